Background: an optimization exercise with open tools, aiming at small area, a short achievable clock period and few clock cycles. Do not read the settings as production practice.
RTL that was checked went through simulation tests only; none was proved equivalent to the original.
The runs stand in the order in which they began. Some may have run side by side, so a run need not build on the results above it, and the first need not be the original design.
Not every run is shown, and edits may drop behaviour that the tests do not exercise.
For run 2, only the layout was checked, not whether the RTL still works.
Power figures rest on the tool's default switching activity, not on a simulated workload.

**flow/design.v**
```verilog
`default_nettype none
package cnn_pkg;
	localparam int MAX_DIM   = 16;    
	localparam int DIM_W     = 5;
	localparam int IMG_DEPTH = 256;   
	localparam int IMG_AW    = 8;
	localparam int PIX_W     = 8;
	localparam int N_KERN    = 4;
	localparam int N_TAPS    = 9;     
	localparam int TAP_W     = 4;
	localparam int BIAS_W    = 16;
	localparam int ACC_W     = 32;
	localparam int REG_AW    = 6;
	localparam int DATA_W    = 32;
	localparam logic [REG_AW-1:0] REG_DIM         = 6'd0;   
	localparam logic [REG_AW-1:0] REG_LAYER_CFG   = 6'd1;   
	localparam logic [REG_AW-1:0] REG_START       = 6'd2;
	localparam logic [REG_AW-1:0] REG_DONE        = 6'd3;
	localparam logic [REG_AW-1:0] REG_IMG_INDEX   = 6'd4;
	localparam logic [REG_AW-1:0] REG_IMG_DATA    = 6'd5;   
	localparam logic [REG_AW-1:0] REG_BIAS_BASE   = 6'd8;   
	localparam logic [REG_AW-1:0] REG_WEIGHT_BASE = 6'd16;  
	localparam logic [4:0] RESET_BIAS_SHIFT = 5'd9;
	localparam logic [2:0] RESET_ACT_SHIFT  = 3'd7;
	localparam logic ACT_RELU   = 1'b0;   
	localparam logic ACT_LINEAR = 1'b1;   
	localparam logic [1:0] SEQ_IDLE  = 2'd0;
	localparam logic [1:0] SEQ_RUN   = 2'd1;
	localparam logic [1:0] SEQ_DRAIN = 2'd2;
	localparam logic [1:0] BUS_IDLE      = 2'd0;
	localparam logic [1:0] BUS_ACK       = 2'd1;
	localparam logic [1:0] BUS_WAIT_DROP = 2'd2;
endpackage
`default_nettype wire
`timescale 1ns/1ps
`default_nettype none
import cnn_pkg::*;
module image_buffer (
	input  wire logic              clk,
	input  wire logic              we_i,
	input  wire logic [IMG_AW-1:0] waddr_i,
	input  wire logic [PIX_W-1:0]  wdata_i,
	input  wire logic [IMG_AW-1:0] raddr_i,
	output      logic [PIX_W-1:0]  rdata_o
);
	logic [PIX_W-1:0] mem [IMG_DEPTH];
	always_ff @(posedge clk) begin
		if (we_i) begin
			mem[waddr_i] <= wdata_i;
		end
	end
	always_ff @(posedge clk) begin
		rdata_o <= mem[raddr_i];
	end
endmodule
`default_nettype wire
`timescale 1ns/1ps
`default_nettype none
import cnn_pkg::*;
module reg_bank (
	input  wire logic                                    clk,
	input  wire logic                                    rstn,
	input  wire logic                                    req_i,
	input  wire logic                                    we_i,
	input  wire logic [REG_AW-1:0]                       addr_i,
	input  wire logic [DATA_W-1:0]                       wdata_i,
	input  wire logic                                    layer_done_i,
	output      logic                                    ack_o,
	output      logic [DATA_W-1:0]                       rdata_o,
	output      logic [DIM_W-1:0]                        width_o,
	output      logic [DIM_W-1:0]                        height_o,
	output      logic                                    act_type_o,
	output      logic [4:0]                              bias_shift_o,
	output      logic [2:0]                              act_shift_o,
	output      logic [N_KERN-1:0][BIAS_W-1:0]           bias_o,
	output      logic [N_TAPS-1:0][N_KERN-1:0][PIX_W-1:0] weight_o,
	output      logic                                    start_o,
	output      logic                                    img_we_o,
	output      logic [IMG_AW-1:0]                       img_waddr_o,
	output      logic [PIX_W-1:0]                        img_wdata_o
);
	logic [1:0]        bus_state_q;
	logic              access;    
	logic              wr;
	logic [IMG_AW:0]   img_idx_q;  
	logic [DATA_W-1:0] rd_mux;
	assign access = (bus_state_q == BUS_IDLE) && req_i;
	assign wr     = access && we_i;
	assign ack_o  = (bus_state_q != BUS_IDLE);
	always_ff @(posedge clk or negedge rstn) begin
		if (!rstn) begin
			bus_state_q <= BUS_IDLE;
		end else begin
			case (bus_state_q)
				BUS_IDLE:      if (req_i) bus_state_q <= BUS_ACK;
				BUS_ACK:       bus_state_q <= req_i ? BUS_WAIT_DROP : BUS_IDLE;
				BUS_WAIT_DROP: if (!req_i) bus_state_q <= BUS_IDLE;
				default:       bus_state_q <= BUS_IDLE;
			endcase
		end
	end
	always_ff @(posedge clk or negedge rstn) begin
		if (!rstn) begin
			width_o      <= DIM_W'(MAX_DIM);
			height_o     <= DIM_W'(MAX_DIM);
			act_type_o   <= ACT_RELU;
			bias_shift_o <= RESET_BIAS_SHIFT;
			act_shift_o  <= RESET_ACT_SHIFT;
			img_idx_q    <= '0;
		end else if (wr) begin
			case (addr_i)
				REG_DIM: begin
					width_o  <= wdata_i[DIM_W-1:0];
					height_o <= wdata_i[16+DIM_W-1:16];
				end
				REG_LAYER_CFG: begin
					act_type_o   <= wdata_i[3];
					bias_shift_o <= wdata_i[12:8];
					act_shift_o  <= wdata_i[15:13];
				end
				REG_IMG_INDEX: img_idx_q <= wdata_i[IMG_AW:0];
				REG_IMG_DATA:  img_idx_q <= img_idx_q + 1'b1;
				default: ;
			endcase
		end
	end
	always_ff @(posedge clk) begin
		if (wr) begin
			for (int k = 0; k < N_KERN; k++) begin
				if (addr_i == REG_BIAS_BASE + REG_AW'(k)) bias_o[k] <= wdata_i[BIAS_W-1:0];
			end
			for (int t = 0; t < N_TAPS; t++) begin
				if (addr_i == REG_WEIGHT_BASE + REG_AW'(t)) weight_o[t] <= wdata_i;
			end
		end
	end
	assign start_o     = wr && (addr_i == REG_START) && wdata_i[0];
	assign img_we_o    = wr && (addr_i == REG_IMG_DATA);
	assign img_waddr_o = img_idx_q[IMG_AW-1:0];
	assign img_wdata_o = wdata_i[PIX_W-1:0];
	always_comb begin
		rd_mux = '0;
		case (addr_i)
			REG_DIM:       rd_mux = {{(16-DIM_W){1'b0}}, height_o, {(16-DIM_W){1'b0}}, width_o};
			REG_LAYER_CFG: rd_mux = {16'b0, act_shift_o, bias_shift_o, 4'b0, act_type_o, 3'b0};
			REG_DONE:      rd_mux = {{(DATA_W-1){1'b0}}, layer_done_i};
			REG_IMG_INDEX: rd_mux = DATA_W'(img_idx_q);
			default: ;
		endcase
		for (int k = 0; k < N_KERN; k++) begin
			if (addr_i == REG_BIAS_BASE + REG_AW'(k)) rd_mux = DATA_W'(bias_o[k]);
		end
		for (int t = 0; t < N_TAPS; t++) begin
			if (addr_i == REG_WEIGHT_BASE + REG_AW'(t)) rd_mux = weight_o[t];
		end
	end
	always_ff @(posedge clk) begin
		if (access && !we_i) begin
			rdata_o <= rd_mux;
		end
	end
endmodule
`default_nettype wire
`timescale 1ns/1ps
`default_nettype none
import cnn_pkg::*;
module frame_sequencer (
	input  wire logic              clk,
	input  wire logic              rstn,
	input  wire logic              start_i,
	input  wire logic [DIM_W-1:0]  width_i,
	input  wire logic [DIM_W-1:0]  height_i,
	output      logic [IMG_AW-1:0] raddr_o,
	output      logic              pad_o,
	output      logic              tap_first_o,
	output      logic              tap_last_o,
	output      logic              layer_done_o
);
	logic [1:0]       state_q;
	logic [DIM_W-1:0] row_q;
	logic [DIM_W-1:0] col_q;
	logic [TAP_W-1:0] tap_q;
	logic [1:0]       tr;      
	logic [1:0]       tc;      
	logic [DIM_W:0]   nr_p1;   
	logic [DIM_W:0]   nc_p1;
	logic             pad;
	logic             run;
	assign run = (state_q == SEQ_RUN);
	always_comb begin
		tr    = (tap_q >= TAP_W'(6)) ? 2'd2 : (tap_q >= TAP_W'(3)) ? 2'd1 : 2'd0;
		tc    = 2'(tap_q - TAP_W'(3) * TAP_W'(tr));
		nr_p1 = {1'b0, row_q} + {{(DIM_W-1){1'b0}}, tr};
		nc_p1 = {1'b0, col_q} + {{(DIM_W-1){1'b0}}, tc};
		pad   = (nr_p1 == '0) || (nr_p1 > {1'b0, height_i}) ||
		        (nc_p1 == '0) || (nc_p1 > {1'b0, width_i});
	end
	assign raddr_o = IMG_AW'(nr_p1 - 1'b1) * IMG_AW'(width_i) + IMG_AW'(nc_p1 - 1'b1);
	always_ff @(posedge clk or negedge rstn) begin
		if (!rstn) begin
			state_q      <= SEQ_IDLE;
			row_q        <= '0;
			col_q        <= '0;
			tap_q        <= '0;
			layer_done_o <= 1'b0;
		end else begin
			case (state_q)
				SEQ_IDLE: begin
					if (start_i) begin
						state_q      <= SEQ_RUN;
						row_q        <= '0;
						col_q        <= '0;
						tap_q        <= '0;
						layer_done_o <= 1'b0;
					end
				end
				SEQ_RUN: begin
					if (tap_q == TAP_W'(N_TAPS-1)) begin
						tap_q <= '0;
						if (col_q == width_i - 1'b1) begin
							col_q <= '0;
							if (row_q == height_i - 1'b1) begin
								row_q   <= '0;
								state_q <= SEQ_DRAIN;   
							end else begin
								row_q <= row_q + 1'b1;
							end
						end else begin
							col_q <= col_q + 1'b1;
						end
					end else begin
						tap_q <= tap_q + 1'b1;
					end
				end
				SEQ_DRAIN: begin
					state_q      <= SEQ_IDLE;
					layer_done_o <= 1'b1;
				end
				default: state_q <= SEQ_IDLE;
			endcase
		end
	end
	always_ff @(posedge clk or negedge rstn) begin
		if (!rstn) begin
			pad_o       <= 1'b0;
			tap_first_o <= 1'b0;
			tap_last_o  <= 1'b0;
		end else begin
			pad_o       <= run && pad;
			tap_first_o <= run && (tap_q == '0);
			tap_last_o  <= run && (tap_q == TAP_W'(N_TAPS-1));
		end
	end
endmodule
`default_nettype wire
`timescale 1ns/1ps
`default_nettype none
import cnn_pkg::*;
module conv_kernel (
	input  wire logic                         clk,
	input  wire logic                         rstn,
	input  wire logic [PIX_W-1:0]             pix_i,
	input  wire logic                         pad_i,
	input  wire logic                         tap_first_i,
	input  wire logic                         tap_last_i,
	input  wire logic [N_TAPS-1:0][PIX_W-1:0] weight_i,
	input  wire logic [BIAS_W-1:0]            bias_i,
	input  wire logic [4:0]                   bias_shift_i,
	input  wire logic [2:0]                   act_shift_i,
	input  wire logic                         act_type_i,
	output      logic [PIX_W-1:0]             act_o,
	output      logic                         vld_o
);
	logic        [TAP_W-1:0]   tap_cnt_q;   
	logic        [TAP_W-1:0]   tap_sel;
	logic signed [PIX_W:0]     pix_s;       
	logic signed [2*PIX_W:0]   prod;
	logic signed [ACC_W-1:0]   acc_q;
	logic signed [ACC_W-1:0]   acc_nxt;
	logic signed [ACC_W-1:0]   bias_ext;
	logic signed [ACC_W-1:0]   total;
	logic signed [ACC_W-1:0]   scaled;
	logic        [PIX_W-1:0]   act_nxt;
	always_comb begin
		tap_sel = tap_first_i ? '0 : tap_cnt_q;
		pix_s   = pad_i ? '0 : $signed({1'b0, pix_i});
		prod    = pix_s * $signed(weight_i[tap_sel]);
		acc_nxt = (tap_first_i ? '0 : acc_q) + ACC_W'(prod);
	end
	always_comb begin
		bias_ext = ACC_W'($signed(bias_i)) <<< bias_shift_i;
		total    = acc_nxt + bias_ext;
		scaled   = total >>> act_shift_i;
		if (act_type_i == ACT_RELU) begin
			if (scaled < 0)
				act_nxt = '0;
			else if (scaled > 255)
				act_nxt = 8'hff;
			else
				act_nxt = scaled[PIX_W-1:0];
		end else begin
			if (scaled < -128)
				act_nxt = 8'h80;
			else if (scaled > 127)
				act_nxt = 8'h7f;
			else
				act_nxt = scaled[PIX_W-1:0];   
		end
	end
	always_ff @(posedge clk or negedge rstn) begin
		if (!rstn) begin
			tap_cnt_q <= '0;
			vld_o     <= 1'b0;
		end else begin
			vld_o <= tap_last_i;
			if (tap_first_i)
				tap_cnt_q <= TAP_W'(1);
			else if (tap_last_i)
				tap_cnt_q <= '0;
			else if (tap_cnt_q != '0)
				tap_cnt_q <= tap_cnt_q + 1'b1;
		end
	end
	always_ff @(posedge clk) begin
		acc_q <= acc_nxt;
		if (tap_last_i) begin
			act_o <= act_nxt;
		end
	end
endmodule
`default_nettype wire
`timescale 1ns/1ps
`default_nettype none
import cnn_pkg::*;
module cnn_accel_top (
	input  wire logic                      clk,
	input  wire logic                      rstn,
	input  wire logic                      req_i,
	input  wire logic                      we_i,
	input  wire logic [REG_AW-1:0]         addr_i,
	input  wire logic [DATA_W-1:0]         wdata_i,
	output      logic                      ack_o,
	output      logic [DATA_W-1:0]         rdata_o,
	output      logic [N_KERN*PIX_W-1:0]   out_pixel_o,
	output      logic                      out_valid_o
);
	logic [DIM_W-1:0]                        width;
	logic [DIM_W-1:0]                        height;
	logic                                    act_type;
	logic [4:0]                              bias_shift;
	logic [2:0]                              act_shift;
	logic [N_KERN-1:0][BIAS_W-1:0]           bias;
	logic [N_TAPS-1:0][N_KERN-1:0][PIX_W-1:0] weight;
	logic                                    start;
	logic                                    img_we;
	logic [IMG_AW-1:0]                       img_waddr;
	logic [PIX_W-1:0]                        img_wdata;
	logic [IMG_AW-1:0]                       raddr;
	logic [PIX_W-1:0]                        pix;
	logic                                    pad;
	logic                                    tap_first;
	logic                                    tap_last;
	logic                                    layer_done;
	logic [N_KERN-1:0][N_TAPS-1:0][PIX_W-1:0] kern_w;    
	logic [N_KERN-1:0][PIX_W-1:0]            kern_act;
	logic [N_KERN-1:0]                       kern_vld;
	reg_bank i_reg_bank (
		.clk          (clk),
		.rstn         (rstn),
		.req_i        (req_i),
		.we_i         (we_i),
		.addr_i       (addr_i),
		.wdata_i      (wdata_i),
		.layer_done_i (layer_done),
		.ack_o        (ack_o),
		.rdata_o      (rdata_o),
		.width_o      (width),
		.height_o     (height),
		.act_type_o   (act_type),
		.bias_shift_o (bias_shift),
		.act_shift_o  (act_shift),
		.bias_o       (bias),
		.weight_o     (weight),
		.start_o      (start),
		.img_we_o     (img_we),
		.img_waddr_o  (img_waddr),
		.img_wdata_o  (img_wdata)
	);
	image_buffer i_image_buffer (
		.clk     (clk),
		.we_i    (img_we),
		.waddr_i (img_waddr),
		.wdata_i (img_wdata),
		.raddr_i (raddr),
		.rdata_o (pix)
	);
	frame_sequencer i_frame_sequencer (
		.clk          (clk),
		.rstn         (rstn),
		.start_i      (start),
		.width_i      (width),
		.height_i     (height),
		.raddr_o      (raddr),
		.pad_o        (pad),
		.tap_first_o  (tap_first),
		.tap_last_o   (tap_last),
		.layer_done_o (layer_done)
	);
	for (genvar k = 0; k < N_KERN; k++) begin : g_kern
		for (genvar t = 0; t < N_TAPS; t++) begin : g_tap
			assign kern_w[k][t] = weight[t][k];   
		end
		conv_kernel i_conv_kernel (
			.clk          (clk),
			.rstn         (rstn),
			.pix_i        (pix),
			.pad_i        (pad),
			.tap_first_i  (tap_first),
			.tap_last_i   (tap_last),
			.weight_i     (kern_w[k]),
			.bias_i       (bias[k]),
			.bias_shift_i (bias_shift),
			.act_shift_i  (act_shift),
			.act_type_i   (act_type),
			.act_o        (kern_act[k]),
			.vld_o        (kern_vld[k])
		);
	end
	assign out_pixel_o = kern_act;
	assign out_valid_o = kern_vld[0];
endmodule
`default_nettype wire
```
**flow/run.sh**
```bash
#!/bin/bash
# synth_recipe.tcl (not shown) runs the flow's synth.tcl, then flattens the netlist and writes it again
# the make line also repeats each setting of config.mk as NAME=value (left out here)
make -C /OpenROAD-flow-scripts/flow DESIGN_CONFIG=/design/flow/config.mk WORK_HOME=/design/flow/orfs CLKGATE_MAP_FILE= SYNTH_SCRIPT=/design/flow/synth_recipe.tcl finish
```
**flow/constraint.sdc**
```tcl
create_clock -name core_clock -period 15.0 [get_ports {clk}]
set_input_delay 3.0000 -clock core_clock [delete_from_list [all_inputs] [get_ports {clk}]]
set_output_delay 3.0000 -clock core_clock [all_outputs]
set_load 0.01 [all_outputs]
```
**flow/config.mk**
```make
export PLATFORM = sky130hd
export DESIGN_NAME = cnn_accel_top
export DESIGN_NICKNAME = cnn_accel_top
export VERILOG_FILES = /design/flow/design.v
export SDC_FILE = /design/flow/constraint.sdc
export NUM_CORES = 4
export LEC_CHECK = 0
export CAP_MARGIN = 20
export CORE_MARGIN = 2
export CORE_UTILIZATION = 40
export SLEW_MARGIN = 20
```
==> metrics.cfg, run 1 <==
[sta]
fmax_mhz=71.3
fin_hold_ws_ps=532
setup_viol=0
skew_ps=57.8
rsz0062_at_grt=false
min_period_ps=14020
relSlewSlack_pct=16.2
worst_pin_slew_ps=1260
hold_viol=0
tns_ps=0
slew_violations=0
fin_crit_sh_pct=93.5

[logic_synthesis]
async_reset_ff_share_pct=2.51
syn_area_mm2=0.140
ys_seq_area_share_pct=55.9
synthFlopType=edfxtp_1
synth_edf_count=2464
yosys_warnings=4
synth_cell_types=139
avgSynthCellArea_um2=13.6
synth-seq-cells=2667
synth_cells=10293

[floorplanning]
die_area_mm2=0.356
die_h_um=596
rows=217
coreArea_mm2=0.349
die-width_um=596
io_pins=108
start_util_pct=40.2

[global_route]
grt_max_degree=143
antenna_found_initial=16
grt_pass1_wl_mm=616
grt.overflow.total=0
grt_pass1_vias=91527
track_usage_pct=23.1

[placed_design]
place_hpwl_mm=283
placed_cell_area_mm2=0.147
io_buffers=107
gp_congestion=0.976

[cells_and_area]
drive_gt1_share_pct=15.7
final_cell_mix=edfxtp_1 (2464), nor2_1 (1012), mux4_2 (724)
fin_area_mm2=0.156
layout_commonest_cell=edfxtp_1
fin_util_pct=44.8
fill_cells=30786
multi_input_area_mm2=0.0582
areaGrowthSynthToFinish_pct=11.4
layout.nets=10981
ff_latch_area_mm2=0.0784

[cts]
cts_buffer_depth=4
ctsResizeCount=0
htreeDepth=5
root_buffer=clkbuf_16
clk_pin_slew_ps=50
cts.sinks=2667
ctsHoldBuffers=0
cts_tree=done
clkLatencyLatePin_ps=900
numCtsBuffers=293
cts_setup_buffers=0

[routing]
wire_per_inst_um=27.5
drc=0
drt_pre_antenna_iters=9
vias=91082
routed_wl_mm=417
drt_iter0_markers=9493
via_per_inst=6.00
antenna_left=0

[setup_path]
cpMaxStageDelayCell=a2111oi_0
critPathCaptureType=flop
required_ps=15690
path_class=flop to flop
max_stage_delay_ps=680
arrival_ps=14710
start_kind=flop
cp_common_cell=nor2_1
worstPathMaxFanout=21

[run_status]
status=finished clean

[worst_hold_path]
hold_class=flop to flop

[flow_run]
drv_cap=0

Yosys cell counts (25+ instances only):
master    number  area (um2)
buf_2         25         125
o21ai_1       26         130
dfxtp_1      136        2720
a31oi_1       89         557
nand3_1      170         851
buf_1        124         465
ha_1         426        5330
nand4_1       51         319
nor2b_1      166        1040
nor2_1      1024        3840
o31ai_1       30         225
and3_1        57         357
fa_1         175        3500
edfxtp_1    2464       74000
o221ai_1      41         359
a21o_1       116         871
o211ai_1      58         435
and2_1        90         563
xor2_1        91         797
xnor2_1      265        2320
nand2b_1     104         651
nor3_1       107         536
a221oi_1      30         263
a22oi_1       49         368
nand2_1      536        2010
mux2i_1      224        2240
dfrtp_1       60        1500
o21a_1        81         608
o22ai_1       68         425
mux4_2       724       16300
o21bai_1      47         353
mux2_2       137        1540
inv_1        486        1820
a21oi_1      530        2650
a211oi_1     100         751
o21ai_0      357        1790
clkbuf_1     364        1370
a222oi_1      28         280
nor4_1        48         300
or3_1         39         244
stage by stage:
stage	std cells	worst slack [ps]
floorplan	10293	2570
global placement	14642	1290
detailed placement	14642	1210
CTS	15176	1180
global route	15177	107
finish	15184	979
critical path, delay by kind of cell, from the launching register on:
kind	cells	cell delay (ps)
AND/OR/NAND/NOR	12	2300
flip-flops	1	630
multiplexers	1	630
AO/OA/AOI/OAI	23	5910
adder cells (fa/ha/maj)	7	3070
buffers and inverters	8	1100
XOR/XNOR	1	100
registers in the layout, indices dropped and copies added, names as in the netlist, 9 cells and up:
register / cells
g_kern.i_conv_kernel.tap_cnt_q: 16
i_reg_bank.rdata_o: 32
g_kern.i_conv_kernel.acc_q: 128
i_image_buffer.mem: 2048
i_reg_bank.img_idx_q: 9
i_reg_bank.weight_o: 288
i_reg_bank.bias_o: 64
g_kern.i_conv_kernel.act_o: 32
layout make-up:
cell class | count | area share, %
inverter | 499 | 1.20
multi-input combinational | 6596 | 37.2
clock buffer | 373 | 5.06
clock inverter | 161 | 1.04
antenna | 8 | 0.0128
sequential | 2667 | 50.2
tap | 4599 | 3.68
timing repair buffer | 281 | 1.60
kinds of logic after synthesis:
kind of cell | Yosys count | share of synthesized area [%]
AO/OA/AOI/OAI | 1989 | 9.52
XOR/XNOR | 382 | 2.61
adder cells (fa/ha/maj) | 608 | 6.35
buffers and inverters | 1030 | 2.84
flip-flops | 2667 | 55.9
multiplexers | 1087 | 14.3
AND/OR/NAND/NOR | 2530 | 8.46
path summary, 6_finish.rpt:
kind,start,to,slack [ps],depth (start not counted)
max,i_frame_sequencer.tap_first_o$_DFF_PN0_,g_kern[3].i_conv_kernel.act_o[3]$_DFFE_PP_,980,52
min,i_frame_sequencer.tap_q[3]$_DFFE_PN0P_,i_frame_sequencer.tap_first_o$_DFF_PN0_,530,1
max reg2reg,i_frame_sequencer.tap_first_o$_DFF_PN0_,g_kern[3].i_conv_kernel.act_o[3]$_DFFE_PP_,980,52
min reg2reg,i_frame_sequencer.tap_q[3]$_DFFE_PN0P_,i_frame_sequencer.tap_first_o$_DFF_PN0_,530,1
max in group asynchronous,rstn,i_reg_bank.bias_shift_o[1]$_DFFE_PN0P_,11730,2
min in group asynchronous,rstn,g_kern[0].i_conv_kernel.vld_o$_DFF_PN0_,2070,1
layer usage:
metal	vias up	wire [um]	GRT usage [%]
met4	6	17000	8.48
met5	-	39	0
met3	763	32000	3.75
met2	3840	203000	38.8
met1	46614	165000	30.2
li1	39859	-	-
Testbench counts, summed over its fixed seeds: cycles 42,803.
Power of run 1 is left out: the tool's default activity adds up to more than one toggle a clock period on the data nets, which glitch-free logic cannot reach.
==> inputs of run 2 (changes only) <==
==> flow/design.v (replaced) <==
`default_nettype none
package cnn_pkg;
	localparam int MAX_DIM   = 16;    
	localparam int DIM_W     = 5;
	localparam int IMG_DEPTH = 256;   
	localparam int IMG_AW    = 8;
	localparam int PIX_W     = 8;
	localparam int N_KERN    = 4;
	localparam int N_TAPS    = 9;     
	localparam int BIAS_W    = 16;
	localparam int ACC_W     = 32;
	localparam int REG_AW    = 6;
	localparam int DATA_W    = 32;
	localparam int N_RTAP    = 16;    
	localparam int LB_LEN    = MAX_DIM - 1;
	localparam logic [REG_AW-1:0] REG_DIM         = 6'd0;   
	localparam logic [REG_AW-1:0] REG_LAYER_CFG   = 6'd1;   
	localparam logic [REG_AW-1:0] REG_START       = 6'd2;
	localparam logic [REG_AW-1:0] REG_DONE        = 6'd3;
	localparam logic [REG_AW-1:0] REG_IMG_INDEX   = 6'd4;
	localparam logic [REG_AW-1:0] REG_IMG_DATA    = 6'd5;   
	localparam logic [REG_AW-1:0] REG_BIAS_BASE   = 6'd8;   
	localparam logic [REG_AW-1:0] REG_WEIGHT_BASE = 6'd16;  
	localparam logic [4:0] RESET_BIAS_SHIFT = 5'd9;
	localparam logic [2:0] RESET_ACT_SHIFT  = 3'd7;
	localparam logic ACT_RELU   = 1'b0;   
	localparam logic ACT_LINEAR = 1'b1;   
endpackage
`default_nettype wire
`timescale 1ns/1ps
`default_nettype none
import cnn_pkg::*;
module image_buffer (
	input  wire logic                          clk,
	input  wire logic                          rstn,
	input  wire logic                          we_i,
	input  wire logic [IMG_AW-1:0]             waddr_i,
	input  wire logic [PIX_W-1:0]              wdata_i,
	output      logic [IMG_AW-1:0]             phase_o,
	output      logic [N_RTAP-1:0][PIX_W-1:0]  tap_o      
);
	logic [IMG_AW-1:0]   phase_q;
	logic [IMG_AW-1:0]   slot;       
	logic                pend_q;     
	logic [IMG_AW-2:0]   pend_slot_q;
	logic [PIX_W-1:0]    pend_data_q;
	logic                wr_en;
	logic [IMG_AW-2:0]   wr_slot;
	logic [PIX_W-1:0]    wr_data;
	logic [PIX_W-1:0]    ring [IMG_DEPTH];
	assign phase_o = phase_q;
	assign slot    = waddr_i - phase_q - 1'b1;
	always_ff @(posedge clk or negedge rstn) begin
		if (!rstn) begin
			phase_q <= '0;
			pend_q  <= 1'b0;
		end else begin
			phase_q <= phase_q + 1'b1;
			pend_q  <= we_i && slot[0];
		end
	end
	always_ff @(posedge clk) begin
		pend_slot_q <= slot[IMG_AW-1:1];
		pend_data_q <= wdata_i;
	end
	assign wr_en   = (we_i && !slot[0]) || pend_q;
	assign wr_slot = pend_q ? pend_slot_q : slot[IMG_AW-1:1];
	assign wr_data = pend_q ? pend_data_q : wdata_i;
	for (genvar s = 0; s < IMG_DEPTH; s++) begin : g_slot
		logic [PIX_W-1:0] q;
		if (s % 2 == 0) begin : g_even
			always_ff @(posedge clk) begin
				if (wr_en && wr_slot == IMG_AW'(s / 2))
					q <= wr_data;
				else
					q <= ring[(s + 1) % IMG_DEPTH];
			end
		end else begin : g_odd
			always_ff @(posedge clk) begin
				q <= ring[(s + 1) % IMG_DEPTH];
			end
		end
		assign ring[s] = q;
	end
	for (genvar k = 0; k < N_RTAP; k++) begin : g_tap
		assign tap_o[k] = ring[k * (IMG_DEPTH / N_RTAP)];
	end
endmodule
`default_nettype wire
`timescale 1ns/1ps
`default_nettype none
import cnn_pkg::*;
module reg_bank (
	input  wire logic                                    clk,
	input  wire logic                                    rstn,
	input  wire logic                                    req_i,
	input  wire logic                                    we_i,
	input  wire logic [REG_AW-1:0]                       addr_i,
	input  wire logic [DATA_W-1:0]                       wdata_i,
	input  wire logic                                    done_i,
	output      logic                                    ack_o,
	output      logic [DATA_W-1:0]                       rdata_o,
	output      logic [DIM_W-1:0]                        width_o,
	output      logic [DIM_W-1:0]                        height_o,
	output      logic                                    act_type_o,
	output      logic [4:0]                              bias_shift_o,
	output      logic [2:0]                              act_shift_o,
	output      logic [N_KERN-1:0][BIAS_W-1:0]           bias_o,
	output      logic [N_TAPS-1:0][N_KERN-1:0][PIX_W-1:0] weight_o,
	output      logic                                    start_o,
	output      logic                                    img_we_o,
	output      logic [IMG_AW-1:0]                       img_waddr_o,
	output      logic [PIX_W-1:0]                        img_wdata_o
);
	logic              ack_q;
	logic              wr_q;        
	logic [REG_AW-1:0] waddr_q;
	logic [DATA_W-1:0] wdata_q;
	logic [IMG_AW:0]   img_idx_q;   
	logic [DATA_W-1:0] rd_mux;
	assign ack_o = ack_q;
	always_ff @(posedge clk or negedge rstn) begin
		if (!rstn) begin
			ack_q <= 1'b0;
			wr_q  <= 1'b0;
		end else begin
			ack_q <= req_i;
			wr_q  <= req_i && !ack_q && we_i;
		end
	end
	always_ff @(posedge clk) begin
		waddr_q <= addr_i;
		wdata_q <= wdata_i;
	end
	always_ff @(posedge clk or negedge rstn) begin
		if (!rstn) begin
			width_o      <= DIM_W'(MAX_DIM);
			height_o     <= DIM_W'(MAX_DIM);
			act_type_o   <= ACT_RELU;
			bias_shift_o <= RESET_BIAS_SHIFT;
			act_shift_o  <= RESET_ACT_SHIFT;
			img_idx_q    <= '0;
		end else if (wr_q) begin
			case (waddr_q)
				REG_DIM: begin
					width_o  <= wdata_q[DIM_W-1:0];
					height_o <= wdata_q[16+DIM_W-1:16];
				end
				REG_LAYER_CFG: begin
					act_type_o   <= wdata_q[3];
					bias_shift_o <= wdata_q[12:8];
					act_shift_o  <= wdata_q[15:13];
				end
				REG_IMG_INDEX: img_idx_q <= wdata_q[IMG_AW:0];
				REG_IMG_DATA:  img_idx_q <= img_idx_q + 1'b1;
				default: ;
			endcase
		end
	end
	always_ff @(posedge clk) begin
		if (wr_q) begin
			for (int k = 0; k < N_KERN; k++) begin
				if (waddr_q == REG_BIAS_BASE + REG_AW'(k)) bias_o[k] <= wdata_q[BIAS_W-1:0];
			end
			for (int t = 0; t < N_TAPS; t++) begin
				if (waddr_q == REG_WEIGHT_BASE + REG_AW'(t)) weight_o[t] <= wdata_q;
			end
		end
	end
	assign start_o     = wr_q && (waddr_q == REG_START) && wdata_q[0];
	assign img_we_o    = wr_q && (waddr_q == REG_IMG_DATA);
	assign img_waddr_o = img_idx_q[IMG_AW-1:0];
	assign img_wdata_o = wdata_q[PIX_W-1:0];
	always_comb begin
		rd_mux = '0;
		case (addr_i)
			REG_DIM:       rd_mux = {{(16-DIM_W){1'b0}}, height_o, {(16-DIM_W){1'b0}}, width_o};
			REG_LAYER_CFG: rd_mux = {16'b0, act_shift_o, bias_shift_o, 4'b0, act_type_o, 3'b0};
			REG_DONE:      rd_mux = {{(DATA_W-1){1'b0}}, done_i};
			REG_IMG_INDEX: rd_mux = DATA_W'(img_idx_q);
			default: ;
		endcase
		for (int k = 0; k < N_KERN; k++) begin
			if (addr_i == REG_BIAS_BASE + REG_AW'(k)) rd_mux = DATA_W'(bias_o[k]);
		end
		for (int t = 0; t < N_TAPS; t++) begin
			if (addr_i == REG_WEIGHT_BASE + REG_AW'(t)) rd_mux = weight_o[t];
		end
	end
	always_ff @(posedge clk) begin
		if (!ack_q) begin
			rdata_o <= rd_mux;
		end
	end
endmodule
`default_nettype wire
`timescale 1ns/1ps
`default_nettype none
import cnn_pkg::*;
module frame_sequencer (
	input  wire logic                          clk,
	input  wire logic                          rstn,
	input  wire logic                          start_i,
	input  wire logic [DIM_W-1:0]              width_i,
	input  wire logic [DIM_W-1:0]              height_i,
	input  wire logic [IMG_AW-1:0]             phase_i,
	input  wire logic [N_RTAP-1:0][PIX_W-1:0]  tap_i,
	output      logic [PIX_W-1:0]              top_o,
	output      logic [PIX_W-1:0]              mid_o,
	output      logic [PIX_W-1:0]              bot_o,
	output      logic                          first_col_o,   
	output      logic                          top_zero_o,    
	output      logic                          beat_o,        
	output      logic                          last_o         
);
	logic             wait_q;
	logic             run_q;
	logic             go;
	logic [3:0]       tap_sel_q;
	logic [DIM_W-1:0] col_q;
	logic [DIM_W-1:0] row_q;
	logic [PIX_W-1:0] x_q;
	logic [LB_LEN-1:0][PIX_W-1:0] lb1_q;
	logic [LB_LEN-1:0][PIX_W-1:0] lb2_q;
	logic [PIX_W-1:0] mid_q;
	logic [PIX_W-1:0] top_q;
	assign go = (start_i || wait_q) && (phase_i[3:0] == 4'hf);
	always_ff @(posedge clk or negedge rstn) begin
		if (!rstn) begin
			wait_q      <= 1'b0;
			run_q       <= 1'b0;
			tap_sel_q   <= '0;
			col_q       <= '0;
			row_q       <= '0;
			first_col_o <= 1'b0;
			top_zero_o  <= 1'b0;
			beat_o      <= 1'b0;
			last_o      <= 1'b0;
		end else begin
			if (go) begin
				wait_q    <= 1'b0;
				run_q     <= 1'b1;
				tap_sel_q <= 4'd15 - phase_i[7:4];
				col_q     <= '0;
				row_q     <= '0;
			end else begin
				if (start_i) wait_q <= 1'b1;
				if (run_q) begin
					if (row_q == height_i + 1'b1) begin
						run_q <= 1'b0;
					end else if (col_q == width_i - 1'b1) begin
						col_q <= '0;
						row_q <= row_q + 1'b1;
					end else begin
						col_q <= col_q + 1'b1;
					end
				end
			end
			first_col_o <= (col_q == '0);
			top_zero_o  <= (row_q <= DIM_W'(1));
			beat_o      <= run_q && (row_q != '0) && !(row_q == DIM_W'(1) && col_q == '0);
			last_o      <= run_q && (row_q == height_i + 1'b1);
		end
	end
	always_ff @(posedge clk) begin
		x_q <= (run_q && row_q < height_i) ? tap_i[tap_sel_q] : '0;
	end
	always_ff @(posedge clk) begin
		lb1_q <= {lb1_q[LB_LEN-2:0], x_q};
		lb2_q <= {lb2_q[LB_LEN-2:0], mid_q};
		mid_q <= (width_i == DIM_W'(1)) ? x_q   : lb1_q[width_i - 2'd2];
		top_q <= (width_i == DIM_W'(1)) ? mid_q : lb2_q[width_i - 2'd2];
	end
	assign bot_o = x_q;
	assign mid_o = mid_q;
	assign top_o = top_q;
endmodule
`default_nettype wire
`timescale 1ns/1ps
`default_nettype none
import cnn_pkg::*;
module conv_kernel (
	input  wire logic                         clk,
	input  wire logic [PIX_W-1:0]             top_i,
	input  wire logic [PIX_W-1:0]             mid_i,
	input  wire logic [PIX_W-1:0]             bot_i,
	input  wire logic                         first_col_i,
	input  wire logic                         top_zero_i,
	input  wire logic [N_TAPS-1:0][PIX_W-1:0] weight_i,
	input  wire logic [BIAS_W-1:0]            bias_i,
	input  wire logic [4:0]                   bias_shift_i,
	input  wire logic [2:0]                   act_shift_i,
	input  wire logic                         act_type_i,
	output      logic [PIX_W-1:0]             act_o
);
	logic signed [PIX_W:0]   px [3];      
	logic signed [17:0]      col [3];     
	logic signed [17:0]      a1_q;
	logic signed [18:0]      a2_q;
	logic signed [19:0]      y_q;
	logic signed [ACC_W-1:0] bias_q;
	logic signed [ACC_W-1:0] total;
	logic signed [ACC_W-1:0] scaled;
	logic        [PIX_W-1:0] act_nxt;
	always_comb begin
		px[0] = top_zero_i ? '0 : $signed({1'b0, top_i});
		px[1] = $signed({1'b0, mid_i});
		px[2] = $signed({1'b0, bot_i});
		for (int j = 0; j < 3; j++) begin
			col[j] = px[0] * $signed(weight_i[j]) +
			         px[1] * $signed(weight_i[3 + j]) +
			         px[2] * $signed(weight_i[6 + j]);
		end
	end
	always_ff @(posedge clk) begin
		a1_q   <= col[0];
		a2_q   <= (first_col_i ? 19'sd0 : 19'(a1_q)) + 19'(col[1]);
		y_q    <= 20'(a2_q) + (first_col_i ? 20'sd0 : 20'(col[2]));
		bias_q <= ACC_W'($signed(bias_i)) <<< bias_shift_i;
	end
	always_comb begin
		total  = ACC_W'(y_q) + bias_q;
		scaled = total >>> act_shift_i;
		if (act_type_i == ACT_RELU) begin
			if (scaled < 0)
				act_nxt = '0;
			else if (scaled > 255)
				act_nxt = 8'hff;
			else
				act_nxt = scaled[PIX_W-1:0];
		end else begin
			if (scaled < -128)
				act_nxt = 8'h80;
			else if (scaled > 127)
				act_nxt = 8'h7f;
			else
				act_nxt = scaled[PIX_W-1:0];
		end
	end
	always_ff @(posedge clk) begin
		act_o <= act_nxt;
	end
endmodule
`default_nettype wire
`timescale 1ns/1ps
`default_nettype none
import cnn_pkg::*;
module cnn_accel_top (
	input  wire logic                      clk,
	input  wire logic                      rstn,
	input  wire logic                      req_i,
	input  wire logic                      we_i,
	input  wire logic [REG_AW-1:0]         addr_i,
	input  wire logic [DATA_W-1:0]         wdata_i,
	output      logic                      ack_o,
	output      logic [DATA_W-1:0]         rdata_o,
	output      logic [N_KERN*PIX_W-1:0]   out_pixel_o,
	output      logic                      out_valid_o
);
	logic [DIM_W-1:0]                        width;
	logic [DIM_W-1:0]                        height;
	logic                                    act_type;
	logic [4:0]                              bias_shift;
	logic [2:0]                              act_shift;
	logic [N_KERN-1:0][BIAS_W-1:0]           bias;
	logic [N_TAPS-1:0][N_KERN-1:0][PIX_W-1:0] weight;
	logic                                    start;
	logic                                    img_we;
	logic [IMG_AW-1:0]                       img_waddr;
	logic [PIX_W-1:0]                        img_wdata;
	logic [IMG_AW-1:0]                       phase;
	logic [N_RTAP-1:0][PIX_W-1:0]            tap;
	logic [PIX_W-1:0]                        top, mid, bot;
	logic                                    first_col;
	logic                                    top_zero;
	logic                                    beat;
	logic                                    last;
	logic                                    beat_q;     
	logic                                    last_q;
	logic                                    valid_q;    
	logic                                    done_q;
	logic [N_KERN-1:0][N_TAPS-1:0][PIX_W-1:0] kern_w;    
	logic [N_KERN-1:0][PIX_W-1:0]            kern_act;
	reg_bank i_reg_bank (
		.clk          (clk),
		.rstn         (rstn),
		.req_i        (req_i),
		.we_i         (we_i),
		.addr_i       (addr_i),
		.wdata_i      (wdata_i),
		.done_i       (done_q),
		.ack_o        (ack_o),
		.rdata_o      (rdata_o),
		.width_o      (width),
		.height_o     (height),
		.act_type_o   (act_type),
		.bias_shift_o (bias_shift),
		.act_shift_o  (act_shift),
		.bias_o       (bias),
		.weight_o     (weight),
		.start_o      (start),
		.img_we_o     (img_we),
		.img_waddr_o  (img_waddr),
		.img_wdata_o  (img_wdata)
	);
	image_buffer i_image_buffer (
		.clk     (clk),
		.rstn    (rstn),
		.we_i    (img_we),
		.waddr_i (img_waddr),
		.wdata_i (img_wdata),
		.phase_o (phase),
		.tap_o   (tap)
	);
	frame_sequencer i_frame_sequencer (
		.clk         (clk),
		.rstn        (rstn),
		.start_i     (start),
		.width_i     (width),
		.height_i    (height),
		.phase_i     (phase),
		.tap_i       (tap),
		.top_o       (top),
		.mid_o       (mid),
		.bot_o       (bot),
		.first_col_o (first_col),
		.top_zero_o  (top_zero),
		.beat_o      (beat),
		.last_o      (last)
	);
	for (genvar k = 0; k < N_KERN; k++) begin : g_kern
		for (genvar t = 0; t < N_TAPS; t++) begin : g_tap
			assign kern_w[k][t] = weight[t][k];   
		end
		conv_kernel i_conv_kernel (
			.clk          (clk),
			.top_i        (top),
			.mid_i        (mid),
			.bot_i        (bot),
			.first_col_i  (first_col),
			.top_zero_i   (top_zero),
			.weight_i     (kern_w[k]),
			.bias_i       (bias[k]),
			.bias_shift_i (bias_shift),
			.act_shift_i  (act_shift),
			.act_type_i   (act_type),
			.act_o        (kern_act[k])
		);
	end
	always_ff @(posedge clk or negedge rstn) begin
		if (!rstn) begin
			beat_q  <= 1'b0;
			last_q  <= 1'b0;
			valid_q <= 1'b0;
			done_q  <= 1'b0;
		end else begin
			beat_q  <= beat;
			last_q  <= last;
			valid_q <= beat_q;
			if (start)
				done_q <= 1'b0;
			else if (beat_q && last_q)
				done_q <= 1'b1;
		end
	end
	assign out_pixel_o = kern_act;
	assign out_valid_o = valid_q;
endmodule
`default_nettype wire
==> run 2 against run 1 <==
Hold slack worse by 300 ps. Still clean on timing, DRC and antenna. Maximum frequency up 37%. Critical path depth fell by 17. Die area rose by 43%. Largest cell class is now multi-input gates. First-iteration DRC count up 19%. Synthesized cell count is 110% higher. Register-to-register slack gained 3800 ps. Critical endpoint is now g_kern[0].i_conv_kernel.a2_q[17]$_DFF_P_. Flip-flop and latch count up 533.
==> metrics.cfg, run 2 <==
[run_status]
status=finished clean  ; unchanged

[logic_synthesis]
synth_area_leaders=dfxtp_1 (27%), fa_1 (16%), ha_1 (13%)  ; was edfxtp_1 (53%), mux4_2 (12%), ha_1 (3.8%)
synth_top_area_share_pct=27.3  ; was 52.7%
synth_cell_types=105  ; was 139
synth_edf_count=384  ; was 2464
synth-seq-cells=3200  ; was 2667
async_reset_ff_share_pct=1.97  ; was 2.51%
synthFlopType=dfxtp_1  ; was edfxtp_1
avgSynthCellArea_um2=9.52  ; was 13.6 um2
ys_seq_area_share_pct=33.8  ; was 55.9%
yosys_warnings=8  ; was 4
yosys.area.top_type=dfxtp_1  ; was edfxtp_1
synth_cells=21195  ; was 10293
syn_area_mm2=0.202  ; was 0.140 mm2
synth_top_cells_by_count=inv_1 (3017), dfxtp_1 (2753), ha_1 (2016), nand2_1 (1981), fa_1 (1609)  ; was edfxtp_1 (2464), nor2_1 (1024), mux4_2 (724), nand2_1 (536), a21oi_1 (530)
yosysMostFrequentCell=inv_1  ; was edfxtp_1

[setup_path]
ff2ff_path_depth=35  ; was 52
critPathCaptureType=flop  ; unchanged
worstReg2RegStart=i_frame_sequencer.top_zero_o$_DFF_PN0_  ; was i_frame_sequencer.tap_first_o$_DFF_PN0_
r2r_end=g_kern[0].i_conv_kernel.a2_q[17]$_DFF_P_  ; was g_kern[3].i_conv_kernel.act_o[3]$_DFFE_PP_
required_ps=15780  ; was 15690 ps
arrival_ps=11050  ; was 14710 ps
max_stage_delay_ps=690  ; was 680 ps
worstPathMaxFanout=35  ; was 21
cpMaxStageDelayCell=dfrtp_1  ; was a2111oi_0
path_class=flop to flop  ; unchanged
r2r_setup_slack_ps=4730  ; was 980 ps
start_kind=flop  ; unchanged
cp_common_cell=fa_1  ; was nor2_1

[floorplanning]
die_area_mm2=0.510  ; was 0.356 mm2
io_pins=108  ; unchanged
start_util_pct=40.2  ; about the same
rows=260  ; was 217
die-width_um=714  ; was 596 um
coreArea_mm2=0.502  ; was 0.349 mm2
die_h_um=714  ; was 596 um

[sta]
fmax_mhz=97.4  ; was 71.3 MHz
worst_pin_slew_ps=1170  ; was 1260 ps
fin_crit_sh_pct=68.4  ; was 93.5%
layout_setup_ws_ps=4730  ; was 979 ps
relSlewSlack_pct=22.3  ; was 16.2%
rsz0062_at_grt=false  ; unchanged
min_period_ps=10270  ; was 14020 ps
slew_violations=0  ; unchanged
skew_ps=113  ; was 57.8 ps
tns_ps=0  ; unchanged
hold_viol=0  ; unchanged
setup_viol=0  ; unchanged

[cts]
htreeDepth=5  ; unchanged
ctsResizeCount=0  ; unchanged
clkLatencyLatePin_ps=1000  ; was 900 ps
cts_tree=done  ; unchanged
ctsHoldBuffers=0  ; unchanged
cts_buffer_depth=4  ; unchanged
root_buffer=clkbuf_16  ; unchanged
clk_pin_slew_ps=70  ; was 50 ps
numCtsBuffers=338  ; was 293
cts.sinks=3200  ; was 2667
cts_setup_buffers=0  ; unchanged

[cells_and_area]
final_cell_mix=inv_1 (3013), dfxtp_1 (2734), ha_1 (2015)  ; was edfxtp_1 (2464), nor2_1 (1012), mux4_2 (724)
regMostFlops=i_image_buffer.g_slot.q  ; was i_image_buffer.mem
areaGrowthSynthToFinish_pct=9.83  ; was 11.4%
largest_register_ffs=2048  ; unchanged
layout_commonest_cell=inv_1  ; was edfxtp_1
layout.nets=24589  ; was 10981
drive_gt1_share_pct=5.46  ; was 15.7%
reg_top3=i_image_buffer.g_slot.q: 2048 flops, i_reg_bank.weight_o: 288 flops, g_kern.i_conv_kernel.bias_q: 128 flops  ; was i_image_buffer.mem: 2048 flops, i_reg_bank.weight_o: 288 flops, g_kern.i_conv_kernel.acc_q: 128 flops

[worst_hold_path]
holdPathStages=0  ; was 1
worstHoldStart=i_image_buffer.g_slot[50].q[3]$_DFF_P_  ; was i_frame_sequencer.tap_q[3]$_DFFE_PN0P_
hold_class=flop to flop  ; unchanged
hold_path_end=i_image_buffer.g_slot[49].q[3]$_DFF_P_  ; was i_frame_sequencer.tap_first_o$_DFF_PN0_

[routing]
routed_wl_mm=599  ; was 417 mm
drt_pre_antenna_iters=6  ; was 9
drt_iter0_markers=11253  ; was 9493
via_per_inst=5.19  ; was 6.00
wire_per_inst_um=21.5  ; was 27.5 um
antenna_left=0  ; unchanged
drc=0  ; unchanged
vias=144796  ; was 91082

[flow_run]
drv_cap=0  ; unchanged

[global_route]
grt_pass1_wl_mm=905  ; was 616 mm
antenna_found_initial=49  ; was 16
grt.overflow.total=0  ; unchanged
track_usage_pct=23.2  ; was 23.1%
grt_pass1_vias=144688  ; was 91527
grt_max_degree=129  ; was 143

[pwr]
total_power_mw=23.5
ir_worst_vdd_mv=0.105
leakage_nw=100
p_per_area_mw_per_mm2=106

[placed_design]
place_hpwl_mm=451  ; was 283 mm
gp_congestion=0.924  ; was 0.976
io_buffers=107  ; unchanged
dpl_worst_slack_ps=4800  ; was 1210 ps

[run 2: cell types whose count changed after synthesis, moves of 791 or more]
| cell | previous run | this run |
|---|---|---|
| a21oi_1 | 530 | 1321 |
| and2_1 | 90 | 1233 |
| dfxtp_1 | 136 | 2753 |
| edfxtp_1 | 2464 | 384 |
| fa_1 | 175 | 1609 |
| ha_1 | 426 | 2016 |
| inv_1 | 486 | 3017 |
| nand2_1 | 536 | 1981 |
[run 2: logic make-up (layout without fill, tap and decap cells)]
| group | count (synthesis) | count (layout) | synth area share (%) |
|---|---|---|---|
| and+or+nand+nor | 5669 | 5669 | 13.3 |
| adders and majority gates | 3625 | 3625 | 28.5 |
| xor gates and xnor gates | 720 | 720 | 3.13 |
| AOI/OAI and AO/OA | 3648 | 3648 | 11.0 |
| DFF | 3200 | 3200 | 33.8 |
| muxes | 404 | 404 | 2.91 |
| other | 0 | 20 | 0 |
| buffers and inverters | 3929 | 3943 | 7.32 |
[run 2: where the power goes]
group | switching [mW] | internal, mW | total (mW)
registers | 0.320 | 8.94 | 9.26
clock network | 3.70 | 5.16 | 8.86
logic | 3.41 | 1.98 | 5.38
total | 7.42 | 16.1 | 23.5
[run 2: critical path: cells and delay by family (launching register included)]
family | cells | cell delay, ps
adders and majority gates | 10 | 4180
AOI/OAI and AO/OA | 11 | 2320
buffers and inverters | 7 | 1320
and+or+nand+nor | 4 | 1120
DFF | 1 | 690
xor gates and xnor gates | 3 | 470
[run 2: metal layers]
layer	global-route usage, %	vias up	wire (um)
li1	-	68348	-
met1	30.6	71244	259000
met2	37.7	4231	271000
met3	4.15	959	40300
met4	9.35	14	28400
met5	0	-	92
[run 2: worst max-delay path by stage]
stage                                      startpoint                                  endpoint  slack (ps)  depth (start not counted)
2_1_floorplan      i_frame_sequencer.mid_q[7]$_DFF_P_  g_kern[3].i_conv_kernel.a2_q[17]$_DFF_P_        5720                         39
6_report       i_frame_sequencer.top_zero_o$_DFF_PN0_  g_kern[0].i_conv_kernel.a2_q[17]$_DFF_P_        4730                         35
5_1_grt            i_frame_sequencer.mid_q[4]$_DFF_P_  g_kern[1].i_conv_kernel.a2_q[16]$_DFF_P_        4070                         37
3_3_place_gp       i_frame_sequencer.mid_q[2]$_DFF_P_  g_kern[1].i_conv_kernel.a2_q[18]$_DFF_P_        4840                         37
3_5_place_dp       i_frame_sequencer.mid_q[2]$_DFF_P_  g_kern[1].i_conv_kernel.a2_q[16]$_DFF_P_        4800                         37
4_1_cts            i_frame_sequencer.mid_q[4]$_DFF_P_  g_kern[1].i_conv_kernel.a2_q[16]$_DFF_P_        4810                         37
[run 2: cell type report]
type | instances | area [um2]
Antenna cell | 20 | 50.0
Fill cell | 48190 | 280000
Inverter | 3021 | 11300
Timing Repair Buffer | 295 | 2520
Clock inverter | 154 | 2110
Tap cell | 6681 | 8360
Multi-Input combinational cell | 14066 | 119000
Clock buffer | 473 | 9750
Sequential cell | 3200 | 68300
[run 2: metrics by stage]
| step | utilization, % | cells | hold slack (ps) | area, um2 |
|---|---|---|---|---|
| global route | 44.1 | 27896 | 245 | 221000 |
| global placement | 41.7 | 27257 | 310 | 210000 |
| CTS | 44.1 | 27885 | 229 | 221000 |
| detailed placement | 41.7 | 27258 | 312 | 210000 |
| floorplan | - | 21195 | 310 | 202000 |
| finish | 44.1 | 27910 | 236 | 222000 |
## Run 3: large edit since run 2, in outline
flow/design.v: 469 -> 2474 lines; modules unchanged: 1
  image_buffer: edited, 56 -> 87 lines
  frame_sequencer: edited, 78 -> 81 lines
  conv_kernel: edited, 62 -> 1994 lines, shown in part
  bias_unit: new, 29 lines
  cnn_accel_top: edited, 121 -> 131 lines
==> module image_buffer as of run 3 <==
module image_buffer (
	input  wire logic                          clk,
	input  wire logic                          rstn,
	input  wire logic                          we_i,
	input  wire logic [IMG_AW-1:0]             waddr_i,
	input  wire logic [PIX_W-1:0]              wdata_i,
	output      logic [IMG_AW-1:0]             phase_o,
	output      logic [N_RTAP-1:0][PIX_W-1:0]  tap_o      
);
	localparam int NPT = IMG_DEPTH / 4;   
	logic [IMG_AW-1:0]   phase_q;
	logic [IMG_AW-1:0]   slot;       
	logic                direct;     
	logic [1:0]          pv_q;       
	logic [1:0][1:0]     pcnt_q;     
	logic [1:0][5:0]     ppt_q;      
	logic [1:0][PIX_W-1:0] pdata_q;
	logic [1:0]          pdone;      
	logic                enq_b;      
	logic                wr_en;
	logic [5:0]          wr_pt;
	logic [PIX_W-1:0]    wr_data;
	logic [PIX_W-1:0]    ring [IMG_DEPTH];
	assign phase_o = phase_q;
	assign slot    = waddr_i - phase_q - 1'b1;
	assign direct  = (slot[1:0] == 2'd0);
	assign pdone   = pv_q & {pcnt_q[1] == 2'd0, pcnt_q[0] == 2'd0};
	assign enq_b   = pv_q[0] && !pdone[0];
	always_ff @(posedge clk or negedge rstn) begin
		if (!rstn) begin
			phase_q <= '0;
			pv_q    <= '0;
		end else begin
			phase_q <= phase_q + 1'b1;
			for (int e = 0; e < 2; e++) begin
				if (pdone[e]) pv_q[e] <= 1'b0;
			end
			if (we_i && !direct) pv_q[enq_b] <= 1'b1;
		end
	end
	always_ff @(posedge clk) begin
		for (int e = 0; e < 2; e++) begin
			pcnt_q[e] <= pcnt_q[e] - 1'b1;
		end
		if (we_i && !direct) begin
			pcnt_q[enq_b]  <= slot[1:0] - 1'b1;
			ppt_q[enq_b]   <= slot[7:2];
			pdata_q[enq_b] <= wdata_i;
		end
	end
	always_comb begin
		wr_en   = 1'b1;
		wr_pt   = slot[7:2];
		wr_data = wdata_i;
		if (we_i && direct) begin
			wr_pt   = slot[7:2];
			wr_data = wdata_i;
		end else if (pdone[0]) begin
			wr_pt   = ppt_q[0];
			wr_data = pdata_q[0];
		end else if (pdone[1]) begin
			wr_pt   = ppt_q[1];
			wr_data = pdata_q[1];
		end else begin
			wr_en   = 1'b0;
		end
	end
	for (genvar s = 0; s < IMG_DEPTH; s++) begin : g_slot
		logic [PIX_W-1:0] q;
		if (s % 4 == 0) begin : g_wr
			always_ff @(posedge clk) begin
				if (wr_en && wr_pt == 6'(s / 4))
					q <= wr_data;
				else
					q <= ring[(s + 1) % IMG_DEPTH];
			end
		end else begin : g_shift
			always_ff @(posedge clk) begin
				q <= ring[(s + 1) % IMG_DEPTH];
			end
		end
		assign ring[s] = q;
	end
	for (genvar k = 0; k < N_RTAP; k++) begin : g_tap
		assign tap_o[k] = ring[k * (IMG_DEPTH / N_RTAP)];
	end
endmodule
==> module frame_sequencer, changes in run 3 <==
@@ -10,7 +10,7 @@
 	output      logic [PIX_W-1:0]              mid_o,
 	output      logic [PIX_W-1:0]              bot_o,
 	output      logic                          first_col_o,   
-	output      logic                          top_zero_o,    
+	output      logic                          last_col_o,    
 	output      logic                          beat_o,        
 	output      logic                          last_o         
 );
@@ -34,7 +34,7 @@
 			col_q       <= '0;
 			row_q       <= '0;
 			first_col_o <= 1'b0;
-			top_zero_o  <= 1'b0;
+			last_col_o  <= 1'b0;
 			beat_o      <= 1'b0;
 			last_o      <= 1'b0;
 		end else begin
@@ -58,7 +58,7 @@
 				end
 			end
 			first_col_o <= (col_q == '0);
-			top_zero_o  <= (row_q <= DIM_W'(1));
+			last_col_o  <= (col_q == width_i - 1'b1);
 			beat_o      <= run_q && (row_q != '0) && !(row_q == DIM_W'(1) && col_q == '0);
 			last_o      <= run_q && (row_q == height_i + 1'b1);
 		end
@@ -70,7 +70,10 @@
 		lb1_q <= {lb1_q[LB_LEN-2:0], x_q};
 		lb2_q <= {lb2_q[LB_LEN-2:0], mid_q};
 		mid_q <= (width_i == DIM_W'(1)) ? x_q   : lb1_q[width_i - 2'd2];
-		top_q <= (width_i == DIM_W'(1)) ? mid_q : lb2_q[width_i - 2'd2];
+		if (row_q <= DIM_W'(1))
+			top_q <= '0;
+		else
+			top_q <= (width_i == DIM_W'(1)) ? mid_q : lb2_q[width_i - 2'd2];
 	end
 	assign bot_o = x_q;
 	assign mid_o = mid_q;
==> module conv_kernel, changes in run 3, first 68 of 2036 lines <==
@@ -1,60 +1,1992 @@
 module conv_kernel (
 	input  wire logic                         clk,
-	input  wire logic [PIX_W-1:0]             top_i,
-	input  wire logic [PIX_W-1:0]             mid_i,
-	input  wire logic [PIX_W-1:0]             bot_i,
-	input  wire logic                         first_col_i,
-	input  wire logic                         top_zero_i,
+	input  wire logic [2:0][PIX_W-1:0]        px0_i,
+	input  wire logic [2:0][PIX_W-1:0]        px1_i,
+	input  wire logic [2:0][PIX_W-1:0]        px2_i,
 	input  wire logic [N_TAPS-1:0][PIX_W-1:0] weight_i,
-	input  wire logic [BIAS_W-1:0]            bias_i,
-	input  wire logic [4:0]                   bias_shift_i,
+	input  wire logic [ACC_W-1:0]             bias_i,       
 	input  wire logic [2:0]                   act_shift_i,
 	input  wire logic                         act_type_i,
 	output      logic [PIX_W-1:0]             act_o
 );
-	logic signed [PIX_W:0]   px [3];      
-	logic signed [17:0]      col [3];     
-	logic signed [17:0]      a1_q;
-	logic signed [18:0]      a2_q;
-	logic signed [19:0]      y_q;
-	logic signed [ACC_W-1:0] bias_q;
-	logic signed [ACC_W-1:0] total;
-	logic signed [ACC_W-1:0] scaled;
-	logic        [PIX_W-1:0] act_nxt;
+	logic t0_1,
+	      t0_2,
+	      t0_3,
+	      t0_4,
+	      t0_5,
+	      t0_6,
+	      t0_7,
+	      t0_8,
+	      t0_9,
+	      t1_1,
+	      t1_2,
+	      t1_3,
+	      t1_4,
+	      t1_5,
+	      t1_6,
+	      t1_7,
+	      t1_8,
+	      t1_9,
+	      t2_1,
+	      t2_2,
+	      t2_3,
+	      t2_4,
+	      t2_5,
+	      t2_6,
+	      t2_7,
+	      t2_8,
+	      t2_9,
+	      t0_10,
+	      t0_11,
+	      t0_12,
+	      t0_13,
+	      t0_14,
+	      t0_15,
+	      t0_16,
+	      t0_17,
+	      t0_18,
+	      t0_19,
+	      t0_20,
+	      t0_21,
+	      t0_22,
==> module bias_unit as of run 3 <==
module bias_unit (
	input  wire logic                                    clk,
	input  wire logic                                    rstn,
	input  wire logic [N_KERN-1:0][BIAS_W-1:0]           bias_i,
	input  wire logic [4:0]                              bias_shift_i,
	input  wire logic [N_TAPS-1:0][N_KERN-1:0][PIX_W-1:0] weight_i,
	output      logic [N_KERN-1:0][ACC_W-1:0]            bias_o
);
	logic [1:0]       sel_q;
	logic [9:0]       nsum;
	logic [ACC_W-1:0] term;
	always_ff @(posedge clk or negedge rstn) begin
		if (!rstn) sel_q <= '0;
		else       sel_q <= sel_q + 1'b1;
	end
	always_comb begin
		nsum = '0;
		for (int t = 0; t < N_TAPS; t++) begin
			nsum = nsum + 10'({weight_i[t][sel_q][7], 1'b0, weight_i[t][sel_q][5], 1'b0,
			                   weight_i[t][sel_q][3], 1'b0, weight_i[t][sel_q][1]});
		end
		term = (ACC_W'($signed(bias_i[sel_q])) << bias_shift_i) - ((ACC_W'(nsum) << 9) - ACC_W'(nsum));
	end
	always_ff @(posedge clk) begin
		for (int k = 0; k < N_KERN; k++) begin
			if (sel_q == 2'(k)) bias_o[k] <= term;
		end
	end
endmodule
==> module cnn_accel_top, changes in run 3 <==
@@ -25,7 +25,8 @@
 	logic [N_RTAP-1:0][PIX_W-1:0]            tap;
 	logic [PIX_W-1:0]                        top, mid, bot;
 	logic                                    first_col;
-	logic                                    top_zero;
+	logic                                    last_col;
+	logic [2:0][PIX_W-1:0]                   px0, px1, px2;
 	logic                                    beat;
 	logic                                    last;
 	logic                                    beat_q;     
@@ -34,6 +35,7 @@
 	logic                                    done_q;
 	logic [N_KERN-1:0][N_TAPS-1:0][PIX_W-1:0] kern_w;    
 	logic [N_KERN-1:0][PIX_W-1:0]            kern_act;
+	logic [N_KERN-1:0][ACC_W-1:0]            bias_term;
 	reg_bank i_reg_bank (
 		.clk          (clk),
 		.rstn         (rstn),
@@ -77,9 +79,20 @@
 		.mid_o       (mid),
 		.bot_o       (bot),
 		.first_col_o (first_col),
-		.top_zero_o  (top_zero),
+		.last_col_o  (last_col),
 		.beat_o      (beat),
 		.last_o      (last)
+	);
+	assign px1 = {bot, mid, top};
+	assign px0 = last_col  ? '0 : px1;
+	assign px2 = first_col ? '0 : px1;
+	bias_unit i_bias_unit (
+		.clk          (clk),
+		.rstn         (rstn),
+		.bias_i       (bias),
+		.bias_shift_i (bias_shift),
+		.weight_i     (weight),
+		.bias_o       (bias_term)
 	);
 	for (genvar k = 0; k < N_KERN; k++) begin : g_kern
 		for (genvar t = 0; t < N_TAPS; t++) begin : g_tap
@@ -87,14 +100,11 @@
 		end
 		conv_kernel i_conv_kernel (
 			.clk          (clk),
-			.top_i        (top),
-			.mid_i        (mid),
-			.bot_i        (bot),
-			.first_col_i  (first_col),
-			.top_zero_i   (top_zero),
+			.px0_i        (px0),
+			.px1_i        (px1),
+			.px2_i        (px2),
 			.weight_i     (kern_w[k]),
-			.bias_i       (bias[k]),
-			.bias_shift_i (bias_shift),
+			.bias_i       (bias_term[k]),
 			.act_shift_i  (act_shift),
 			.act_type_i   (act_type),
 			.act_o        (kern_act[k])
==> run 3 against run 2 <==
Setup slack worse by 120 ps. Combinational power decreased by 5.9%. Die area decreased by 15%. Flip-flop and latch count up 196. Sequential share of layout area grew 8.3 points. Critical endpoint is now i_bias_unit.bias_o[63]$_DFFE_PN_. Register-to-register slack lost 120 ps. Maximum frequency down 1.1%. Utilization is 0.30 points higher. Sequential power rose by 5.2%. Non-clock buffer count up 165. Clock skew up 18 ps. First-iteration DRC count up 59%.
==> metrics.cfg, run 3 <==
[placed_design]
dpl_worst_slack_ps=4750  ; was 4800 ps
place_inst=21146  ; was 27258
io_buffers=107  ; unchanged
gp_congestion=1.00  ; was 0.924
place_hpwl_mm=448  ; was 451 mm
placed_cell_area_mm2=0.177  ; was 0.210 mm2

[routing]
wire_per_inst_um=28.2  ; was 21.5 um
drc=0  ; unchanged
routed_wl_mm=614  ; was 599 mm
via_per_inst=5.83  ; was 5.19
antenna_left=0  ; unchanged
drt_iter0_markers=17843  ; was 11253
drt_pre_antenna_iters=7  ; was 6
vias=127085  ; was 144796

[logic_synthesis]
yosys.area.top_type=dfxtp_1  ; unchanged
syn_area_mm2=0.171  ; was 0.202 mm2
synth_cells=16488  ; was 21195
yosys.area_share.simple_pct=7.11  ; was 13.3%
synth_xor_xnor_area_share_pct=2.11  ; was 3.13%
synth_cell_types=121  ; was 105
yosysMostFrequentCell=dfxtp_1  ; was inv_1
synthFlopType=dfxtp_1  ; unchanged
synth_compound_area_share_pct=17.4  ; was 11.0%
synthAdderAreaFrac_pct=16.9  ; was 28.5%
synth_area_leaders=dfxtp_1 (33%), fa_1 (15%), edfxtp_1 (9.5%)  ; was dfxtp_1 (27%), fa_1 (16%), ha_1 (13%)
synth_comb_area_leader=compound AO/OA/AOI/OAI gates  ; was adder cells
synth_top_area_share_pct=32.7  ; was 27.3%
yosys_warnings=7  ; was 8
synth_top_cells_by_count=dfxtp_1 (2790), inv_1 (1437), clkbuf_1 (1290), fa_1 (1250), a21oi_1 (1145)  ; was inv_1 (3017), dfxtp_1 (2753), ha_1 (2016), nand2_1 (1981), fa_1 (1609)
avgSynthCellArea_um2=10.4  ; was 9.52 um2
synth_edf_count=540  ; was 384
ys_seq_area_share_pct=43.2  ; was 33.8%
async_reset_ff_share_pct=1.94  ; was 1.97%
synth_mux_area_share_pct=6.80  ; was 2.91%
synth-seq-cells=3396  ; was 3200

[sta]
fin_crit_sh_pct=69.2  ; was 68.4%
min_period_ps=10380  ; was 10270 ps
skew_ps=131  ; was 113 ps
relSlewSlack_pct=14.8  ; was 22.3%
hold_viol=0  ; unchanged
layout_setup_ws_ps=4620  ; was 4730 ps
rsz0062_at_grt=false  ; unchanged
fmax_mhz=96.3  ; was 97.4 MHz
setup_viol=0  ; unchanged
tns_ps=0  ; unchanged
slew_violations=0  ; unchanged
worst_pin_slew_ps=1280  ; was 1170 ps

[cts]
root_buffer=clkbuf_16  ; unchanged
cts_setup_buffers=0  ; unchanged
ctsResizeCount=0  ; unchanged
cts_tree=done  ; unchanged
numCtsBuffers=347  ; was 338
clk_pin_slew_ps=60  ; was 70 ps
cts.sinks=3396  ; was 3200
cts_buffer_depth=4  ; unchanged
clkLatencyLatePin_ps=970  ; was 1000 ps
htreeDepth=5  ; unchanged
ctsHoldBuffers=0  ; unchanged

[cells_and_area]
regMostFlops=i_image_buffer.g_slot.q  ; unchanged
areaGrowthSynthToFinish_pct=10.4  ; was 9.83%
layout.nets=17412  ; was 24589
layout_commonest_cell=dfxtp_1  ; was inv_1
reg_top3=i_image_buffer.g_slot.q: 2048 flops, i_reg_bank.weight_o: 288 flops, i_bias_unit.bias_o: 128 flops  ; was i_image_buffer.g_slot.q: 2048 flops, i_reg_bank.weight_o: 288 flops, g_kern.i_conv_kernel.bias_q: 128 flops
layout.cells.non_filler=21800  ; was 27910
drive_gt1_share_pct=11.8  ; was 5.46%
fin_util_pct=44.4  ; was 44.1%
final_cell_mix=dfxtp_1 (2756), inv_1 (1436), fa_1 (1250)  ; was inv_1 (3013), dfxtp_1 (2734), ha_1 (2015)
largest_register_ffs=2048  ; unchanged
fin_area_mm2=0.189  ; was 0.222 mm2

[floorplanning]
die-width_um=657  ; was 714 um
coreArea_mm2=0.424  ; was 0.502 mm2
rows=239  ; was 260
start_util_pct=40.2  ; about the same
die_area_mm2=0.432  ; was 0.510 mm2
io_pins=108  ; unchanged
die_h_um=657  ; was 714 um

[pwr]
p_sw_share_pct=30.9  ; was 31.6%
p_sw_mw=7.29  ; was 7.42 mW
combPwrFrac_pct=21.4  ; was 22.9%
p_clk_share_pct=37.4  ; was 37.7%
ir_worst_vdd_mv=0.216  ; was 0.105 mV
leakage_nw=74.1  ; was 100 nW
p_seq_share_pct=41.2  ; was 39.4%
p_int_mw=16.3  ; was 16.1 mW
p_per_area_mw_per_mm2=125  ; was 106 mW/mm2

[setup_path]
start_kind=flop  ; unchanged
timing.critical_path.from=i_bias_unit.sel_q[0]$_DFF_PN0_  ; was i_frame_sequencer.top_zero_o$_DFF_PN0_
cpMaxStageDelayCell=dfrtp_4  ; was dfrtp_1
worstReg2RegStart=i_bias_unit.sel_q[0]$_DFF_PN0_  ; was i_frame_sequencer.top_zero_o$_DFF_PN0_
worstPathMaxFanout=33  ; was 35
r2r_end=i_bias_unit.bias_o[63]$_DFFE_PN_  ; was g_kern[0].i_conv_kernel.a2_q[17]$_DFF_P_
required_ps=15660  ; was 15780 ps
r2r_setup_slack_ps=4620  ; was 4730 ps
worstSetupEndpoint=i_bias_unit.bias_o[63]$_DFFE_PN_  ; was g_kern[0].i_conv_kernel.a2_q[17]$_DFF_P_
max_stage_delay_ps=770  ; was 690 ps
arrival_ps=11050  ; about the same
path_class=flop to flop  ; unchanged
ff2ff_path_depth=34  ; was 35
critPathCaptureType=flop  ; unchanged
cp_common_cell=ha_1  ; was fa_1

[global_route]
grt.overflow.total=0  ; unchanged
grt_use_met3_pct=7.36  ; was 4.15%
grt_pass1_vias=117525  ; was 144688
grt_pass1_wl_mm=866  ; was 905 mm
use_met1_pct=38.9  ; was 30.6%
grt_max_degree=65  ; was 129
grt_use_met2_pct=38.8  ; was 37.7%
track_usage_pct=27.5  ; was 23.2%
antenna_found_initial=72  ; was 49
grt-busiest-layer=met1  ; was met2

[run_status]
status=finished clean  ; unchanged

[flow_run]
drv_cap=0  ; unchanged

[worst_hold_path]
hold_class=flop to flop  ; unchanged

==> run 3: cell count changes after synthesis, sizes merged, moves of 391 or more <==
cell    before   now
and2      1237    64
clkbuf     769  1290
ha        2016   287
inv       3018  1439
mux2       101   589
nand2     1981  1034
nor2      1354   963
o221ai      14   408
o22ai       67   753
==> run 3: layer usage <==
metal,wire [um],vias up
met5,120,-
met4,34600,18
met3,72900,1223
met2,250000,7321
met1,257000,62788
li1,-,55735
==> run 3: worst min-delay path by stage <==
stage	endpoint	cells after the start	startpoint
global placement	i_image_buffer.g_slot[39].q[7]$_DFF_P_	0	i_image_buffer.g_slot[40].q[7]$_DFF_P_
floorplan	g_kern[0].i_conv_kernel.c2_q[0]$_DFF_P_	0	g_kern[0].i_conv_kernel.c1_q[0]$_DFF_P_
global route	i_image_buffer.g_slot[66].q[3]$_DFF_P_	0	i_image_buffer.g_slot[67].q[3]$_DFF_P_
CTS	i_image_buffer.g_slot[73].q[6]$_DFF_P_	0	i_image_buffer.g_slot[74].q[6]$_DFF_P_
detailed placement	g_kern[1].i_conv_kernel.c3_q[0]$_DFF_P_	0	g_kern[1].i_conv_kernel.c2_q[0]$_DFF_P_
finish	i_image_buffer.g_slot[73].q[6]$_DFF_P_	0	i_image_buffer.g_slot[74].q[6]$_DFF_P_
==> run 3: worst max-delay path: cells and delay by family (launching register included) <==
family                   cells  cell delay (ps)
adder cells (fa/ha/maj)      9             3060
AND/OR/NAND/NOR              9             1900
AO/OA/AOI/OAI                7             1790
XOR/XNOR                     3             1040
buffers and inverters        5              930
flip-flops                   1              770
multiplexers                 1              600
==> run 3: area by class of cell <==
cell class | instances | area (um2)
timing repair buffer | 460 | 3750
multi-input combinational | 10185 | 86700
inverter | 1443 | 5420
fill | 39496 | 236000
tap | 5663 | 7090
clock inverter | 148 | 1800
sequential | 3396 | 73800
clock buffer | 481 | 9950
antenna | 24 | 60.1
==> run 3: logic make-up after synthesis <==
logic type	after synthesis
flip-flops	3396
adder cells (fa/ha/maj)	1569
AND/OR/NAND/NOR	2717
buffers and inverters	2918
AO/OA/AOI/OAI	4581
multiplexers	896
other	1
XOR/XNOR	410
==> run 3: through the flow <==
stage | total power [mW] | hold WS, ps
2_1_floorplan | 13.0 | 310
3_3_place_gp | 14.8 | 310
3_5_place_dp | 14.9 | 312
4_1_cts | 23.7 | 213
5_1_grt | 24.6 | 218
6_report | 23.6 | 221
==> run 3: power by group through the flow <==
stage               logic, mW  clock network [mW]  registers [mW]
floorplan                3.19                   0            9.78
global placement         4.89                   0            9.94
detailed placement       4.92                   0            9.94
CTS                      4.94                9.00            9.74
global route             5.46                9.35            9.75
finish                   5.06                8.84            9.74
Testbench counts for the RTL of run 3, summed over its fixed seeds: cycles 12,838.
==> inputs of run 4 (changes only) <==
--- a/flow/design.v
+++ b/flow/design.v
@@ -13,6 +13,7 @@
 	localparam int DATA_W    = 32;
 	localparam int N_RTAP    = 16;    
 	localparam int LB_LEN    = MAX_DIM - 1;
+	localparam int BT_W      = 25;    
 	localparam logic [REG_AW-1:0] REG_DIM         = 6'd0;   
 	localparam logic [REG_AW-1:0] REG_LAYER_CFG   = 6'd1;   
 	localparam logic [REG_AW-1:0] REG_START       = 6'd2;
@@ -33,8 +34,9 @@
 module image_buffer (
 	input  wire logic                          clk,
 	input  wire logic                          rstn,
-	input  wire logic                          we_i,
-	input  wire logic [IMG_AW-1:0]             waddr_i,
+	input  wire logic                          we_i,        
+	input  wire logic                          idx_we_i,    
+	input  wire logic [IMG_AW-1:0]             idx_i,       
 	input  wire logic [PIX_W-1:0]              wdata_i,
 	output      logic [IMG_AW-1:0]             phase_o,
 	output      logic [N_RTAP-1:0][PIX_W-1:0]  tap_o      
@@ -42,6 +44,7 @@
 	localparam int NPT = IMG_DEPTH / 4;   
 	logic [IMG_AW-1:0]   phase_q;
 	logic [IMG_AW-1:0]   slot;       
+	logic [IMG_AW-1:0]   slot_q;     
 	logic                direct;     
 	logic [1:0]          pv_q;       
 	logic [1:0][1:0]     pcnt_q;     
@@ -54,16 +57,21 @@
 	logic [PIX_W-1:0]    wr_data;
 	logic [PIX_W-1:0]    ring [IMG_DEPTH];
 	assign phase_o = phase_q;
-	assign slot    = waddr_i - phase_q - 1'b1;
+	assign slot    = slot_q;
 	assign direct  = (slot[1:0] == 2'd0);
 	assign pdone   = pv_q & {pcnt_q[1] == 2'd0, pcnt_q[0] == 2'd0};
 	assign enq_b   = pv_q[0] && !pdone[0];
 	always_ff @(posedge clk or negedge rstn) begin
 		if (!rstn) begin
 			phase_q <= '0;
+			slot_q  <= '1;
 			pv_q    <= '0;
 		end else begin
 			phase_q <= phase_q + 1'b1;
+			if (idx_we_i)
+				slot_q <= idx_i - phase_q - 2'd2;
+			else if (!we_i)
+				slot_q <= slot_q - 1'b1;
 			for (int e = 0; e < 2; e++) begin
 				if (pdone[e]) pv_q[e] <= 1'b0;
 			end
@@ -139,8 +147,12 @@
 	output      logic [N_KERN-1:0][BIAS_W-1:0]           bias_o,
 	output      logic [N_TAPS-1:0][N_KERN-1:0][PIX_W-1:0] weight_o,
 	output      logic                                    start_o,
+	output      logic                                    cfg_wr_o,     
+	output      logic                                    other_wr_o,   
 	output      logic                                    img_we_o,
-	output      logic [IMG_AW-1:0]                       img_waddr_o,
+	output      logic                                    idx_we_o,
+	output      logic [IMG_AW-1:0]                       idx_wdata_o,
+	output      logic [IMG_AW:0]                         img_idx_o,
 	output      logic [PIX_W-1:0]                        img_wdata_o
 );
 	logic              ack_q;
@@ -149,6 +161,8 @@
 	logic [DATA_W-1:0] wdata_q;
 	logic [IMG_AW:0]   img_idx_q;   
 	logic [DATA_W-1:0] rd_mux;
+	logic              done_q;      
+	logic              done_rd;
 	assign ack_o = ack_q;
 	always_ff @(posedge clk or negedge rstn) begin
 		if (!rstn) begin
@@ -200,14 +214,27 @@
 	end
 	assign start_o     = wr_q && (waddr_q == REG_START) && wdata_q[0];
 	assign img_we_o    = wr_q && (waddr_q == REG_IMG_DATA);
-	assign img_waddr_o = img_idx_q[IMG_AW-1:0];
+	assign other_wr_o  = wr_q && (waddr_q != REG_IMG_DATA);
+	assign cfg_wr_o    = wr_q && ((waddr_q == REG_DIM) || (waddr_q == REG_LAYER_CFG) ||
+	                              (waddr_q[5:2] == 4'd2) ||                           
+	                              (waddr_q[5:3] == 3'd2) || (waddr_q == 6'd24));      
+	assign idx_we_o    = wr_q && (waddr_q == REG_IMG_INDEX);
+	assign idx_wdata_o = wdata_q[IMG_AW-1:0];
+	assign img_idx_o   = img_idx_q;
 	assign img_wdata_o = wdata_q[PIX_W-1:0];
+	always_ff @(posedge clk or negedge rstn) begin
+		if (!rstn)
+			done_q <= 1'b0;
+		else if (!ack_q)
+			done_q <= done_i;
+	end
+	assign done_rd = ack_q ? done_q : done_i;
 	always_comb begin
 		rd_mux = '0;
 		case (addr_i)
 			REG_DIM:       rd_mux = {{(16-DIM_W){1'b0}}, height_o, {(16-DIM_W){1'b0}}, width_o};
 			REG_LAYER_CFG: rd_mux = {16'b0, act_shift_o, bias_shift_o, 4'b0, act_type_o, 3'b0};
-			REG_DONE:      rd_mux = {{(DATA_W-1){1'b0}}, done_i};
+			REG_DONE:      rd_mux = {{(DATA_W-1){1'b0}}, done_rd};
 			REG_IMG_INDEX: rd_mux = DATA_W'(img_idx_q);
 			default: ;
 		endcase
@@ -219,9 +246,7 @@
 		end
 	end
 	always_ff @(posedge clk) begin
-		if (!ack_q) begin
-			rdata_o <= rd_mux;
-		end
+		rdata_o <= rd_mux;
 	end
 endmodule
 `default_nettype wire
@@ -232,15 +257,17 @@
 	input  wire logic                          clk,
 	input  wire logic                          rstn,
 	input  wire logic                          start_i,
+	input  wire logic                          cfg_wr_i,
+	input  wire logic                          other_wr_i,
+	input  wire logic                          img_we_i,
+	input  wire logic [IMG_AW:0]               img_idx_i,
 	input  wire logic [DIM_W-1:0]              width_i,
 	input  wire logic [DIM_W-1:0]              height_i,
 	input  wire logic [IMG_AW-1:0]             phase_i,
 	input  wire logic [N_RTAP-1:0][PIX_W-1:0]  tap_i,
-	output      logic [PIX_W-1:0]              top_o,
-	output      logic [PIX_W-1:0]              mid_o,
-	output      logic [PIX_W-1:0]              bot_o,
-	output      logic                          first_col_o,   
-	output      logic                          last_col_o,    
+	output      logic [2:0][PIX_W-1:0]         px0_o,    
+	output      logic [2:0][PIX_W-1:0]         px1_o,    
+	output      logic [2:0][PIX_W-1:0]         px2_o,    
 	output      logic                          beat_o,        
 	output      logic                          last_o         
 );
@@ -254,28 +281,89 @@
 	logic [LB_LEN-1:0][PIX_W-1:0] lb1_q;
 	logic [LB_LEN-1:0][PIX_W-1:0] lb2_q;
 	logic [PIX_W-1:0] mid_q;
-	logic [PIX_W-1:0] top_q;
-	assign go = (start_i || wait_q) && (phase_i[3:0] == 4'hf);
+	logic [PIX_W-1:0] x_d, mid_d, top_d;
+	logic             early_q;    
+	logic [DIM_W-1:0] wc_q, hc_q;
+	logic [9:0]       npix_q;     
+	logic             pred_v_q;   
+	logic [9:0]       pred_q;     
+	logic [2:0]       quiet_q;    
+	logic [2:0]       low_q;      
+	logic [2:0]       cfg_age_q;  
+	logic             low_wr;
+	logic             beat_step;  
+	logic             go_early;
+	logic             drop;
+	assign go = (start_i || wait_q) && !run_q && (phase_i[3:0] == 4'hf) &&
+	            (cfg_age_q >= 3'd4);
+	assign beat_step = (row_q != '0) && !(row_q == DIM_W'(1) && col_q == '0);
+	assign low_wr   = img_we_i && (img_idx_i < 9'd24);
+	assign go_early = !run_q && !wait_q && !start_i && pred_v_q && (quiet_q == 3'd7) &&
+	                  !low_wr && (low_q == '0) &&
+	                  (phase_i[3:0] == 4'hf) && (pred_q <= 10'(width_i) + 10'd2);
+	assign drop = run_q && early_q && !start_i && (cfg_wr_i || beat_step || low_wr);
+	always_ff @(posedge clk) begin
+		wc_q   <= width_i;
+		hc_q   <= height_i;
+		npix_q <= wc_q * hc_q;
+		if (img_we_i)
+			pred_q <= ((npix_q - 10'(img_idx_i)) << 1) - 1'b1;
+		else if (pred_q != '0)
+			pred_q <= pred_q - 1'b1;
+	end
+	always_ff @(posedge clk or negedge rstn) begin
+		if (!rstn) begin
+			pred_v_q <= 1'b0;
+			quiet_q  <= '0;
+			low_q    <= '0;
+			cfg_age_q <= '0;
+		end else begin
+			if (cfg_wr_i)
+				cfg_age_q <= '0;
+			else if (cfg_age_q != 3'd7)
+				cfg_age_q <= cfg_age_q + 1'b1;
+			if (low_wr)
+				low_q <= 3'd4;
+			else if (low_q != '0)
+				low_q <= low_q - 1'b1;
+			if (other_wr_i) begin
+				pred_v_q <= 1'b0;
+				quiet_q  <= '0;
+			end else begin
+				if (quiet_q != 3'd7) quiet_q <= quiet_q + 1'b1;
+				if (img_we_i)
+					pred_v_q <= 10'(img_idx_i) < npix_q;
+				else if (drop)
+					pred_v_q <= 1'b0;
+			end
+		end
+	end
 	always_ff @(posedge clk or negedge rstn) begin
 		if (!rstn) begin
 			wait_q      <= 1'b0;
 			run_q       <= 1'b0;
+			early_q     <= 1'b0;
 			tap_sel_q   <= '0;
 			col_q       <= '0;
 			row_q       <= '0;
-			first_col_o <= 1'b0;
-			last_col_o  <= 1'b0;
 			beat_o      <= 1'b0;
 			last_o      <= 1'b0;
 		end else begin
-			if (go) begin
+			if (go || go_early) begin
 				wait_q    <= 1'b0;
 				run_q     <= 1'b1;
+				early_q   <= go_early;
 				tap_sel_q <= 4'd15 - phase_i[7:4];
 				col_q     <= '0;
 				row_q     <= '0;
+			end else if (drop) begin
+				run_q     <= 1'b0;
+				early_q   <= 1'b0;
 			end else begin
-				if (start_i) wait_q <= 1'b1;
+				if (start_i) begin
+					if (run_q) early_q <= 1'b0;   
+					else       wait_q  <= 1'b1;
+				end
 				if (run_q) begin
 					if (row_q == height_i + 1'b1) begin
 						run_q <= 1'b0;
@@ -287,27 +375,27 @@
 					end
 				end
 			end
-			first_col_o <= (col_q == '0);
-			last_col_o  <= (col_q == width_i - 1'b1);
-			beat_o      <= run_q && (row_q != '0) && !(row_q == DIM_W'(1) && col_q == '0);
-			last_o      <= run_q && (row_q == height_i + 1'b1);
+			beat_o      <= run_q && !drop && beat_step;
+			last_o      <= run_q && !drop && (row_q == height_i + 1'b1);
 		end
 	end
-	always_ff @(posedge clk) begin
-		x_q <= (run_q && row_q < height_i) ? tap_i[tap_sel_q] : '0;
+	always_comb begin
+		x_d   = (run_q && row_q < height_i) ? tap_i[tap_sel_q] : '0;
+		mid_d = (width_i == DIM_W'(1)) ? x_q : lb1_q[width_i - 2'd2];
+		if (row_q <= DIM_W'(1))
+			top_d = '0;
+		else
+			top_d = (width_i == DIM_W'(1)) ? mid_q : lb2_q[width_i - 2'd2];
 	end
 	always_ff @(posedge clk) begin
+		x_q   <= x_d;
+		mid_q <= mid_d;
 		lb1_q <= {lb1_q[LB_LEN-2:0], x_q};
 		lb2_q <= {lb2_q[LB_LEN-2:0], mid_q};
-		mid_q <= (width_i == DIM_W'(1)) ? x_q   : lb1_q[width_i - 2'd2];
-		if (row_q <= DIM_W'(1))
-			top_q <= '0;
-		else
-			top_q <= (width_i == DIM_W'(1)) ? mid_q : lb2_q[width_i - 2'd2];
+		px1_o <= {x_d, mid_d, top_d};
+		px0_o <= (col_q == width_i - 1'b1) ? '0 : {x_d, mid_d, top_d};
+		px2_o <= (col_q == '0)             ? '0 : {x_d, mid_d, top_d};
 	end
-	assign bot_o = x_q;
-	assign mid_o = mid_q;
-	assign top_o = top_q;
 endmodule
 `default_nettype wire
 `timescale 1ns/1ps
@@ -319,7 +407,7 @@
 	input  wire logic [2:0][PIX_W-1:0]        px1_i,
 	input  wire logic [2:0][PIX_W-1:0]        px2_i,
 	input  wire logic [N_TAPS-1:0][PIX_W-1:0] weight_i,
-	input  wire logic [ACC_W-1:0]             bias_i,       
+	input  wire logic [BT_W-1:0]              bias_i,       
 	input  wire logic [2:0]                   act_shift_i,
 	input  wire logic                         act_type_i,
 	output      logic [PIX_W-1:0]             act_o
@@ -1290,7 +1378,10 @@
 	logic [17:0] c3_d, c3_q;
 	logic [2:0][PIX_W-1:0] px0, px1, px2;
 	logic [N_TAPS-1:0][3:0] one, two, neg;   
-	logic [ACC_W-1:0] total;
+	logic [19:0]      low;        
+	logic             t31;        
+	logic             hi_or_u;    
+	logic             hi_and_u;   
 	assign px0 = px0_i;
 	assign px1 = px1_i;
 	assign px2 = px2_i;
@@ -2279,7 +2370,10 @@
 		s3_q <= s3_d;
 		c3_q <= c3_d;
 	end
-	assign total = bias_i + ACC_W'(s3_q) + ACC_W'(c3_q);
+	assign low      = 20'(bias_i[18:0]) + 20'(s3_q) + 20'(c3_q);
+	assign t31      = low[19] ? bias_i[BT_W-3] : bias_i[BT_W-6];
+	assign hi_or_u  = low[19] ? bias_i[BT_W-2] : bias_i[BT_W-5];
+	assign hi_and_u = low[19] ? bias_i[BT_W-1] : bias_i[BT_W-4];
 	logic [PIX_W-1:0] win;       
 	logic             hi_or;     
 	logic             hi_and;    
@@ -2287,21 +2381,21 @@
 	logic             lin_ok;    
 	logic [PIX_W-1:0] act_nxt;
 	always_comb begin
-		win    = 8'(total[14:0] >> act_shift_i);
-		hi_or  = |total[30:15];
-		hi_and = &total[30:15];
+		win    = 8'(low[14:0] >> act_shift_i);
+		hi_or  = hi_or_u | (|low[18:15]);
+		hi_and = hi_and_u & (&low[18:15]);
 		ovf_u  = hi_or;
 		for (int i = 8; i < 15; i++) begin
-			if (i >= 32'(act_shift_i) + 8) ovf_u = ovf_u | total[i];
+			if (i >= 32'(act_shift_i) + 8) ovf_u = ovf_u | low[i];
 		end
-		lin_ok = total[31] ? hi_and : !hi_or;
+		lin_ok = t31 ? hi_and : !hi_or;
 		for (int i = 7; i < 15; i++) begin
-			if (i >= 32'(act_shift_i) + 7) lin_ok = lin_ok & (total[i] == total[31]);
+			if (i >= 32'(act_shift_i) + 7) lin_ok = lin_ok & (low[i] == t31);
 		end
 		if (act_type_i == ACT_RELU)
-			act_nxt = total[31] ? 8'h00 : ovf_u ? 8'hff : win;
+			act_nxt = t31 ? 8'h00 : ovf_u ? 8'hff : win;
 		else
-			act_nxt = lin_ok ? win : total[31] ? 8'h80 : 8'h7f;
+			act_nxt = lin_ok ? win : t31 ? 8'h80 : 8'h7f;
 	end
 	always_ff @(posedge clk) begin
 		act_o <= act_nxt;
@@ -2313,26 +2407,76 @@
 	input  wire logic [N_KERN-1:0][BIAS_W-1:0]           bias_i,
 	input  wire logic [4:0]                              bias_shift_i,
 	input  wire logic [N_TAPS-1:0][N_KERN-1:0][PIX_W-1:0] weight_i,
-	output      logic [N_KERN-1:0][ACC_W-1:0]            bias_o
+	output      logic [N_KERN-1:0][BT_W-1:0]             bias_o
 );
-	logic [1:0]       sel_q;
-	logic [9:0]       nsum;
-	logic [ACC_W-1:0] term;
+	logic [N_KERN-1:0] sel_q;       
+	logic [1:0]        ch1_q, ch2_q;
+	logic [N_TAPS-1:0][3:0] sgn;    
+	logic [BIAS_W-1:0] bsel;
+	logic [3:0][2:0]   ps, pc;      
+	logic [3:0][2:0]   ps_q, pc_q;  
+	logic [3:0][3:0]   cnt;
+	logic [BIAS_W-1:0] bias1_q;
+	logic [9:0]        nsum;
+	logic [9:0]        nsum_q;      
+	logic [ACC_W-1:0]  sh_q;
+	logic [ACC_W-1:0]  term;
+	logic [12:0]       hi0, hi1;    
 	always_ff @(posedge clk or negedge rstn) begin
-		if (!rstn) sel_q <= '0;
-		else       sel_q <= sel_q + 1'b1;
+		if (!rstn) begin
+			sel_q <= 4'b0001;
+			ch1_q <= '0;
+			ch2_q <= '0;
+		end else begin
+			sel_q <= {sel_q[2:0], sel_q[3]};
+			for (int k = 0; k < N_KERN; k++) begin
+				if (sel_q[k]) ch1_q <= 2'(k);
+			end
+			ch2_q <= ch1_q;
+		end
 	end
 	always_comb begin
-		nsum = '0;
-		for (int t = 0; t < N_TAPS; t++) begin
-			nsum = nsum + 10'({weight_i[t][sel_q][7], 1'b0, weight_i[t][sel_q][5], 1'b0,
-			                   weight_i[t][sel_q][3], 1'b0, weight_i[t][sel_q][1]});
+		bsel = '0;
+		for (int t = 0; t < N_TAPS; t++) sgn[t] = '0;
+		for (int k = 0; k < N_KERN; k++) begin
+			if (sel_q[k]) begin
+				bsel = bsel | bias_i[k];
+				for (int t = 0; t < N_TAPS; t++) begin
+					sgn[t] = sgn[t] | {weight_i[t][k][7], weight_i[t][k][5],
+					                   weight_i[t][k][3], weight_i[t][k][1]};
+				end
+			end
 		end
-		term = (ACC_W'($signed(bias_i[sel_q])) << bias_shift_i) - ((ACC_W'(nsum) << 9) - ACC_W'(nsum));
+		for (int b = 0; b < 4; b++) begin
+			for (int i = 0; i < 3; i++) begin
+				ps[b][i] = sgn[3*i][b] ^ sgn[3*i+1][b] ^ sgn[3*i+2][b];
+				pc[b][i] = (sgn[3*i][b] & sgn[3*i+1][b]) | (sgn[3*i+2][b] & (sgn[3*i][b] ^ sgn[3*i+1][b]));
+			end
+		end
+	end
+	always_ff @(posedge clk) begin
+		ps_q    <= ps;
+		pc_q    <= pc;
+		bias1_q <= bsel;
+	end
+	always_comb begin
+		for (int b = 0; b < 4; b++) begin
+			cnt[b] = 4'(ps_q[b][0]) + 4'(ps_q[b][1]) + 4'(ps_q[b][2]) +
+			         ((4'(pc_q[b][0]) + 4'(pc_q[b][1]) + 4'(pc_q[b][2])) << 1);
+		end
+	end
+	assign nsum = 10'(cnt[0]) + (10'(cnt[1]) << 2) + (10'(cnt[2]) << 4) + (10'(cnt[3]) << 6);
+	always_ff @(posedge clk) begin
+		nsum_q <= nsum;
+		sh_q   <= ACC_W'($signed(bias1_q)) << bias_shift_i;
 	end
+	assign term = sh_q - ((ACC_W'(nsum_q) << 9) - ACC_W'(nsum_q));
+	assign hi0  = term[31:19];
+	assign hi1  = term[31:19] + 1'b1;
 	always_ff @(posedge clk) begin
 		for (int k = 0; k < N_KERN; k++) begin
-			if (sel_q == 2'(k)) bias_o[k] <= term;
+			if (ch2_q == 2'(k)) bias_o[k] <= {&hi1[11:0], |hi1[11:0], hi1[12],
+			                                  &hi0[11:0], |hi0[11:0], hi0[12], term[18:0]};
 		end
 	end
 endmodule
@@ -2360,14 +2504,15 @@
 	logic [N_KERN-1:0][BIAS_W-1:0]           bias;
 	logic [N_TAPS-1:0][N_KERN-1:0][PIX_W-1:0] weight;
 	logic                                    start;
+	logic                                    cfg_wr;
+	logic                                    other_wr;
 	logic                                    img_we;
-	logic [IMG_AW-1:0]                       img_waddr;
+	logic                                    idx_we;
+	logic [IMG_AW-1:0]                       idx_wdata;
+	logic [IMG_AW:0]                         img_idx;
 	logic [PIX_W-1:0]                        img_wdata;
 	logic [IMG_AW-1:0]                       phase;
 	logic [N_RTAP-1:0][PIX_W-1:0]            tap;
-	logic [PIX_W-1:0]                        top, mid, bot;
-	logic                                    first_col;
-	logic                                    last_col;
 	logic [2:0][PIX_W-1:0]                   px0, px1, px2;
 	logic                                    beat;
 	logic                                    last;
@@ -2377,7 +2522,7 @@
 	logic                                    done_q;
 	logic [N_KERN-1:0][N_TAPS-1:0][PIX_W-1:0] kern_w;    
 	logic [N_KERN-1:0][PIX_W-1:0]            kern_act;
-	logic [N_KERN-1:0][ACC_W-1:0]            bias_term;
+	logic [N_KERN-1:0][BT_W-1:0]             bias_term;
 	reg_bank i_reg_bank (
 		.clk          (clk),
 		.rstn         (rstn),
@@ -2396,15 +2541,20 @@
 		.bias_o       (bias),
 		.weight_o     (weight),
 		.start_o      (start),
+		.cfg_wr_o     (cfg_wr),
+		.other_wr_o   (other_wr),
 		.img_we_o     (img_we),
-		.img_waddr_o  (img_waddr),
+		.idx_we_o     (idx_we),
+		.idx_wdata_o  (idx_wdata),
+		.img_idx_o    (img_idx),
 		.img_wdata_o  (img_wdata)
 	);
 	image_buffer i_image_buffer (
 		.clk     (clk),
 		.rstn    (rstn),
 		.we_i    (img_we),
-		.waddr_i (img_waddr),
+		.idx_we_i (idx_we),
+		.idx_i   (idx_wdata),
 		.wdata_i (img_wdata),
 		.phase_o (phase),
 		.tap_o   (tap)
@@ -2413,21 +2563,20 @@
 		.clk         (clk),
 		.rstn        (rstn),
 		.start_i     (start),
+		.cfg_wr_i    (cfg_wr),
+		.other_wr_i  (other_wr),
+		.img_we_i    (img_we),
+		.img_idx_i   (img_idx),
 		.width_i     (width),
 		.height_i    (height),
 		.phase_i     (phase),
 		.tap_i       (tap),
-		.top_o       (top),
-		.mid_o       (mid),
-		.bot_o       (bot),
-		.first_col_o (first_col),
-		.last_col_o  (last_col),
+		.px0_o       (px0),
+		.px1_o       (px1),
+		.px2_o       (px2),
 		.beat_o      (beat),
 		.last_o      (last)
 	);
-	assign px1 = {bot, mid, top};
-	assign px0 = last_col  ? '0 : px1;
-	assign px2 = first_col ? '0 : px1;
 	bias_unit i_bias_unit (
 		.clk          (clk),
 		.rstn         (rstn),
==> flow/flow/run.sh (new file) <==
#!/bin/bash
set -uo pipefail
bash standard.sh SETUP_SLACK_MARGIN=10.5 \
	"BUFFER_PORTS_ARGS=-buffer_cell sky130_fd_sc_hd__buf_4" finish > standard.log 2>&1
rc=$?
tail -n 40 standard.log
exit $rc
==> flow/standard.sh (new file) <==
#!/bin/bash
# synth_recipe.tcl (not shown) runs the flow's synth.tcl, then flattens the netlist and writes it again
# the make line also repeats each setting of config.mk as NAME=value (left out here)
make -C /OpenROAD-flow-scripts/flow DESIGN_CONFIG=/design/flow/config.mk WORK_HOME=/design/flow/orfs CLKGATE_MAP_FILE= SYNTH_SCRIPT=/design/flow/synth_recipe.tcl "${@:-finish}"
--- a/flow/config.mk
+++ b/flow/config.mk
@@ -5,7 +5,8 @@
 export SDC_FILE = /design/flow/constraint.sdc
 export NUM_CORES = 4
 export LEC_CHECK = 0
+export ABC_AREA = 1
 export CAP_MARGIN = 20
 export CORE_MARGIN = 2
-export CORE_UTILIZATION = 40
+export CORE_UTILIZATION = 55
 export SLEW_MARGIN = 20
removed: flow/run.sh
==> run 4 against run 3 <==
Via count down 9.5%. Maximum frequency is 130% higher. Hold slack better by 52 ps. Still clean. Largest cell class is now registers. Critical path depth decreased by 23. Sequential power increased by 9.9%. Sequential share of layout area grew 3.0 points. Highest routed layer unchanged. Global-route usage rose by 8.0 points. Combinational power rose by about 60%.
==> metrics.cfg, run 4 <==
[routing]
drt_iter0_markers=14244  ; was 17843
antenna_left=0  ; unchanged
vias=115038  ; was 127085
drt_pre_antenna_iters=6  ; was 7
drc=0  ; unchanged
wire_per_inst_um=26.0  ; was 28.2 um
routed_wl_mm=538  ; was 614 mm
via_per_inst=5.56  ; was 5.83

[logic_synthesis]
syn_area_mm2=0.161  ; was 0.171 mm2
synth_cells=16287  ; was 16488
ys_seq_area_share_pct=47.4  ; was 43.2%
yosys.area.top_type=dfxtp_1  ; unchanged
synth_top_cells_by_count=dfxtp_1 (2972), nand2_1 (2269), inv_1 (2251), xor2_1 (1289), fa_1 (1263)  ; was dfxtp_1 (2790), inv_1 (1437), clkbuf_1 (1290), fa_1 (1250), a21oi_1 (1145)
avgSynthCellArea_um2=9.91  ; was 10.4 um2
synthFlopType=dfxtp_1  ; unchanged
yosysMostFrequentCell=dfxtp_1  ; unchanged
synth-seq-cells=3552  ; was 3396
synth_top_area_share_pct=36.8  ; was 32.7%
async_reset_ff_share_pct=2.53  ; was 1.94%
synth_edf_count=490  ; was 540
synth_cell_types=67  ; was 121
yosys_warnings=7  ; unchanged
synth_area_leaders=dfxtp_1 (37%), fa_1 (16%), edfxtp_1 (9.1%)  ; was dfxtp_1 (33%), fa_1 (15%), edfxtp_1 (9.5%)

[global_route]
grt_pass1_wl_mm=764  ; was 866 mm
grt_max_degree=86  ; was 65
grt.overflow.total=0  ; unchanged
track_usage_pct=35.5  ; was 27.5%
antenna_found_initial=77  ; was 72
grt_pass1_vias=108522  ; was 117525

[floorplanning]
coreArea_mm2=0.292  ; was 0.424 mm2
rows=198  ; was 239
die_h_um=546  ; was 657 um
die_area_mm2=0.298  ; was 0.432 mm2
start_util_pct=55.4  ; was 40.2%
die-width_um=546  ; was 657 um
io_pins=108  ; unchanged

[placed_design]
gp_congestion=1.04  ; was 1.00
dpl_worst_slack_ps=9070  ; was 4750 ps
io_buffers=107  ; unchanged
place_inst=19801  ; was 21146
place_hpwl_mm=411  ; was 448 mm

[cts]
ctsHoldBuffers=0  ; unchanged
cts_tree=done  ; unchanged
cts.sinks=3552  ; was 3396
clk_pin_slew_ps=70  ; was 60 ps
clkLatencyLatePin_ps=950  ; was 970 ps
htreeDepth=5  ; unchanged
numCtsBuffers=353  ; was 347
root_buffer=clkbuf_16  ; unchanged
cts_buffer_depth=4  ; unchanged

[pwr]
p_int_mw=18.5  ; was 16.3 mW
p_sw_share_pct=34.1  ; was 30.9%
ir_worst_vdd_mv=0.176  ; was 0.216 mV
p_per_area_mw_per_mm2=155  ; was 125 mW/mm2
combPwrFrac_pct=28.9  ; was 21.4%
p_clk_share_pct=33.2  ; was 37.4%
p_seq_share_pct=37.9  ; was 41.2%
leakage_nw=80.3  ; was 74.1 nW
p_sw_mw=9.57  ; was 7.29 mW

[setup_path]
arrival_ps=5290  ; was 11050 ps
path_class=flop to flop  ; unchanged
critPathCaptureType=flop  ; unchanged
ff2ff_path_depth=11  ; was 34
required_ps=15790  ; was 15660 ps
start_kind=flop  ; unchanged
worstPathMaxFanout=22  ; was 33

[cells_and_area]
final_cell_mix=dfxtp_1 (2939), nand2_1 (2254), inv_1 (2196)  ; was dfxtp_1 (2756), inv_1 (1436), fa_1 (1250)
regMostFlops=i_image_buffer.g_slot.q  ; unchanged
areaGrowthSynthToFinish_pct=12.5  ; was 10.4%
drive_gt1_share_pct=9.86  ; was 11.8%
layout_commonest_cell=dfxtp_1  ; unchanged
layout.nets=18121  ; was 17412
fin_util_pct=62.3  ; was 44.4%
fill_cells=24507  ; was 39496
largest_register_ffs=2048  ; unchanged
reg_top3=i_image_buffer.g_slot.q: 2048 flops, i_reg_bank.weight_o: 288 flops  ; was i_image_buffer.g_slot.q: 2048 flops, i_reg_bank.weight_o: 288 flops, i_bias_unit.bias_o: 128 flops
layout.cells.non_filler=20694  ; was 21800

[sta]
worst_pin_slew_ps=1330  ; was 1280 ps
fin_crit_sh_pct=30.0  ; was 69.2%
relSlewSlack_pct=11.3  ; was 14.8%
slew_violations=0  ; unchanged
min_period_ps=4500  ; was 10380 ps
hold_viol=0  ; unchanged
rsz0062_at_grt=true  ; was false
skew_ps=77.2  ; was 131 ps
layout_setup_ws_ps=10500  ; was 4620 ps
fmax_mhz=222  ; was 96.3 MHz
tns_ps=0  ; unchanged
setup_viol=0  ; unchanged

[worst_hold_path]
hold_class=flop to flop  ; unchanged
holdPathStages=0  ; unchanged

[run_status]
status=finished clean  ; unchanged

[flow_run]
drv_cap=0  ; unchanged

[run 4: changes by cell type after synthesis, sizes merged, moves of 182 or more]
cell / delta
clkbuf: -692
a22oi: -298
xor2: +1101
mux2: -589
o221ai: -371
nand2: +1273
dfxtp: +182
o21a: -188
inv: +922
a21oi: -714
o22ai: +215
xnor2: -189
o21ai: +524
o21bai: -386
[run 4: kinds of logic (layout without fill, tap and decap cells)]
| family | after synthesis | in the layout | share of synthesized area (%) |
|---|---|---|---|
| and+or+nand+nor | 3799 | 3799 | 9.54 |
| DFF | 3552 | 3552 | 47.4 |
| buffers and inverters | 3102 | 3576 | 7.27 |
| AOI/OAI and AO/OA | 2898 | 2898 | 10.3 |
| adders and majority gates | 1607 | 1607 | 18.3 |
| xor gates and xnor gates | 1322 | 1322 | 7.17 |
| muxes | 7 | 7 | 0.0434 |
| other | 0 | 33 | 0 |
[run 4: final timing paths]
path                                                        startpoint                                    endpoint  slack [ps]
worst min register to register  i_image_buffer.g_slot[12].q[7]$_DFF_P_      i_image_buffer.g_slot[11].q[7]$_DFF_P_         270
worst max-delay path               i_frame_sequencer.px1_o[15]$_DFF_P_    g_kern[2].i_conv_kernel.c2_q[13]$_DFF_P_       10500
worst min-delay path            i_image_buffer.g_slot[12].q[7]$_DFF_P_      i_image_buffer.g_slot[11].q[7]$_DFF_P_         270
worst max register to register     i_frame_sequencer.px1_o[15]$_DFF_P_    g_kern[2].i_conv_kernel.c2_q[13]$_DFF_P_       10500
max in group asynchronous                                         rstn           i_reg_bank.width_o[0]$_DFFE_PN0P_       11470
min in group asynchronous                                         rstn  i_frame_sequencer.tap_sel_q[2]$_DFFE_PN0N_        2070
[run 4: what timing repair did]
action,in CTS,in global routing
resized for setup,122,265
cloned,1,0
setup buffers,82,130
endpoints found under the setup margin,268,429
pin swaps,1,68
[run 4: area by class of cell]
type                    count  area, um2  share of cell area, %
flip-flops and latches   3552      76600                   42.2
multi-input cells        9633      74300                   40.9
clock buffers             486      10300                   5.65
inverters                2426       9240                   5.09
well taps                3900       4880                   2.69
repair buffers            505       4010                   2.21
clock inverters           158       2220                   1.22
diodes                     33       82.6                 0.0455
repair inverters            1       7.51                0.00413
[run 4: power groups by stage]
stage	combinational (mW)	sequential, mW	clock [mW]
floorplan	5.25	10.6	0
global placement	7.85	10.8	0
detailed placement	7.92	10.8	0
CTS	7.96	10.6	9.43
global route	9.17	10.7	9.81
finish	8.12	10.7	9.33
[run 4: critical path: stages, from the launching register on]
cell and delay, ps:
dfxtp_2 490, buf_4 290, clkinv_2 230, buf_6 270
o22ai_1 230, xor2_1 190, fa_1 480, fa_1 460
fa_1 520, inv_1 60, fa_1 400, fa_1 740
[run 4: metrics by stage]
stage | total power, mW | hold WS [ps] | instance area, um2
floorplan | 15.9 | 310 | 161000
global placement | 18.7 | 309 | 166000
detailed placement | 18.8 | 312 | 166000
CTS | 28.0 | 267 | 180000
global route | 29.7 | 268 | 182000
finish | 28.1 | 273 | 182000
[run 4: routing by layer]
| metal | wire [um] | part of all wire [%] | vias up | track usage [%] |
|---|---|---|---|---|
| met5 | 872 | 0.16 | - | 0.449 |
| met3 | 69500 | 13 | 1042 | 12.9 |
| met1 | 240000 | 45 | 55621 | 52.7 |
| met2 | 206000 | 38 | 5893 | 47.1 |
| li1 | - | - | 52442 | - |
| met4 | 22200 | 4.1 | 40 | 12.4 |
Testbench counts for the RTL of run 4, summed over its fixed seeds: cycles 12,534.
==> inputs of run 5 (changes only) <==
--- a/flow/design.v
+++ b/flow/design.v
@@ -282,6 +282,9 @@
 	logic [LB_LEN-1:0][PIX_W-1:0] lb2_q;
 	logic [PIX_W-1:0] mid_q;
 	logic [PIX_W-1:0] x_d, mid_d, top_d;
+	logic [2:0][PIX_W-1:0] px_q;
+	logic             not_l_q;    
+	logic             not_f_q;    
 	logic             early_q;    
 	logic [DIM_W-1:0] wc_q, hc_q;
 	logic [9:0]       npix_q;     
@@ -392,10 +395,13 @@
 		mid_q <= mid_d;
 		lb1_q <= {lb1_q[LB_LEN-2:0], x_q};
 		lb2_q <= {lb2_q[LB_LEN-2:0], mid_q};
-		px1_o <= {x_d, mid_d, top_d};
-		px0_o <= (col_q == width_i - 1'b1) ? '0 : {x_d, mid_d, top_d};
-		px2_o <= (col_q == '0)             ? '0 : {x_d, mid_d, top_d};
+		px_q    <= {x_d, mid_d, top_d};
+		not_l_q <= (col_q != width_i - 1'b1);
+		not_f_q <= (col_q != '0);
 	end
+	assign px1_o = px_q;
+	assign px0_o = px_q & {(3*PIX_W){not_l_q}};
+	assign px2_o = px_q & {(3*PIX_W){not_f_q}};
 endmodule
 `default_nettype wire
 `timescale 1ns/1ps
--- a/flow/config.mk
+++ b/flow/config.mk
@@ -9,4 +9,6 @@
 export CAP_MARGIN = 20
 export CORE_MARGIN = 2
 export CORE_UTILIZATION = 55
+export CTS_CLUSTER_DIAMETER = 50
+export CTS_CLUSTER_SIZE = 24
 export SLEW_MARGIN = 20
==> run 5 against run 4 <==
Via count down 0.72%. Critical path type is now flop to primary output. Highest routed layer unchanged. Sequential power barely moved. Routed wire length is 0.38% lower. Maximum frequency down 0.29%. Flip-flop and latch count is 46 lower. Combinational power is 2% lower.
==> metrics.cfg, run 5 <==
[run_status]
status=finished clean  ; unchanged

[cts]
root_buffer=clkbuf_16  ; unchanged
clk_pin_slew_ps=80  ; was 70 ps
cts_tree=done  ; unchanged
clkLatencyLatePin_ps=950  ; about the same
cts.sinks=3506  ; was 3552
cts_buffer_depth=4  ; unchanged
numCtsBuffers=316  ; was 353
htreeDepth=5  ; unchanged

[sta]
tns_ps=0  ; unchanged
slew_violations=0  ; unchanged
skew_ps=84.8  ; was 77.2 ps
rsz0062_at_grt=true  ; unchanged
hold_viol=0  ; unchanged
layout_setup_ws_ps=10480  ; was 10500 ps
fin_hold_ws_ps=303  ; was 273 ps
setup_viol=0  ; unchanged
worst_pin_slew_ps=1260  ; was 1330 ps
relSlewSlack_pct=15.6  ; was 11.3%
min_period_ps=4520  ; was 4500 ps
fin_crit_sh_pct=30.1  ; was 30.0%
fmax_mhz=221  ; was 222 MHz

[pwr]
leakage_nw=78.7  ; was 80.3 nW
ir_worst_vdd_mv=0.199  ; was 0.176 mV
total_power_mw=27.0  ; was 28.1 mW
p_per_area_mw_per_mm2=151  ; was 155 mW/mm2

[logic_synthesis]
yosys.area.top_type=dfxtp_1  ; unchanged
synth-seq-cells=3506  ; was 3552
synth_comb_area_leader=adder cells  ; unchanged
synthAdderAreaFrac_pct=18.5  ; was 18.3%
synth_compound_area_share_pct=11.2  ; was 10.3%
synth_edf_count=490  ; unchanged
synth_top_area_share_pct=36.7  ; was 36.8%
avgSynthCellArea_um2=9.95  ; was 9.91 um2
yosys_warnings=7  ; unchanged
synth_cells=16036  ; was 16287
synthFlopType=dfxtp_1  ; unchanged
syn_area_mm2=0.160  ; was 0.161 mm2
yosysMostFrequentCell=dfxtp_1  ; unchanged
synth_xor_xnor_area_share_pct=6.60  ; was 7.17%
synth_area_leaders=dfxtp_1 (37%), fa_1 (16%), edfxtp_1 (9.2%)  ; was dfxtp_1 (37%), fa_1 (16%), edfxtp_1 (9.1%)
async_reset_ff_share_pct=2.57  ; was 2.53%
ys_seq_area_share_pct=47.4  ; about the same
synth_cell_types=67  ; unchanged
synth_mux_area_share_pct=0.0510  ; was 0.0434%
yosys.area_share.simple_pct=9.22  ; was 9.54%
synth_top_cells_by_count=dfxtp_1 (2926), nand2_1 (2198), inv_1 (2101), fa_1 (1263), xor2_1 (1161)  ; was dfxtp_1 (2972), nand2_1 (2269), inv_1 (2251), xor2_1 (1289), fa_1 (1263)

[routing]
wire_per_inst_um=26.5  ; was 26.0 um
routed_wl_mm=536  ; was 538 mm
drt_pre_antenna_iters=9  ; was 6
drt_iter0_markers=13789  ; was 14244
vias=114211  ; was 115038
antenna_left=0  ; unchanged
drc=0  ; unchanged
via_per_inst=5.64  ; was 5.56

[setup_path]
required_ps=12000  ; was 15790 ps
worstPathMaxFanout=1  ; was 22
start_kind=flop  ; unchanged
cp_num_buf_inv=1  ; was 4
cpMaxStageDelayCell=dfrtp_1  ; was fa_1
path_class=flop to primary output  ; was flop to flop
critPathCaptureType=primary output  ; was flop
max_stage_delay_ps=420  ; was 740 ps
cp_cell_sequence=buf_6  ; was buf_4 > clkinv_2 > buf_6 > o22ai_1 > xor2_1 > fa_1 > fa_1 > fa_1 > inv_1 > fa_1 > fa_1
arrival_ps=1520  ; was 5290 ps
critical-path-top-delay-family=flip-flops  ; was adder cells

[cells_and_area]
drive_gt1_share_pct=10.2  ; was 9.86%
layout.cells.non_filler=20267  ; was 20694
fin_util_pct=62.1  ; was 62.3%
areaGrowthSynthToFinish_pct=12.3  ; was 12.5%
layout.nets=17836  ; was 18121
final_cell_mix=dfxtp_1 (2878), nand2_1 (2170), inv_1 (2047)  ; was dfxtp_1 (2939), nand2_1 (2254), inv_1 (2196)
largest_register_ffs=2048  ; unchanged
regMostFlops=i_image_buffer.g_slot.q  ; unchanged
reg_top3=i_image_buffer.g_slot.q: 2048 flops, i_reg_bank.weight_o: 288 flops  ; unchanged
layout_commonest_cell=dfxtp_1  ; unchanged
fill_cells=24146  ; was 24507
fin_area_mm2=0.179  ; was 0.182 mm2

[global_route]
track_usage_pct=36.0  ; was 35.5%
antenna_found_initial=57  ; was 77
grt_pass1_vias=108342  ; was 108522
grt_max_degree=87  ; was 86
grt_pass1_wl_mm=761  ; was 764 mm
grt.overflow.total=0  ; unchanged

[floorplanning]
die-width_um=543  ; was 546 um
rows=197  ; was 198
io_pins=108  ; unchanged
start_util_pct=55.3  ; was 55.4%
die_area_mm2=0.294  ; was 0.298 mm2
coreArea_mm2=0.288  ; was 0.292 mm2
die_h_um=543  ; was 546 um

[placed_design]
gp_congestion=1.03  ; was 1.04
dpl_worst_slack_ps=9150  ; was 9070 ps
place_hpwl_mm=405  ; was 411 mm
placed_cell_area_mm2=0.164  ; was 0.166 mm2
io_buffers=107  ; unchanged
place_inst=19434  ; was 19801

[worst_hold_path]
hold_class=flop to flop  ; unchanged

[flow_run]
drv_cap=0  ; unchanged

run 5: changes by cell type after synthesis, moves of 23 or more:
cell	before	now
and2_1	28	5
xor2_1	1289	1161
dfxtp_1	2972	2926
o22ai_1	968	1011
o21ai_0	962	1060
nor2_1	972	923
nand2_1	2269	2198
inv_1	2251	2101
a31oi_1	25	48
a21oi_1	433	535
o211ai_1	75	40
run 5: routing by layer:
layer	track usage (%)	part of all wire, %	wire, um	vias to the layer above
li1	-	-	-	52013
met1	50.1	42	227000	55458
met2	52.9	42	225000	5512
met3	9.00	10	55000	1202
met4	16.4	5.4	29100	26
met5	0.296	0.053	283	-
run 5: area by class of cell:
cell class	instances	area [um2]	share of cell area, %
antenna	35	87.6	0.0489
clock buffer	351	8230	4.60
clock inverter	231	3180	1.78
inverter	2261	8630	4.82
multi-input combinational	9580	74000	41.3
sequential	3506	75700	42.3
tap	3781	4730	2.64
timing repair buffer	522	4510	2.52
run 5: repair_timing:
action                                  CTS  global route
hold endpoints to repair                  0             0
cloned                                    3             3
pin swaps                                 7            84
hold buffers                              0             0
gates resized for setup                 219           264
endpoints found under the setup margin  295           296
setup buffers                           110           100
run 5: where the power goes:
part,switching (mW),total (mW),internal [mW]
combinational,5.21,7.94,2.74
clock,4.15,8.64,4.50
sequential,0.327,10.5,10.1
run 5: worst paths after layout:
path	start	to	slack [ps]	cells after the start
setup reg to reg	i_bias_unit.pc_q[0]$_DFF_P_	i_bias_unit.nsum_q[7]$_DFF_P_	10520	15
setup / recovery	valid_q$_DFF_PN0_	out_valid_o	10480	1
min in group asynchronous	rstn	valid_q$_DFF_PN0_	2070	1
max in group asynchronous	rstn	i_bias_unit.sel_q[2]$_DFF_PN0_	11470	2
hold reg to reg	i_image_buffer.g_slot[246].q[2]$_DFF_P_	i_image_buffer.g_slot[245].q[2]$_DFF_P_	300	0
hold / removal	i_image_buffer.g_slot[246].q[2]$_DFF_P_	i_image_buffer.g_slot[245].q[2]$_DFF_P_	300	0
run 5: logic make-up after synthesis:
| kind of cell | after synthesis |
|---|---|
| AO/OA/AOI/OAI | 3141 |
| adder cells (fa/ha/maj) | 1607 |
| buffers and inverters | 2950 |
| multiplexers | 8 |
| flip-flops | 3506 |
| AND/OR/NAND/NOR | 3622 |
| XOR/XNOR | 1202 |
Testbench counts for the RTL of run 5, summed over its fixed seeds: cycles 12,534.
==> inputs of run 6 (changes only) <==
--- a/flow/config.mk
+++ b/flow/config.mk
@@ -8,7 +8,7 @@
 export ABC_AREA = 1
 export CAP_MARGIN = 20
 export CORE_MARGIN = 2
-export CORE_UTILIZATION = 55
+export CORE_UTILIZATION = 65
 export CTS_CLUSTER_DIAMETER = 50
 export CTS_CLUSTER_SIZE = 24
 export SLEW_MARGIN = 20
==> run 6 against run 5 <==
Via count grew 9.2%. Clock-buffer cell count shrank 25. Combinational power grew 9.6%. Synthesized cell count is the same. Maximum frequency shrank 2.3%. Power grew 1.0%. Cell count shrank 3.1%. Clock skew grew 90 ps. Critical endpoint is now i_frame_sequencer.row_q[2]$_DFFE_PN0P_.
==> metrics.cfg, run 6 <==
[floorplanning]
rows=181  ; was 197
die_h_um=499  ; was 543 um
die_area_mm2=0.249  ; was 0.294 mm2
coreArea_mm2=0.244  ; was 0.288 mm2
start_util_pct=65.5  ; was 55.3%
io_pins=108  ; unchanged
die-width_um=499  ; was 543 um

[cells_and_area]
final_cell_mix=dfxtp_1 (2879), nand2_1 (2151), inv_1 (2045)  ; was dfxtp_1 (2878), nand2_1 (2170), inv_1 (2047)
regMostFlops=i_image_buffer.g_slot.q  ; unchanged
reg_top3=i_image_buffer.g_slot.q: 2048 flops, i_reg_bank.weight_o: 288 flops  ; unchanged
drive_gt1_share_pct=9.70  ; was 10.2%
largest_register_ffs=2048  ; unchanged
layout.cells.non_filler=19636  ; was 20267
areaGrowthSynthToFinish_pct=10.9  ; was 12.3%
layout_commonest_cell=dfxtp_1  ; unchanged
layout.nets=17821  ; was 17836

[logic_synthesis]
yosys_warnings=7  ; unchanged
synthFlopType=dfxtp_1  ; unchanged
ys_seq_area_share_pct=47.4  ; unchanged
synth_top_area_share_pct=36.7  ; unchanged
yosysMostFrequentCell=dfxtp_1  ; unchanged
syn_area_mm2=0.160  ; unchanged
synth_top_cells_by_count=dfxtp_1 (2926), nand2_1 (2198), inv_1 (2101), fa_1 (1263), xor2_1 (1161)  ; unchanged
synth-seq-cells=3506  ; unchanged
synth_edf_count=490  ; unchanged
avgSynthCellArea_um2=9.95  ; unchanged
synth_area_leaders=dfxtp_1 (37%), fa_1 (16%), edfxtp_1 (9.2%)  ; unchanged
synth_cell_types=67  ; unchanged
synth_cells=16036  ; unchanged
yosys.area.top_type=dfxtp_1  ; unchanged
async_reset_ff_share_pct=2.57  ; unchanged

[sta]
slew_violations=0  ; unchanged
worst_pin_slew_ps=1390  ; was 1260 ps
tns_ps=0  ; unchanged
layout_setup_ws_ps=10380  ; was 10480 ps
rsz0062_at_grt=true  ; unchanged
relSlewSlack_pct=6.27  ; was 15.6%
fmax_mhz=216  ; was 221 MHz
hold_viol=0  ; unchanged
fin_crit_sh_pct=30.8  ; was 30.1%
setup_viol=0  ; unchanged
skew_ps=174  ; was 84.8 ps
min_period_ps=4620  ; was 4520 ps

[cts]
cts.sinks=3506  ; unchanged
cts_buffer_depth=4  ; unchanged
root_buffer=clkbuf_16  ; unchanged
htreeDepth=5  ; unchanged
ctsHoldBuffers=0  ; unchanged
cts_tree=done  ; unchanged
numCtsBuffers=292  ; was 316
clkLatencyLatePin_ps=1030  ; was 950 ps
clk_pin_slew_ps=100  ; was 80 ps

[routing]
drt_pre_antenna_iters=9  ; unchanged
drt_iter0_markers=18593  ; was 13789
drc=0  ; unchanged
via_per_inst=6.35  ; was 5.64
wire_per_inst_um=30.7  ; was 26.5 um
routed_wl_mm=603  ; was 536 mm
antenna_left=0  ; unchanged
vias=124773  ; was 114211

[pwr]
p_clk_share_pct=29.4  ; was 32.0%
p_seq_share_pct=38.7  ; about the same
p_int_mw=17.1  ; was 17.4 mW
combPwrFrac_pct=31.9  ; was 29.4%
p_sw_share_pct=37.5  ; was 35.8%
p_sw_mw=10.2  ; was 9.68 mW
leakage_nw=78.1  ; was 78.7 nW
p_per_area_mw_per_mm2=154  ; was 151 mW/mm2
ir_worst_vdd_mv=0.151  ; was 0.199 mV

[global_route]
grt_pass1_wl_mm=849  ; was 761 mm
track_usage_pct=47.4  ; was 36.0%
grt.overflow.total=0  ; unchanged
antenna_found_initial=64  ; was 57
grt_max_degree=71  ; was 87
grt_pass1_vias=122889  ; was 108342

[setup_path]
worstPathMaxFanout=7  ; was 1
cp_cell_sequence=inv_1 > ha_2 > clkinvlp_4 > ha_1 > nand2_1 > inv_1 > a221oi_1 > o21ai_0 > o21ai_0 > nand2_1 > nand2_4 > clkinvlp_4 > nand2_1 > nand2_1 > inv_1 > nand3_1 > nand2_1 > a21oi_1  ; was buf_6
path_class=flop to flop  ; was flop to primary output
cp_num_buf_inv=5  ; was 1
cpMaxStageDelayCell=dfrtp_1  ; unchanged
critPathCaptureType=flop  ; was primary output
cp_common_cell=nand2_1
critical-path-top-delay-family=simple AND/OR/NAND/NOR gates  ; was flip-flops
required_ps=15840  ; was 12000 ps
start_kind=flop  ; unchanged
arrival_ps=5460  ; was 1520 ps
max_stage_delay_ps=610  ; was 420 ps

[placed_design]
place_inst=18851  ; was 19434
gp_congestion=1.07  ; was 1.03
io_buffers=107  ; unchanged
dpl_worst_slack_ps=9450  ; was 9150 ps
place_hpwl_mm=432  ; was 405 mm

[worst_hold_path]
hold_class=flop to flop  ; unchanged

[flow_run]
drv_cap=0  ; unchanged

[run_status]
status=finished clean  ; unchanged

run 6: power groups by stage:
stage | registers [mW] | logic [mW] | clock network (mW)
2_1_floorplan | 10.5 | 5.22 | 0
4_1_cts | 10.5 | 8.37 | 8.01
3_3_place_gp | 10.7 | 7.96 | 0
6_report | 10.6 | 8.70 | 8.04
3_5_place_dp | 10.7 | 8.19 | 0
5_1_grt | 10.6 | 9.49 | 8.34
run 6: path summary, 6_finish.rpt:
path                                                               from                                 endpoint  slack, ps  cells after the start
worst max-delay path                  i_reg_bank.width_o[2]$_DFFE_PN0P_   i_frame_sequencer.row_q[2]$_DFFE_PN0P_      10380                     18
min in group asynchronous                                          rstn         i_image_buffer.pv_q[1]$_DFF_PN0_       2030                      1
max in group asynchronous                                          rstn           i_bias_unit.sel_q[2]$_DFF_PN0_      11490                      2
worst min-delay path            i_image_buffer.g_slot[167].q[4]$_DFF_P_  i_image_buffer.g_slot[166].q[4]$_DFF_P_        250                      0
worst min register to register  i_image_buffer.g_slot[167].q[4]$_DFF_P_  i_image_buffer.g_slot[166].q[4]$_DFF_P_        250                      0
worst max register to register        i_reg_bank.width_o[2]$_DFFE_PN0P_   i_frame_sequencer.row_q[2]$_DFFE_PN0P_      10380                     18
run 6: layout make-up:
class | count | area [um2]
Sequential cell | 3506 | 75700
Multi-Input combinational cell | 9580 | 74000
Fill cell | 16250 | 66800
Inverter | 2261 | 8650
Clock buffer | 326 | 7650
Timing Repair Buffer | 531 | 4510
Tap cell | 3202 | 4010
Clock inverter | 161 | 2240
Antenna cell | 69 | 173
run 6: cells by family (layout without fill, tap and decap cells):
group,after synthesis,after routing,synth area share (%)
multiplexers,8,8,0.0510
XOR/XNOR,1202,1202,6.60
adder cells (fa/ha/maj),1607,1607,18.5
other,0,69,0
AO/OA/AOI/OAI,3141,3141,11.2
AND/OR/NAND/NOR,3622,3622,9.22
buffers and inverters,2950,3279,7.02
flip-flops,3506,3506,47.4
run 6: through the flow:
stage                     power (mW)  hold slack, ps  util (%)  area, um2
after global routing            28.4             272      72.6     177000
after floorplan                 15.7             310         -     160000
after detailed placement        18.9             312      67.0     163000
final                           27.3             251      72.6     177000
after global placement          18.7             309      67.0     163000
after CTS                       26.9             252      71.7     175000
run 6: metal layers:
metal | wire length [um] | vias to the layer above | GRT usage, % | part of all wire, %
met5 | 694 | - | 0.386 | 0.12
met4 | 48200 | 36 | 30.0 | 8.0
met3 | 89200 | 2350 | 19.2 | 15
met2 | 251000 | 9909 | 68.2 | 42
met1 | 214000 | 60454 | 59.3 | 35
li1 | - | 52024 | - | -
run 6: worst register-to-register path, cell delays in order, from the launching register on:
cell,delay (ps)
dfrtp_1,610
inv_1,320
ha_2,560
clkinvlp_4,140
ha_1,310
nand2_1,80
inv_1,60
a221oi_1,290
o21ai_0,140
o21ai_0,170
nand2_1,250
nand2_4,270
clkinvlp_4,290
nand2_1,260
nand2_1,230
inv_1,200
nand3_1,100
nand2_1,90
a21oi_1,50
run 6: timing repair:
action	in CTS	in global routing
setup buffers	103	120
pin swaps	7	33
resized for setup	222	263
endpoints found under the setup margin	298	251
gates cloned	3	2
==> inputs of run 7 (changes only) <==
--- a/flow/config.mk
+++ b/flow/config.mk
@@ -9,6 +9,6 @@
 export CAP_MARGIN = 20
 export CORE_MARGIN = 2
 export CORE_UTILIZATION = 65
-export CTS_CLUSTER_DIAMETER = 50
-export CTS_CLUSTER_SIZE = 24
+export CTS_CLUSTER_DIAMETER = 60
+export CTS_CLUSTER_SIZE = 30
 export SLEW_MARGIN = 20
==> run 7 against run 6 <==
Sequential share of layout area grew 0.64 points. Register-to-register slack improved by 80 ps. Routed wire length down 2.3%. Area after synthesis is the same. Design area fell by 1.5%. Clock-buffer cell count fell by 114. Highest routed layer unchanged.
==> metrics.cfg, run 7 <==
[sta]
relSlewSlack_pct=7.35  ; was 6.27%
setup_viol=0  ; unchanged
tns_ps=0  ; unchanged
worst_pin_slew_ps=1390  ; about the same
min_period_ps=4590  ; was 4620 ps
slew_violations=0  ; unchanged
rsz0062_at_grt=true  ; unchanged
fmax_mhz=218  ; was 216 MHz
fin_crit_sh_pct=30.6  ; was 30.8%
fin_hold_ws_ps=288  ; was 251 ps
skew_ps=106  ; was 174 ps
hold_viol=0  ; unchanged

[cells_and_area]
fin_util_pct=71.5  ; was 72.6%
areaGrowthSynthToFinish_pct=9.23  ; was 10.9%
final_cell_mix=dfxtp_1 (2882), nand2_1 (2151), inv_1 (2040)  ; was dfxtp_1 (2879), nand2_1 (2151), inv_1 (2045)
regMostFlops=i_image_buffer.g_slot.q  ; unchanged
layout.nets=17741  ; was 17821
ff_latch_area_mm2=0.0757  ; about the same
fill_cells=16818  ; was 16250
fin_area_mm2=0.174  ; was 0.177 mm2
layout_commonest_cell=dfxtp_1  ; unchanged
largest_register_ffs=2048  ; unchanged
drive_gt1_share_pct=9.01  ; was 9.70%
multi_input_area_mm2=0.0741  ; was 0.0740 mm2
reg_top3=i_image_buffer.g_slot.q: 2048 flops, i_reg_bank.weight_o: 288 flops  ; unchanged
layout.cells.non_filler=19460  ; was 19636

[floorplanning]
start_util_pct=65.5  ; unchanged
rows=181  ; unchanged
io_pins=108  ; unchanged
die_area_mm2=0.249  ; unchanged
die_h_um=499  ; unchanged
die-width_um=499  ; unchanged
coreArea_mm2=0.244  ; unchanged

[cts]
clk_pin_slew_ps=110  ; was 100 ps
clkLatencyLatePin_ps=930  ; was 1030 ps
numCtsBuffers=192  ; was 292
htreeDepth=4  ; was 5
cts.sinks=3506  ; unchanged
cts_tree=done  ; unchanged
root_buffer=clkbuf_16  ; unchanged
cts_buffer_depth=3  ; was 4

[logic_synthesis]
ys_seq_area_share_pct=47.4  ; unchanged
synth_edf_count=490  ; unchanged
synth-seq-cells=3506  ; unchanged
synthFlopType=dfxtp_1  ; unchanged
yosys_warnings=7  ; unchanged
yosys.area.top_type=dfxtp_1  ; unchanged
synth_cells=16036  ; unchanged
synth_top_cells_by_count=dfxtp_1 (2926), nand2_1 (2198), inv_1 (2101), fa_1 (1263), xor2_1 (1161)  ; unchanged
synth_top_area_share_pct=36.7  ; unchanged
async_reset_ff_share_pct=2.57  ; unchanged
yosysMostFrequentCell=dfxtp_1  ; unchanged
syn_area_mm2=0.160  ; unchanged
avgSynthCellArea_um2=9.95  ; unchanged
synth_cell_types=67  ; unchanged
synth_area_leaders=dfxtp_1 (37%), fa_1 (16%), edfxtp_1 (9.2%)  ; unchanged

[run_status]
status=finished clean  ; unchanged

[global_route]
grt_pass1_vias=120546  ; was 122889
grt_pass1_wl_mm=828  ; was 849 mm
grt.overflow.total=0  ; unchanged
track_usage_pct=46.3  ; was 47.4%
grt_max_degree=71  ; unchanged
antenna_found_initial=67  ; was 64

[setup_path]
worstPathMaxFanout=31  ; was 7
path_class=input port to flop  ; was flop to flop
arrival_ps=5380  ; was 5460 ps
critPathCaptureType=flop  ; unchanged
required_ps=15790  ; was 15840 ps
start_kind=input port  ; was flop

[placed_design]
placed_cell_area_mm2=0.163  ; unchanged
gp_congestion=1.07  ; unchanged
place_hpwl_mm=432  ; unchanged
place_inst=18851  ; unchanged
io_buffers=107  ; unchanged

[pwr]
leakage_nw=76.7  ; was 78.1 nW
ir_worst_vdd_mv=0.157  ; was 0.151 mV
p_per_area_mw_per_mm2=146  ; was 154 mW/mm2

[routing]
via_per_inst=6.33  ; was 6.35
vias=123138  ; was 124773
routed_wl_mm=589  ; was 603 mm
drt_pre_antenna_iters=11  ; was 9
antenna_left=0  ; unchanged
wire_per_inst_um=30.3  ; was 30.7 um
drc=0  ; unchanged
drt_iter0_markers=17924  ; was 18593

[worst_hold_path]
hold_class=flop to flop  ; unchanged

[flow_run]
drv_cap=0  ; unchanged

==> run 7: worst max-delay path, cell delays in order <==
cell and delay, ps:
buf_4 110, inv_1 50, nor2_1 230, inv_1 170, nor2_1 140, inv_1 80, nor2_2 80, buf_4 600
nand2_1 410, o2111ai_1 220, a221oi_1 90, o2111ai_1 120
==> run 7: per-layer routing <==
layer	vias up	track usage, %	wire [um]
met5	-	1.16	976
met4	42	28.3	44100
met3	2137	18.6	87000
met2	9408	66.2	246000
met1	59876	58.7	211000
li1	51675	-	-
==> run 7: stage by stage <==
stage          power, mW  worst slack [ps]
2_1_floorplan       15.7             10490
3_3_place_gp        18.7              9540
3_5_place_dp        18.9              9450
4_1_cts             25.1             10450
5_1_grt             26.5             10390
6_report            25.4             10410
==> run 7: layout make-up <==
type	instances	area share [%]
clock inverters	101	1.11
well taps	3202	2.30
clock buffers	212	2.86
repair buffers	550	2.75
inverters	2261	4.96
repair inverters	1	0.00287
diodes	47	0.0675
flip-flops and latches	3506	43.4
multi-input cells	9580	42.5
==> run 7: where the power goes <==
part	switching, mW	total [mW]	internal [mW]
clock network	3.56	6.22	2.67
registers	0.434	10.6	10.1
logic	5.80	8.63	2.82
==> run 7: path summary, 6_finish.rpt <==
kind	startpoint	end	slack (ps)	cells after the start
setup / recovery	addr_i[4]	i_reg_bank.rdata_o[25]$_DFF_P_	10410	12
hold reg to reg	i_image_buffer.g_slot[92].q[1]$_DFF_P_	i_image_buffer.g_slot[91].q[1]$_DFF_P_	290	0
setup reg to reg	i_frame_sequencer.mid_q[3]$_DFF_P_	g_kern[2].i_conv_kernel.c3_q[10]$_DFF_P_	10460	12
max in group asynchronous	rstn	i_bias_unit.sel_q[2]$_DFF_PN0_	11500	2
hold / removal	i_image_buffer.g_slot[92].q[1]$_DFF_P_	i_image_buffer.g_slot[91].q[1]$_DFF_P_	290	0
min in group asynchronous	rstn	i_reg_bank.height_o[3]$_DFFE_PN0P_	2140	1
==> run 7: logic make-up after synthesis <==
family | after synthesis | synth area share, %
compound gates | 3141 | 11.2
xor+xnor | 1202 | 6.60
fa+ha+maj | 1607 | 18.5
buf+inv | 2950 | 7.02
flops | 3506 | 47.4
mux | 8 | 0.0510
simple gates | 3622 | 9.22
==> run 7: repair_timing <==
item / in CTS / in global routing
cloned: 7 / 4
endpoints found under the setup margin: 300 / 246
hold buffers: 0 / 0
setup buffers: 112 / 126
gates resized for setup: 236 / 283
pin swaps: 10 / 83

port drivers added, routing unchanged:
The flow's constraints put no driver on any port. The routed layouts listed below were extracted and timed again, unchanged, in two steps. Step 1 assumes that a clkbuf_16 drives the clock port and a buf_2 every other input. Step 2 times the ports against the registers' clock, not the clock port: input delays grow and output delays shrink by t, the midpoint of the rising clock arrivals with the driver on. Slacks: ideal ports / drivers / drivers and shift; pairs: ideal ports / drivers.
| run | t (ns) | setup slack, ns | hold slack, ns | worst register clock-pin slew, ns |
|---|---|---|---|---|
| run 1 | 0.978 | 0.979 / 0.979 / 0.979 | 0.532 / 0.532 / 0.532 | 0.07 / 0.07 |
| run 2 | 1.052 | 4.733 / 4.733 / 4.733 | 0.236 / 0.236 / 0.236 | 0.07 / 0.07 |
| run 3 | 1.023 | 4.616 / 4.616 / 4.616 | 0.221 / 0.221 / 0.221 | 0.08 / 0.08 |
| run 4 | 1.023 | 10.498 / 10.402 / 9.607 | 0.273 / 0.273 / 0.273 | 0.07 / 0.07 |
| run 5 | 1.017 | 10.485 / 10.381 / 9.564 | 0.303 / 0.303 / 0.303 | 0.09 / 0.09 |
| run 6 | 1.053 | 10.376 / 10.344 / 9.409 | 0.251 / 0.251 / 0.251 | 0.10 / 0.10 |
| run 7 | 0.996 | 10.411 / 10.367 / 9.371 | 0.288 / 0.288 / 0.288 | 0.12 / 0.12 |
After both steps every run listed still meets setup and hold. The setup slack of run 7, which loses most, moves by -0.044 ns with the drivers and by -1.040 ns with both steps.
